This is an optimization exercise on Yosys and OpenROAD, whose aim is small area, not a production implementation. Where RTL was checked, it was by simulation tests only, not by an equivalence proof against the original. Runs are listed by start time; runs that overlapped did not see each other's results, and the first one shown may already differ from the original design. The series may have gaps, and a smaller design here may also do less where the tests do not look. The RTL of runs 2 to 4 was laid out without a check of its function. No activity file was given, so power comes from the tool's default toggle rates.

===== design/flow/design.v =====
module gpr_hilo_wb #(
    parameter int NUM_REGS = 32,
    parameter int CNT_W    = 32
) (
    input  logic             clk,
    input  logic             rst,
    input  logic             wb_wreg,
    input  logic [4:0]       wb_wd,
    input  logic [31:0]      wb_wdata,
    input  logic             wb_whilo,
    input  logic [31:0]      wb_hi,
    input  logic [31:0]      wb_lo,
    input  logic             re1,
    input  logic [4:0]       raddr1,
    output logic [31:0]      rdata1,
    input  logic             re2,
    input  logic [4:0]       raddr2,
    output logic [31:0]      rdata2,
    output logic [31:0]      hi_o,
    output logic [31:0]      lo_o,
    output logic [CNT_W-1:0] retire_cnt
);
    logic [31:0] regs [NUM_REGS];
    logic [31:0] hi_q;
    logic [31:0] lo_q;
    always_ff @(posedge clk or negedge rst) begin
        if (!rst) begin
            for (int i = 0; i < NUM_REGS; i++) begin
                regs[i] <= '0;
            end
        end else if (wb_wreg && (wb_wd != 5'd0)) begin
            regs[wb_wd] <= wb_wdata;
        end
    end
    always_ff @(posedge clk or negedge rst) begin
        if (!rst) begin
            hi_q <= '0;
            lo_q <= '0;
        end else if (wb_whilo) begin
            hi_q <= wb_hi;
            lo_q <= wb_lo;
        end
    end
    always_ff @(posedge clk or negedge rst) begin
        if (!rst) begin
            retire_cnt <= '0;
        end else if (wb_wreg || wb_whilo) begin
            retire_cnt <= retire_cnt + {{(CNT_W-1){1'b0}}, 1'b1};
        end
    end
    always_comb begin
        rdata1 = '0;
        if (!rst || (raddr1 == 5'd0)) begin
            rdata1 = '0;
        end else if (re1 && wb_wreg && (wb_wd == raddr1)) begin
            rdata1 = wb_wdata;
        end else if (re1) begin
            rdata1 = regs[raddr1];
        end
    end
    always_comb begin
        rdata2 = '0;
        if (!rst || (raddr2 == 5'd0)) begin
            rdata2 = '0;
        end else if (re2 && wb_wreg && (wb_wd == raddr2)) begin
            rdata2 = wb_wdata;
        end else if (re2) begin
            rdata2 = regs[raddr2];
        end
    end
    always_comb begin
        hi_o = '0;
        lo_o = '0;
        if (!rst) begin
            hi_o = '0;
            lo_o = '0;
        end else if (wb_whilo) begin
            hi_o = wb_hi;
            lo_o = wb_lo;
        end else begin
            hi_o = hi_q;
            lo_o = lo_q;
        end
    end
endmodule

===== design/flow/run.sh =====
#!/bin/bash
# synth_recipe.tcl (not shown) runs the flow's synth.tcl, then flattens the netlist and writes it again
# the make line also repeats each setting of config.mk as NAME=value (left out here)
make -C /OpenROAD-flow-scripts/flow DESIGN_CONFIG=/design/flow/config.mk WORK_HOME=/design/flow/orfs CLKGATE_MAP_FILE= SYNTH_SCRIPT=/design/flow/synth_recipe.tcl finish

===== design/flow/config.mk =====
export PLATFORM = sky130hd
export DESIGN_NAME = gpr_hilo_wb
export DESIGN_NICKNAME = gpr_hilo_wb
export VERILOG_FILES = /design/flow/design.v
export SDC_FILE = /design/flow/constraint.sdc
export NUM_CORES = 4
export LEC_CHECK = 0
export CAP_MARGIN = 20
export CORE_MARGIN = 2
export CORE_UTILIZATION = 30
export PLACE_DENSITY = 0.45
export SETUP_SLACK_MARGIN = 0.2
export SLEW_MARGIN = 20

===== design/flow/constraint.sdc =====
create_clock -name core_clock -period 7.0 [get_ports {clk}]
set_input_delay 1.4000 -clock core_clock [delete_from_list [all_inputs] [get_ports {clk}]]
set_output_delay 1.4000 -clock core_clock [all_outputs]
set_load 0.01 [all_outputs]

==> impl_results.md, run 1 <==
* Ys flop type: dfrtp_1
* Area Growth Syn to Fin at 22.3%
* Most common cell on crit path: buf_4
* Max-Cap Viols at 0
* CP peak stage delay at between 0.8 and 0.9 ns
* Fin. max-slew vios at 0
* Num rows at 157
* Grt total ovfl at 0
* Leak pwr at a little under 0.03 µW
* Max Clock Freq at about 150 MHz
* Pre-CTS WS at between 0.4 and 0.5 ns
* Hold Path Class: register to register
* Clock Pin Slew Worst Setup and Hold Paths at ~0.060 ns
* Number of synthesized register bits at between 1000 and 1500
* Sequential area share after synthesis at 0.490
* Cell area after synthesis at 0.0556 mm²
* Asr flop ratio synth at 1.00
* Status: finished clean
* Wire length on met1 at 128 mm
* Clock buffer depth at 3
* Die area at roughly 0.19 mm²
* CTS resizes at 0
* YS warnings at 2
* Cell taking the most area after synthesis: dfrtp_1
* Power per cell area at roughly 280 mW/mm²
* Critical Path AT at roughly 5.5 ns
* # setup viols final at 0
* Nets at 5207
* Top Metal Used: met5
* Global-route wire length before repair at ~440 mm
* Number of synthesized flops with an enable pin at 0
* Startpoint Class: primary input
* TNS Setup at 0 ns
* Die Height at 434 µm
* Postcts setup bufs at 0
* DRT antenna net count at 0
* Worst slew margin at 0.130
* Top cell type's share of synthesized area at 0.490
* Die Span X at about 430 µm
* Vias/cell at between 6 and 7
* CP required at about 5.6 ns
* Final Hold Violating Endpoints at 0
* Crit Path Class: primary input to output port
* Worst path slowest cell: nor2_4
* Period Utilization, post-route at 0.981
* Final clock skew at about 0.019 ns
* DR iter-0 viols at between 9000 and 10000
* Hpwl dp at 209 mm
* Most common cell after layout, fill and taps aside: dfrtp_1
* Most frequent cells in the layout: dfrtp_1 (1088), mux2_2 (1046), a22oi_1 (672), buf_4 (291), and3_1 (278)
* Ports at 277
* Share of layout cells above drive strength 1 at 0.340
* Metal3 WL at 39.8 mm
* CP Max Fanout at 16
* WL final at roughly 330 mm
* Num CTS Buffers at roughly 130
* Slew @ Worst Pin at between 1 and 1.5 ns
* Overall Power at ~19000 µW
* Effective utilization at floorplan at 0.303
* Worst Path Buf+Inv at 5
* Maximum vdd drop at approximately 0.00023 V
* Met2 WL at between 100 and 150 mm
* Core region area at roughly 0.18 mm²
* Fin worst setup slack at around 0.14 ns
* Hold-fix buffers, CTS at 0
* H-tree levels at 4
* Gate Count Post-Synth at a little under 5000
* CP endpoint kind: output port
* Clk sinks at about 1100
* Unrepaired setup endpoints after global routing: false
* Final Wtd Congestion at 0.984
* Netlist cell types at 75
* Total Routing Usage GR at 0.345
* Clock root buffer master: clkbuf_16
* Drt pass-1 iters at 9
* Antenna violations before repair at 39
* Top delay family on crit path: buffers and inverters
* Largest net degree at the start of global routing at ~150
* Worst skew pair latency at between 0.8 and 0.9 ns
* Mapped Avg Cell Area at roughly 12 µm²
* Syn_nets at 4923
* Buffers on Ports at about 280
* Vias in the first global route at a little under 50000
* Routed via count at between 50000 and 60000
* TritonCTS clock tree: done
* Average wire per standard cell at 43.3 µm
* Tmin final at slightly below 7 ns
* CP Cell Sequence: buf_2 -> nand2b_1 -> buf_4 -> nor2_4 -> buf_4 -> a22oi_1 -> nand4_1 -> nor4_1 -> o21ai_1 -> buf_4 -> clkdlybuf4s50_1
* Top cells by area in the synthesized netlist: dfrtp_1 (49%), mux2_2 (21%), a22oi_1 (9.1%)
* Residual DRC at 0
synth_stat cells, types with 22 or more instances:
| cell | instances |
|---|---|
| a221oi_1 | 23 |
| mux2_2 | 1046 |
| o21ai_1 | 39 |
| and3_1 | 279 |
| buf_2 | 177 |
| a21oi_1 | 30 |
| clkbuf_1 | 230 |
| nand4_1 | 167 |
| buf_1 | 47 |
| nand2b_1 | 26 |
| a32oi_1 | 22 |
| nand3_1 | 126 |
| nor3_1 | 24 |
| dfrtp_1 | 1088 |
| nor4_1 | 58 |
| and2_1 | 70 |
| a2111oi_0 | 79 |
| nand2_1 | 174 |
| o21ai_0 | 46 |
| a22oi_1 | 672 |
| nor2_1 | 90 |
| mux2_1 | 22 |
registers in the layout (all words and copies together), names as in the netlist:
register	count
hi_q	32
retire_cnt	32
regs	992
lo_q	32
layer usage:
metal	GRT usage	vias up
li1	-	19000
met1	0.440	26100
met2	0.494	4485
met3	0.106	1346
met4	0.243	10
met5	0	-
power breakdown:
| group | leakage, µW | internal (µW) | switching [µW] | total, µW |
|---|---|---|---|---|
| combinational | 0.0132 | 1380 | 1410 | 2790 |
| sequential | 0.0139 | 7470 | 1310 | 8780 |
| clock | 0.00227 | 4360 | 3090 | 7440 |
| total | 0.0294 | 13200 | 5810 | 19000 |
cell families after synthesis:
| group | synth area share |
|---|---|
| adder cells (fa/ha/maj) | 0.000225 |
| buffers and inverters | 0.0381 |
| multiplexers | 0.219 |
| AND/OR/NAND/NOR | 0.114 |
| flip-flops | 0.490 |
| XOR/XNOR | 0.00646 |
| AO/OA/AOI/OAI | 0.133 |
path summary, 6_finish.rpt:
path	depth (start not counted)	startpoint	to	slack (ns)
min	1	retire_cnt[31]	retire_cnt[31]	0.46
max in group asynchronous	4	rst	regs[14][19]	3.54
max reg2reg	6	retire_cnt[10]	retire_cnt[27]	5.10
max	11	raddr2[4]	rdata2[0]	0.14
min reg2reg	1	retire_cnt[31]	retire_cnt[31]	0.46
min in group asynchronous	1	rst	regs[7][22]	0.47
per-stage QoR:
step | util | instances | cell area, µm² | hold slack, ns
after detailed placement | 0.344 | 7413 | 63200 | 0.456
after CTS | 0.370 | 7658 | 67900 | 0.468
after global routing | 0.370 | 7667 | 68000 | 0.491
final | 0.370 | 7679 | 68000 | 0.465
after floorplan | - | 4805 | 55600 | 0.467
after global placement | 0.344 | 7409 | 63100 | 0.456
cell type report:
| class | count | area, µm² |
|---|---|---|
| clock inverter | 47 | 688 |
| tap | 2464 | 3080 |
| antenna | 16 | 40.0 |
| fill | 18000 | 116000 |
| clock buffer | 198 | 3960 |
| sequential | 1088 | 27200 |
| multi-input combinational | 3236 | 27000 |
| inverter | 8 | 30.0 |
| timing repair buffer | 622 | 6000 |
==> run 2, diff against run 1 <==
==> design/flow/design.v (replaced) <==
module gpr_aoi222 (
    input  logic a0, b0, a1, b1, a2, b2,
    output logic y
);
    assign y = ~((a0 & b0) | (a1 & b1) | (a2 & b2));
endmodule
module gpr_nand2 (
    input  logic a, b,
    output logic y
);
    assign y = ~(a & b);
endmodule
module gpr_nor12n (
    input  logic [11:0] n,
    output logic        y
);
    assign y = ~&n;
endmodule
module gpr_rd_bit (
    input  logic [31:0] sel,
    input  logic [31:0] d,
    output logic        y
);
    logic [11:0] t;
    for (genvar g = 0; g < 10; g++) begin : g_aoi
        gpr_aoi222 u (
            .a0(sel[3*g]),   .b0(d[3*g]),
            .a1(sel[3*g+1]), .b1(d[3*g+1]),
            .a2(sel[3*g+2]), .b2(d[3*g+2]),
            .y(t[g])
        );
    end
    gpr_nand2 u_n30 (.a(sel[30]), .b(d[30]), .y(t[10]));
    gpr_nand2 u_n31 (.a(sel[31]), .b(d[31]), .y(t[11]));
    gpr_nor12n u_or (.n(t), .y(y));
endmodule
module gpr_hilo_wb #(
    parameter int NUM_REGS = 32,
    parameter int CNT_W    = 32
) (
    input  logic             clk,
    input  logic             rst,
    input  logic             wb_wreg,
    input  logic [4:0]       wb_wd,
    input  logic [31:0]      wb_wdata,
    input  logic             wb_whilo,
    input  logic [31:0]      wb_hi,
    input  logic [31:0]      wb_lo,
    input  logic             re1,
    input  logic [4:0]       raddr1,
    output logic [31:0]      rdata1,
    input  logic             re2,
    input  logic [4:0]       raddr2,
    output logic [31:0]      rdata2,
    output logic [31:0]      hi_o,
    output logic [31:0]      lo_o,
    output logic [CNT_W-1:0] retire_cnt
);
    logic [31:0]         regs [1:NUM_REGS-1];
    logic [NUM_REGS-1:1] valid;
    logic [NUM_REGS-1:1] we;
    logic [NUM_REGS-1:1] rd_ok;
    logic [31:0]         sel1, sel2;
    logic                hilo_valid;
    logic [31:0]         hi_q, lo_q;
    logic [31:0]         hi_m, lo_m;
    always_comb begin
        for (int i = 1; i < NUM_REGS; i++) begin
            we[i] = wb_wreg && (wb_wd == i[4:0]);
        end
    end
    always_ff @(posedge clk) begin
        for (int i = 1; i < NUM_REGS; i++) begin
            if (we[i]) regs[i] <= wb_wdata;
        end
    end
    always_ff @(posedge clk or negedge rst) begin
        if (!rst) valid <= '0;
        else      valid <= valid | we;
    end
    always_ff @(posedge clk or negedge rst) begin
        if (!rst) retire_cnt <= '0;
        else      retire_cnt <= retire_cnt + {{(CNT_W-1){1'b0}}, (wb_wreg | wb_whilo)};
    end
    logic en1, en2;
    assign en1 = rst && re1;
    assign en2 = rst && re2;
    always_comb begin
        for (int i = 1; i < NUM_REGS; i++) begin
            rd_ok[i]  = valid[i] && !we[i];
            sel1[i-1] = en1 && (raddr1 == i[4:0]) && rd_ok[i];
            sel2[i-1] = en2 && (raddr2 == i[4:0]) && rd_ok[i];
        end
        sel1[31] = en1 && wb_wreg && (raddr1 != 5'd0) && (wb_wd == raddr1);
        sel2[31] = en2 && wb_wreg && (raddr2 != 5'd0) && (wb_wd == raddr2);
    end
    for (genvar b = 0; b < 32; b++) begin : g_rd
        logic [31:0] col;
        for (genvar i = 1; i < NUM_REGS; i++) begin : g_col
            assign col[i-1] = regs[i][b];
        end
        assign col[31] = wb_wdata[b];
        gpr_rd_bit u_rd1 (.sel(sel1), .d(col), .y(rdata1[b]));
        gpr_rd_bit u_rd2 (.sel(sel2), .d(col), .y(rdata2[b]));
    end
    assign hi_m = wb_whilo ? wb_hi : hi_q;
    assign lo_m = wb_whilo ? wb_lo : lo_q;
    always_ff @(posedge clk) begin
        hi_q <= hi_m;
        lo_q <= lo_m;
    end
    always_ff @(posedge clk or negedge rst) begin
        if (!rst) hilo_valid <= 1'b0;
        else      hilo_valid <= hilo_valid | wb_whilo;
    end
    logic hilo_en;
    assign hilo_en = rst && (wb_whilo || hilo_valid);
    assign hi_o = {32{hilo_en}} & hi_m;
    assign lo_o = {32{hilo_en}} & lo_m;
endmodule
--- a/design/flow/config.mk
+++ b/design/flow/config.mk
@@ -13 +13,2 @@
 export SLEW_MARGIN = 20
+export SYNTH_HIERARCHICAL = 1
==> run 2 against run 1 <==
First-iteration DRC count decreased by 26%. Cell count decreased by 32%. Count of clock-buffer cells in the layout decreased by 52. Worst setup slack improved by 0.079 ns. Wire length decreased by 44%. Sequential power decreased by 14%. Area after synthesis decreased by 20%. Power decreased by 23%. Die area decreased by 20%. Register-to-register slack got worse by 0.02 ns. Global-route usage decreased by 11 points. Clock power decreased by 16%.
==> impl_results.md, run 2 <==
* R2r startpoint: retire_cnt[0] (was retire_cnt[10])
* Number of synthesized flops with an enable pin at 992 (was 0)
* Worst slew margin at 0.218 (was 0.130)
* Fin. max-slew vios at 0 (unchanged)
* Clock buffer depth at 3 (unchanged)
* Routed via count at 33900 (was 50900)
* CP peak stage delay at 0.70 ns (was 0.86 ns)
* Top cell type's share of synthesized area at 0.671 (was 0.490)
* Leak pwr at 0.0179 µW (was 0.0294 µW)
* Critical Path AT at 5.38 ns (was 5.46 ns)
* CP Max Fanout at 20 (was 16)
* Syn_nets at 2762 (was 4923)
* Cell count along the critical path at 11 (unchanged)
* Endpoint of the worst hold path: lo_q[4] (was retire_cnt[31])
* Largest net degree at the start of global routing at 66 (was 154)
* Layout Cells excl Fill at 5208 (was 7679)
* Mapped Avg Cell Area at 16.8 µm² (was 11.6 µm²)
* Unrepaired setup endpoints after global routing: true (was false)
* Slew @ Worst Pin at 1.17 ns (was 1.30 ns)
* Crit Path Class: primary input to output port (unchanged)
* Average wire per standard cell at 35.5 µm (was 43.3 µm)
* Top-count cell post-synth: edfxtp_1 (was dfrtp_1)
* Nets at 3295 (was 5207)
* Postcts setup bufs at 0 (unchanged)
* Final clock skew at 0.0272 ns (was 0.0188 ns)
* Vias in the first global route at 33300 (was 48900)
* Sw Ratio at 0.228 (was 0.305)
* Wire length on met1 at 71.9 mm (was 128 mm)
* Ports at 277 (unchanged)
* FILL cells at 13600 (was 18000)
* Final Hold Violating Endpoints at 0 (unchanged)
* Vias/cell at 6.51 (was 6.63)
* Total Routing Usage GR at 0.235 (was 0.345)
* Most common cell after layout, fill and taps aside: edfxtp_1 (was dfrtp_1)
* Pre-CTS WS at 0.332 ns (was 0.402 ns)
* Share of layout cells above drive strength 1 at 0.167 (was 0.340)
* Startpoint Class: primary input (unchanged)
* Number of synthesized register bits at 1120 (was 1088)
* Sequential area share after synthesis at 0.736 (was 0.490)
* R2r endpoint: retire_cnt[25] (was retire_cnt[27])
* Drt pass-1 iters at 13 (was 9)
* Reg2Reg Setup Slack at 5.08 ns (was 5.10 ns)
* Residual DRC at 0 (unchanged)
* Die Height at 389 µm (was 434 µm)
* Final Wtd Congestion at 0.895 (was 0.984)
* Critical path launch point: wb_wd[2] (was raddr2[4])
* Max-Cap Viols at 0 (unchanged)
* TNS Setup at 0 ns (unchanged)
* Hold-fix buffers, CTS at 0 (unchanged)
* Sequential power share at 0.515 (was 0.462)
* Top cells by area in the synthesized netlist: edfxtp_1 (67%), a222oi_1 (14%), dfrtp_1 (3.6%) (was dfrtp_1 (49%), mux2_2 (21%), a22oi_1 (9.1%))
* Die Span X at 389 µm (was 434 µm)
* Buffers on Ports at 276 (unchanged)
* Worst Path Buf+Inv at 4 (was 5)
* Maximum vdd drop at 0.000205 V (was 0.000234 V)
* Die area at 0.151 mm² (was 0.189 mm²)
* Psw at 3350 µW (was 5810 µW)
* Internal power at 11300 µW (was 13200 µW)
* Period Utilization, post-route at 0.969 (was 0.981)
* YS warnings at 8 (was 2)
* WL final at 185 mm (was 333 mm)
* Effective utilization at floorplan at 0.301 (was 0.303)
* Grt total ovfl at 0 (unchanged)
* Global-route wire length before repair at 254 mm (was 443 mm)
* # setup viols final at 0 (unchanged)
* TritonCTS clock tree: done (unchanged)
* Hpwl dp at 109 mm (was 209 mm)
* Clock Pin Slew Worst Setup and Hold Paths at 0.06 ns (about the same)
* Asr flop ratio synth at 0.0571 (was 1.00)
* Num rows at 141 (was 157)
* Netlist cell types at 32 (was 75)
* Antenna violations before repair at 7 (was 39)
* Gate Count Post-Synth at 2642 (was 4805)
* Footprint of the multi-input gates at 0.0121 mm² (was 0.0270 mm²)
* Worst path slowest cell: clkdlybuf4s50_1 (was nor2_4)
* Placed insts at 4984 (was 7413)
* Hold Path Origin: lo_q[4] (was retire_cnt[31])
* DRT antenna net count at 0 (unchanged)
* Metal3 WL at 23.0 mm (was 39.8 mm)
* Area Growth Syn to Fin at 25.3% (was 22.3%)
* CP endpoint kind: output port (unchanged)
* Fin worst setup slack at 0.215 ns (was 0.136 ns)
* Tmin final at 6.78 ns (was 6.86 ns)
* DR iter-0 viols at 7028 (was 9480)
* Num CTS Buffers at 118 (was 133)
* Synth top cells by count: edfxtp_1 (992), a222oi_1 (640), nand4_1 (202), nand2_1 (171) (was dfrtp_1 (1088), mux2_2 (1046), a22oi_1 (672), and3_1 (279), clkbuf_1 (230))
* Max Clock Freq at 147 MHz (was 146 MHz)
* Worst R2R Path Depth at 5 (was 6)
* Most frequent cells in the layout: edfxtp_1 (992), a222oi_1 (640), clkdlybuf4s50_1 (273), nand4_1 (202), nand2_1 (171) (was dfrtp_1 (1088), mux2_2 (1046), a22oi_1 (672), buf_4 (291), and3_1 (278))
* Clock power frac at 0.425 (was 0.391)
* Status: finished clean (unchanged)
* Top Metal Used: met5 (unchanged)
* Max reg flops at 992 (unchanged)
* CP required at 5.60 ns (about the same)
* Cell area after synthesis at 0.0444 mm² (was 0.0556 mm²)
* CP Cell Sequence: clkdlybuf4s50_1 -> nor4bb_2 -> buf_4 -> nand2_1 -> nand2_1 -> nor3_4 -> buf_12 -> a222oi_1 -> nand4_1 -> or3_1 -> clkdlybuf4s50_1 (was buf_2 -> nand2b_1 -> buf_4 -> nor2_4 -> buf_4 -> a22oi_1 -> nand4_1 -> nor4_1 -> o21ai_1 -> buf_4 -> clkdlybuf4s50_1)
* Reg area at 0.0327 mm² (was 0.0272 mm²)
* Cell taking the most area after synthesis: edfxtp_1 (was dfrtp_1)
* Hold Path Class: register to register (unchanged)
* Largest Register: regs (unchanged)
* Worst skew pair latency at 0.73 ns (was 0.83 ns)
* Met2 WL at 81.2 mm (was 138 mm)
* Top delay family on crit path: simple AND/OR/NAND/NOR gates (was buffers and inverters)
* CTS resizes at 0 (unchanged)
* Power per cell area at 263 mW/mm² (was 280 mW/mm²)
* Hold path depth at 1 (unchanged)
* Ys flop type: edfxtp_1 (was dfrtp_1)
* Clock root buffer master: clkbuf_16 (unchanged)
* Clk sinks at 1120 (was 1088)
* H-tree levels at 3 (was 4)
* Combinational power share at 0.061 (was 0.147)
* Core region area at 0.147 mm² (was 0.184 mm²)
run 2: kinds of logic after synthesis:
kind of cell    Yosys count  share of synthesized area
flops                  1120                      0.736
simple gates            705                     0.0872
compound gates          667                      0.148
mux                      64                     0.0162
buf+inv                  45                    0.00406
xor+xnor                 38                    0.00750
fa+ha+maj                 3                   0.000846
run 2: worst max-delay path by stage:
stage	to	slack [ns]
finish	rdata2[23]	0.22
CTS	rdata1[13]	0.28
floorplan	rdata1[0]	0.55
detailed placement	rdata2[2]	0.33
global route	rdata2[23]	0.16
global placement	rdata1[16]	0.32
run 2: Yosys stat by module (local to each module, per instance), excerpt:
module       flops+latches  cells inside
gpr_nand2                0             1
gpr_hilo_wb           1120          1618
gpr_aoi222               0             1
gpr_nor12n               0             4
run 2: per-layer routing:
layer  vias to the layer above  global-route usage
li1                      13400                   -
met1                     17200               0.321
met5                         -                   0
met2                      2842               0.355
met3                       402              0.0534
met4                         4               0.105
run 2: cell type report:
type / instances / area share
Antenna cell: 1 / 0.0000450
Clock buffer: 146 / 0.0559
Clock inverter: 76 / 0.0127
Timing Repair Buffer: 448 / 0.0826
Inverter: 10 / 0.000765
Sequential cell: 1120 / 0.587
Tap cell: 1930 / 0.0434
Multi-Input combinational cell: 1477 / 0.217
run 2: power by group through the flow:
stage | Clock, µW | Sequential (µW) | Combinational, µW
2_1_floorplan | 0 | 7660 | 305
3_5_place_dp | 0 | 7680 | 884
6_report | 6220 | 7540 | 887
5_1_grt | 6590 | 7560 | 938
4_1_cts | 6320 | 7540 | 887
3_3_place_gp | 0 | 7670 | 868
run 2: per-stage QoR:
step                      utilization  instance area (µm²)  hold WS [ns]  power (µW)
after floorplan                     -                44400         0.432        7970
after global placement          0.351                51700         0.446        8540
after detailed placement        0.351                51800         0.448        8560
after CTS                       0.377                55600         0.463       14800
after global routing            0.378                55600         0.479       15100
final                           0.378                55600         0.469       14600
==> run 3, diff against run 2 <==
==> design/flow/flow/run.sh (new file) <==
#!/bin/bash
# Standard ORFS layout with two changes: ports are buffered with the smallest
# buffer, and clock tree synthesis uses larger sink clusters of mid-size
# clock buffers without dummy loads. Each tool's output goes to its own log
# (ORFS also keeps per-step logs under orfs/logs/).
set -euo pipefail
export BUFFER_PORTS_ARGS="-buffer_cell sky130_fd_sc_hd__buf_1"
export CTS_ARGS="-sink_clustering_enable -repair_clock_nets -dont_use_dummy_load -buf_list sky130_fd_sc_hd__clkbuf_8 -sink_clustering_size 16 -sink_clustering_max_diameter 50"
bash standard.sh finish > standard_flow.log 2>&1
==> design/flow/standard.sh (new file) <==
#!/bin/bash
# synth_recipe.tcl (not shown) runs the flow's synth.tcl, then flattens the netlist and writes it again
# the make line also repeats each setting of config.mk as NAME=value (left out here)
make -C /OpenROAD-flow-scripts/flow DESIGN_CONFIG=/design/flow/config.mk WORK_HOME=/design/flow/orfs CLKGATE_MAP_FILE= SYNTH_SCRIPT=/design/flow/synth_recipe.tcl "${@:-finish}"
--- a/design/flow/config.mk
+++ b/design/flow/config.mk
@@ -7,3 +7,3 @@
 export LEC_CHECK = 0
-export CAP_MARGIN = 20
+export CAP_MARGIN = 0
 export CORE_MARGIN = 2
@@ -11,4 +11,4 @@
 export PLACE_DENSITY = 0.45
-export SETUP_SLACK_MARGIN = 0.2
-export SLEW_MARGIN = 20
+export SETUP_SLACK_MARGIN = 0
+export SLEW_MARGIN = 0
 export SYNTH_HIERARCHICAL = 1
removed: design/flow/run.sh
==> run 3 against run 2 <==
Register-to-register slack is essentially flat. Largest power group unchanged. Clock skew grew 0.048 ns. Die area is the same. Highest routed layer unchanged. Still clean on timing, DRC and antenna. Worst setup slack gained 0.23 ns. Final area shrank 8.5%. Sequential power is essentially flat. Largest cell class unchanged.
==> impl_results.md, run 3 <==
* Die Height at 389 µm (unchanged)
* CP Max Fanout at 32 (was 20)
* Effective utilization at floorplan at 0.301 (unchanged)
* Max Clock Freq at 152 MHz (was 147 MHz)
* Top cells by area in the synthesized netlist: edfxtp_1 (67%), a222oi_1 (14%), dfrtp_1 (3.6%) (unchanged)
* Crit Path Class: primary input to output port (unchanged)
* Largest Register: regs (unchanged)
* Status: finished clean (unchanged)
* Clock root buffer master: clkbuf_8 (was clkbuf_16)
* Top cell type's share of synthesized area at 0.671 (unchanged)
* CP required at 5.60 ns (about the same)
* Num CTS Buffers at 117 (was 118)
* Slew @ Worst Pin at 1.33 ns (was 1.17 ns)
* TNS Setup at 0 ns (unchanged)
* Startpoint Class: primary input (unchanged)
* DRT antenna net count at 0 (unchanged)
* CP endpoint kind: output port (unchanged)
* Die area at 0.151 mm² (unchanged)
* CTS resizes at 0 (unchanged)
* WL final at 191 mm (was 185 mm)
* Largest net degree at the start of global routing at 66 (unchanged)
* Synth top cells by count: edfxtp_1 (992), a222oi_1 (640), nand4_1 (202), nand2_1 (171) (unchanged)
* Final Hold Violating Endpoints at 0 (unchanged)
* Sequential area share after synthesis at 0.736 (unchanged)
* Hpwl dp at 106 mm (was 109 mm)
* Maximum vdd drop at 0.000145 V (was 0.000205 V)
* Clk sinks at 1120 (unchanged)
* Hold path depth at 1 (unchanged)
* Core region area at 0.147 mm² (unchanged)
* Compound-Gate Fraction of Synth Area at 0.148 (unchanged)
* Hold Path Class: register to register (unchanged)
* Syn_nets at 2762 (unchanged)
* H-tree levels at 3 (unchanged)
* Antenna violations before repair at 8 (was 7)
* Asr flop ratio synth at 0.0571 (unchanged)
* Mux contribution to synthesized area at 0.0162 (unchanged)
* Main combinational cell family by area after synthesis: compound AO/OA/AOI/OAI gates (unchanged)
* Grt total ovfl at 0 (unchanged)
* Most common cell after layout, fill and taps aside: edfxtp_1 (unchanged)
* XOR/XNOR Fraction of Synth Area at 0.00750 (unchanged)
* # setup viols final at 0 (unchanged)
* DR iter-0 viols at 6986 (was 7028)
* Reg2Reg Setup Slack at 5.07 ns (was 5.08 ns)
* Hold-fix buffers, CTS at 0 (unchanged)
* Number of synthesized flops with an enable pin at 992 (unchanged)
* Final clock skew at 0.0749 ns (was 0.0272 ns)
* Ports at 277 (unchanged)
* FILL cells at 14100 (was 13600)
* Vias/cell at 6.65 (was 6.51)
* Cell area after synthesis at 0.0444 mm² (unchanged)
* Period Utilization, post-route at 0.937 (was 0.969)
* Simple logic cell fraction of the synthesized area at 0.0872 (unchanged)
* Overall Power at 11900 µW (was 14600 µW)
* Max reg flops at 992 (unchanged)
* Netlist cell types at 32 (unchanged)
* Cell taking the most area after synthesis: edfxtp_1 (unchanged)
* Residual DRC at 0 (unchanged)
* Share of layout cells above drive strength 1 at 0.144 (was 0.167)
* Routed via count at 33700 (was 33900)
* Total Routing Usage GR at 0.243 (was 0.235)
* Leak pwr at 0.0158 µW (was 0.0179 µW)
* Most frequent cells in the layout: edfxtp_1 (992), a222oi_1 (640), buf_1 (273), nand4_1 (202), nand2_1 (171) (was edfxtp_1 (992), a222oi_1 (640), clkdlybuf4s50_1 (273), nand4_1 (202), nand2_1 (171))
* Worst slew margin at 0.108 (was 0.218)
* TritonCTS clock tree: done (unchanged)
* Number of synthesized register bits at 1120 (unchanged)
* Worst R2R Path Depth at 6 (was 5)
* Power per cell area at 234 mW/mm² (was 263 mW/mm²)
* Gate Count Post-Synth at 2642 (unchanged)
* Average wire per standard cell at 37.6 µm (was 35.5 µm)
* Fin. max-slew vios at 0 (unchanged)
* Global-route wire length before repair at 260 mm (was 254 mm)
* Final core occ at 0.346 (was 0.378)
* Area Growth Syn to Fin at 14.7% (was 25.3%)
* Ys flop type: edfxtp_1 (unchanged)
* Postcts setup bufs at 0 (unchanged)
* Mapped Avg Cell Area at 16.8 µm² (unchanged)
* Top-count cell post-synth: edfxtp_1 (unchanged)
* Critical Path AT at 5.16 ns (was 5.38 ns)
* Nets at 3260 (was 3295)
* Adder-Cell Fraction of Synth Area at 0.000846 (unchanged)
* Clock Pin Slew Worst Setup and Hold Paths at 0.08 ns (was 0.06 ns)
* Max-Cap Viols at 0 (unchanged)
* Tmin final at 6.56 ns (was 6.78 ns)
* Num rows at 141 (unchanged)
* Clock buffer depth at 3 (unchanged)
* Worst skew pair latency at 0.86 ns (was 0.73 ns)
* Final Wtd Congestion at 0.922 (was 0.895)
* Vias in the first global route at 33300 (about the same)
* Drt pass-1 iters at 10 (was 13)
* Unrepaired setup endpoints after global routing: false (was true)
* Die Span X at 389 µm (unchanged)
* Buffers on Ports at 276 (unchanged)
* YS warnings at 8 (unchanged)
-- run 3: cell types whose count changed in the layout (fill, tap and decap cells not counted), sizes merged --
cell / change
clkdlybuf4s50: -273
inv: -3
buf: +237
clkbuf: -26
diode: +7
clkinvlp: -8
dlymetal6s2s: -1
clkinv: -56
bufinv: -9
-- run 3: path summary, 6_finish.rpt --
| path | from | endpoint |
|---|---|---|
| worst min-delay path | valid[20] | valid[20] |
| worst min register to register | valid[20] | valid[20] |
| min in group asynchronous | rst | valid[7] |
| worst max register to register | retire_cnt[0] | retire_cnt[30] |
| worst max-delay path | wb_wd[1] | rdata2[31] |
| max in group asynchronous | rst | valid[22] |
-- run 3: layout make-up --
class                      instances  area (µm²)  area share
antenna                            8        20.0    0.000393
clock buffer                     117        1610      0.0316
tap                             1930        2410      0.0474
multi-input combinational       1477       12000       0.236
sequential                      1120       32700       0.642
inverter                          10        37.5    0.000737
timing repair buffer             414        2130      0.0418
-- run 3: cell families (layout without fill, tap and decap cells) --
family                   Yosys count  after routing
flip-flops                      1120           1120
AND/OR/NAND/NOR                  705            705
AO/OA/AOI/OAI                    667            667
multiplexers                      64             64
buffers and inverters             45            541
XOR/XNOR                          38             38
adder cells (fa/ha/maj)            3              3
other                              0              8
-- run 3: critical path, cell delays in order --
cell	delay (ns)
buf_1	0.34
nand2_1	0.49
o21ai_0	0.59
nor3_2	0.10
buf_4	0.37
a222oi_1	0.96
nand4_1	0.20
or3_1	0.51
buf_1	0.18
-- run 3: power by group --
part | internal [µW] | total (µW) | leakage [µW] | switching, µW
Combinational | 217 | 731 | 0.00473 | 514
Sequential | 7440 | 7530 | 0.0103 | 96.7
Clock | 1470 | 3640 | 0.000841 | 2170
Total | 9120 | 11900 | 0.0158 | 2780
-- run 3: metal layers --
layer	track usage	wire, µm	vias up
met5	0	27	-
met4	0.114	9870	4
met3	0.0561	22100	502
met2	0.373	84400	2701
met1	0.325	74600	17300
li1	-	-	13200
-- run 3: Yosys stat by module (local to each module, per instance), a selection --
module	area (µm²)	flip-flops and latches
gpr_hilo_wb	35900	1120
gpr_aoi222	10.0	0
gpr_nor12n	25.0	0
gpr_nand2	3.75	0
-- run 3: per-stage QoR --
step	area [µm²]	setup WS (ns)	std cells	hold WS [ns]
after global routing	50900	0.420	5070	0.423
after global placement	49300	0.622	4951	0.446
final	50900	0.441	5076	0.464
after floorplan	44400	0.552	2642	0.432
after CTS	50900	0.574	5068	0.389
after detailed placement	49300	0.596	4951	0.452
==> run 4, diff against run 3 <==
--- a/design/flow/flow/run.sh
+++ b/design/flow/flow/run.sh
@@ -7,3 +7,3 @@
 export BUFFER_PORTS_ARGS="-buffer_cell sky130_fd_sc_hd__buf_1"
-export CTS_ARGS="-sink_clustering_enable -repair_clock_nets -dont_use_dummy_load -buf_list sky130_fd_sc_hd__clkbuf_8 -sink_clustering_size 16 -sink_clustering_max_diameter 50"
+export CTS_ARGS="-sink_clustering_enable -repair_clock_nets -dont_use_dummy_load -buf_list sky130_fd_sc_hd__clkbuf_16 -sink_clustering_size 30 -sink_clustering_max_diameter 70"
 bash standard.sh finish > standard_flow.log 2>&1
==> run 4 against run 3 <==
Highest routed layer unchanged. Final area is 1.1% higher. Synthesized cell count stayed put. Non-clock buffer count stayed put. Sequential share of layout area is 0.70 points lower. Via count is 0.37% lower. Critical path depth stayed put. Maximum frequency is 0.65% higher. Still clean on timing, DRC and antenna. Die area stayed put. Largest cell class unchanged. Cell count is 0.61% lower. Worst hold slack better by 0.0025 ns. Combinational power hardly changed.
==> impl_results.md, run 4 <==
* Crit Path Class: primary input to output port (unchanged)
* Final clock skew at 0.0524 ns (was 0.0749 ns)
* Share of layout cells above drive strength 1 at 0.135 (was 0.144)
* Placed insts at 4951 (unchanged)
* Hold Path Class: register to register (unchanged)
* Largest Register: regs (unchanged)
* Unrepaired setup endpoints after global routing: false (unchanged)
* CP peak stage delay at 0.87 ns (was 0.96 ns)
* Largest net degree at the start of global routing at 66 (unchanged)
* Max-Cap Viols at 0 (unchanged)
* Startpoint Class: primary input (unchanged)
* Top cell type's share of synthesized area at 0.671 (unchanged)
* Synth top cells by count: edfxtp_1 (992), a222oi_1 (640), nand4_1 (202), nand2_1 (171) (unchanged)
* Netlist cell types at 32 (unchanged)
* Fin. max-slew vios at 0 (unchanged)
* Most common cell after layout, fill and taps aside: edfxtp_1 (unchanged)
* Die Height at 389 µm (unchanged)
* Most common cell on crit path: buf_1 (unchanged)
* Overall Power at 12700 µW (was 11900 µW)
* Top-count cell post-synth: edfxtp_1 (unchanged)
* Global-route wire length before repair at 259 mm (was 260 mm)
* Core region area at 0.147 mm² (unchanged)
* Drt pass-1 iters at 13 (was 10)
* Status: finished clean (unchanged)
* Hpwl dp at 106 mm (unchanged)
* Ys flop type: edfxtp_1 (unchanged)
* Effective utilization at floorplan at 0.301 (unchanged)
* Power per cell area at 247 mW/mm² (was 234 mW/mm²)
* Layout Cells excl Fill at 5045 (was 5076)
* Clock root buffer master: clkbuf_16 (was clkbuf_8)
* XOR/XNOR Fraction of Synth Area at 0.00750 (unchanged)
* Cell area after synthesis at 0.0444 mm² (unchanged)
* # setup viols final at 0 (unchanged)
* CP required at 5.60 ns (about the same)
* Pre-CTS WS at 0.596 ns (unchanged)
* Mux contribution to synthesized area at 0.0162 (unchanged)
* FILL cells at 14000 (was 14100)
* Simple logic cell fraction of the synthesized area at 0.0872 (unchanged)
* Number of synthesized flops with an enable pin at 992 (unchanged)
* Syn_nets at 2762 (unchanged)
* Critical path launch point: wb_wd[1] (unchanged)
* Sequential area share after synthesis at 0.736 (unchanged)
* Worst skew pair latency at 0.70 ns (was 0.86 ns)
* Num rows at 141 (unchanged)
* Clock buffer depth at 3 (unchanged)
* Num CTS Buffers at 87 (was 117)
* Clock Pin Slew Worst Setup and Hold Paths at 0.05 ns (was 0.08 ns)
* Asr flop ratio synth at 0.0571 (unchanged)
* Die Span X at 389 µm (unchanged)
* Top cells by area in the synthesized netlist: edfxtp_1 (67%), a222oi_1 (14%), dfrtp_1 (3.6%) (unchanged)
* Worst setup path end: rdata2[11] (was rdata2[31])
* Nets at 3230 (was 3260)
* H-tree levels at 3 (unchanged)
* Critical Path AT at 5.12 ns (was 5.16 ns)
* Buffers on Ports at 276 (unchanged)
* Routed via count at 33600 (was 33700)
* Hold Path Origin: valid[20] (unchanged)
* Clk sinks at 1120 (unchanged)
* Vias/cell at 6.66 (was 6.65)
* Reg2Reg Setup Slack at 5.09 ns (was 5.07 ns)
* YS warnings at 8 (unchanged)
* Tmin final at 6.52 ns (was 6.56 ns)
* Residual DRC at 0 (unchanged)
* Period Utilization, post-route at 0.931 (was 0.937)
* Cell taking the most area after synthesis: edfxtp_1 (unchanged)
* Compound-Gate Fraction of Synth Area at 0.148 (unchanged)
* Max Clock Freq at 153 MHz (was 152 MHz)
* TritonCTS clock tree: done (unchanged)
* Final Hold Violating Endpoints at 0 (unchanged)
* R2r startpoint: retire_cnt[0] (unchanged)
* Worst R2R Path Depth at 5 (was 6)
* CP Cell Sequence: buf_1 -> nand2_1 -> o21ai_0 -> nor3_2 -> buf_4 -> a222oi_1 -> nand4_1 -> or3_1 -> buf_1 (unchanged)
* Maximum vdd drop at 0.000169 V (was 0.000145 V)
* Postcts setup bufs at 0 (unchanged)
* Number of synthesized register bits at 1120 (unchanged)
* Vias in the first global route at 33000 (was 33300)
* Mapped Avg Cell Area at 16.8 µm² (unchanged)
* Final core occ at 0.349 (was 0.346)
* Average wire per standard cell at 37.8 µm (was 37.6 µm)
* Max reg flops at 992 (unchanged)
* Antenna violations before repair at 7 (was 8)
* Ports at 277 (unchanged)
* Hold-fix buffers, CTS at 0 (unchanged)
* Gate Count Post-Synth at 2642 (unchanged)
* R2r endpoint: retire_cnt[25] (was retire_cnt[30])
* CTS resizes at 0 (unchanged)
* Area Growth Syn to Fin at 16.0% (was 14.7%)
* Most frequent cells in the layout: edfxtp_1 (992), a222oi_1 (640), buf_1 (273), nand4_1 (202), nand2_1 (171) (unchanged)
* Die area at 0.151 mm² (unchanged)
* Grt total ovfl at 0 (unchanged)
* DR iter-0 viols at 7180 (was 6986)
* Final Wtd Congestion at 0.922 (unchanged)
* DRT antenna net count at 0 (unchanged)
* Fin worst setup slack at 0.483 ns (was 0.441 ns)
* Worst path slowest cell: a222oi_1 (unchanged)
* Slew @ Worst Pin at 1.37 ns (was 1.33 ns)
* CP endpoint kind: output port (unchanged)
* Leak pwr at 0.0161 µW (was 0.0158 µW)
* Worst slew margin at 0.0805 (was 0.108)
* CP Max Fanout at 32 (unchanged)
* Adder-Cell Fraction of Synth Area at 0.000846 (unchanged)
* TNS Setup at 0 ns (unchanged)
* Total Routing Usage GR at 0.242 (was 0.243)
* WL final at 191 mm (about the same)
* Main combinational cell family by area after synthesis: compound AO/OA/AOI/OAI gates (unchanged)
## run 4: cell types whose count changed in the layout (fill, tap and decap cells not counted)
cell / delta
clkbuf_8: -117
diode_2: -1
clkbuf_16: +87
## run 4: how the worst min path moves through the flow
stage / end / slack, ns / depth (start not counted)
after global placement: valid[21] / 0.45 / 1
after CTS: valid[20] / 0.46 / 1
final: valid[20] / 0.47 / 1
after detailed placement: valid[20] / 0.45 / 1
after floorplan: valid[11] / 0.43 / 1
after global routing: valid[20] / 0.47 / 1
## run 4: stage by stage
step                      hold slack, ns  instance area, µm²
after floorplan                    0.432               44400
after global placement             0.446               49300
after detailed placement           0.452               49300
after CTS                          0.462               51500
after global routing               0.472               51500
final                              0.467               51500
## run 4: modules after synthesis (local to each module, per instance), excerpt
module,copies in the design,flops+latches
gpr_aoi222,640,0
gpr_hilo_wb,1,1120
gpr_nand2,128,0
gpr_nor12n,64,0
## run 4: layout make-up
class	instances	area, µm²	area share
antenna	7	17.5	0.000340
sequential	1120	32700	0.635
timing repair buffer	414	2130	0.0413
multi-input combinational	1477	12000	0.234
tap	1930	2410	0.0469
clock buffer	87	2180	0.0423
inverter	10	37.5	0.000729
## run 4: cells by family (layout without fill, tap and decap cells)
kind of cell    after synthesis  in the layout
flops                      1120           1120
mux                          64             64
simple gates                705            705
compound gates              667            667
buf+inv                      45            511
other cells                   0              7
fa+ha+maj                     3              3
xor+xnor                     38             38
## run 4: worst max-delay path, delay by kind of cell
family / cells / cell delay (ns)
buf+inv: 3 / 0.87
compound gates: 2 / 1.48
simple gates: 4 / 1.31
## run 4: power breakdown
part | switching, µW | leakage (µW) | internal (µW)
Combinational | 513 | 0.00473 | 217
Clock | 2260 | 0.00107 | 2190
Sequential | 97.0 | 0.0103 | 7440
Total | 2870 | 0.0161 | 9840
## run 4: metal layers
| metal | wire, µm | share of wire | vias up | global-route usage |
|---|---|---|---|---|
| li1 | - | - | 13200 | - |
| met1 | 74000 | 0.39 | 17200 | 0.327 |
| met2 | 85100 | 0.45 | 2763 | 0.375 |
| met3 | 22500 | 0.12 | 479 | 0.0521 |
| met4 | 8910 | 0.047 | 4 | 0.105 |
| met5 | 28 | 0.00015 | - | 0 |
==> run 5, diff against run 4 <==
--- a/design/flow/design.v
+++ b/design/flow/design.v
@@ -61,3 +61,2 @@
     logic [NUM_REGS-1:1] we;
-    logic [NUM_REGS-1:1] rd_ok;
     logic [31:0]         sel1, sel2;
@@ -66,6 +65,8 @@
     logic [31:0]         hi_m, lo_m;
+    logic [3:0] wpa;
+    logic [7:0] wpb;
     always_comb begin
-        for (int i = 1; i < NUM_REGS; i++) begin
-            we[i] = wb_wreg && (wb_wd == i[4:0]);
-        end
+        for (int k = 0; k < 4; k++) wpa[k] = (wb_wd[1:0] == k[1:0]);
+        for (int m = 0; m < 8; m++) wpb[m] = wb_wreg && (wb_wd[4:2] == m[2:0]);
+        for (int i = 1; i < NUM_REGS; i++) we[i] = wpa[i%4] && wpb[i/4];
     end
@@ -84,13 +85,24 @@
     end
-    logic en1, en2;
-    assign en1 = rst && re1;
-    assign en2 = rst && re2;
+    logic hit1, hit2, en1, en2;
+    assign hit1 = wb_wreg && (raddr1 != 5'd0) && (wb_wd == raddr1);
+    assign hit2 = wb_wreg && (raddr2 != 5'd0) && (wb_wd == raddr2);
+    assign en1  = rst && re1 && !hit1;
+    assign en2  = rst && re2 && !hit2;
+    logic [3:0] pa1, pa2;
+    logic [7:0] pb1, pb2;
     always_comb begin
+        for (int k = 0; k < 4; k++) begin
+            pa1[k] = (raddr1[1:0] == k[1:0]);
+            pa2[k] = (raddr2[1:0] == k[1:0]);
+        end
+        for (int m = 0; m < 8; m++) begin
+            pb1[m] = en1 && (raddr1[4:2] == m[2:0]);
+            pb2[m] = en2 && (raddr2[4:2] == m[2:0]);
+        end
         for (int i = 1; i < NUM_REGS; i++) begin
-            rd_ok[i]  = valid[i] && !we[i];
-            sel1[i-1] = en1 && (raddr1 == i[4:0]) && rd_ok[i];
-            sel2[i-1] = en2 && (raddr2 == i[4:0]) && rd_ok[i];
+            sel1[i-1] = pa1[i%4] && pb1[i/4] && valid[i];
+            sel2[i-1] = pa2[i%4] && pb2[i/4] && valid[i];
         end
-        sel1[31] = en1 && wb_wreg && (raddr1 != 5'd0) && (wb_wd == raddr1);
-        sel2[31] = en2 && wb_wreg && (raddr2 != 5'd0) && (wb_wd == raddr2);
+        sel1[31] = rst && re1 && hit1;
+        sel2[31] = rst && re2 && hit2;
     end
--- a/design/flow/flow/run.sh
+++ b/design/flow/flow/run.sh
@@ -7,3 +7,3 @@
 export BUFFER_PORTS_ARGS="-buffer_cell sky130_fd_sc_hd__buf_1"
-export CTS_ARGS="-sink_clustering_enable -repair_clock_nets -dont_use_dummy_load -buf_list sky130_fd_sc_hd__clkbuf_16 -sink_clustering_size 30 -sink_clustering_max_diameter 70"
+export CTS_ARGS="-sink_clustering_enable -repair_clock_nets -dont_use_dummy_load -buf_list sky130_fd_sc_hd__clkbuf_8 -sink_clustering_size 16 -sink_clustering_max_diameter 50"
 bash standard.sh finish > standard_flow.log 2>&1
==> run 5 against run 4 <==
Critical path type unchanged. Area after synthesis about the same. Still clean. Maximum frequency fell by 2.8%. Via count down 1.3%. Largest power group unchanged. Power shrank 6.3%. Clock skew fell by 0.023 ns. Register-to-register slack improved by 0.03 ns. Final area decreased by 1.2%. Global-route usage fell by 1.4 points. Worst hold slack about the same.
==> impl_results.md, run 5 <==
* Status: finished clean (unchanged)
* Hold path depth at 1 (unchanged)
* CP endpoint kind: output port (unchanged)
* Largest net degree at the start of global routing at 88 (was 66)
* Global-route wire length before repair at 247 mm (was 259 mm)
* Pre-CTS WS at 0.532 ns (was 0.596 ns)
* Top cells by area in the synthesized netlist: edfxtp_1 (67%), a222oi_1 (14%), dfrtp_1 (3.6%) (unchanged)
* Clock Pin Slew Worst Setup and Hold Paths at 0.05 ns (about the same)
* Most common cell on crit path: buf_1 (unchanged)
* Syn_nets at 2712 (was 2762)
* Worst slew margin at 0.136 (was 0.0805)
* Sw Ratio at 0.231 (was 0.226)
* CP peak stage delay at 1.14 ns (was 0.87 ns)
* Cell count along the critical path at 9 (unchanged)
* Largest Register: regs (unchanged)
* Grt total ovfl at 0 (unchanged)
* CP required at 5.60 ns (about the same)
* Effective utilization at floorplan at 0.301 (about the same)
* TritonCTS clock tree: done (unchanged)
* Buffers on Ports at 276 (unchanged)
* Worst path slowest cell: and3_2 (was a222oi_1)
* Drt pass-1 iters at 13 (unchanged)
* Overall Power at 11900 µW (was 12700 µW)
* Critical Path AT at 5.31 ns (was 5.12 ns)
* Worst R2R Path Depth at 6 (was 5)
* Top cell type's share of synthesized area at 0.672 (was 0.671)
* Period Utilization, post-route at 0.958 (was 0.931)
* Slew @ Worst Pin at 1.30 ns (was 1.37 ns)
* Vias in the first global route at 33000 (about the same)
* Routed via count at 33200 (was 33600)
* Sequential power share at 0.632 (was 0.593)
* WL final at 179 mm (was 191 mm)
* Footprint of the multi-input gates at 0.0118 mm² (was 0.0120 mm²)
* Maximum vdd drop at 0.000146 V (was 0.000169 V)
* Hold-fix buffers, CTS at 0 (unchanged)
* Num CTS Buffers at 121 (was 87)
* Ports at 277 (unchanged)
* Mapped Avg Cell Area at 17.1 µm² (was 16.8 µm²)
* Netlist cell types at 39 (was 32)
* Average wire per standard cell at 35.7 µm (was 37.8 µm)
* CP Max Fanout at 32 (unchanged)
* Fin. max-slew vios at 0 (unchanged)
* Synth top cells by count: edfxtp_1 (992), a222oi_1 (640), nand4_1 (198), nand2_1 (147), and3_1 (106) (was edfxtp_1 (992), a222oi_1 (640), nand4_1 (202), nand2_1 (171))
* Vias/cell at 6.59 (was 6.66)
* Ys flop type: edfxtp_1 (unchanged)
* Final Hold Violating Endpoints at 0 (unchanged)
* Area Growth Syn to Fin at 14.7% (was 16.0%)
* Combinational power share at 0.056 (was 0.057)
* Crit Path Class: primary input to output port (unchanged)
* Final Wtd Congestion at 0.855 (was 0.922)
* TNS Setup at 0 ns (unchanged)
* Psw at 2750 µW (was 2870 µW)
* Top-count cell post-synth: edfxtp_1 (unchanged)
* Hpwl dp at 110 mm (was 106 mm)
* Worst Path Buf+Inv at 2 (was 3)
* Clk sinks at 1120 (unchanged)
* Worst skew pair latency at 0.85 ns (was 0.70 ns)
* CP Cell Sequence: buf_1 -> nor3_1 -> nand2_1 -> a31oi_1 -> and3_2 -> a222oi_1 -> nand4_1 -> or3_1 -> buf_1 (was buf_1 -> nand2_1 -> o21ai_0 -> nor3_2 -> buf_4 -> a222oi_1 -> nand4_1 -> or3_1 -> buf_1)
* Max-Cap Viols at 0 (unchanged)
* Asr flop ratio synth at 0.0571 (unchanged)
* Fin worst setup slack at 0.294 ns (was 0.483 ns)
* Die Height at 388 µm (was 389 µm)
* Share of layout cells above drive strength 1 at 0.151 (was 0.135)
* Hold Path Class: register to register (unchanged)
* Residual DRC at 0 (unchanged)
* Reg area at 0.0327 mm² (unchanged)
* Startpoint Class: primary input (unchanged)
* Total Routing Usage GR at 0.229 (was 0.242)
* Most common cell after layout, fill and taps aside: edfxtp_1 (unchanged)
* Cell taking the most area after synthesis: edfxtp_1 (unchanged)
* Die area at 0.151 mm² (about the same)
* Die Span X at 388 µm (was 389 µm)
* Clock root buffer master: clkbuf_8 (was clkbuf_16)
* Gate Count Post-Synth at 2593 (was 2642)
* Max Clock Freq at 149 MHz (was 153 MHz)
* H-tree levels at 3 (unchanged)
* DRT antenna net count at 0 (unchanged)
* Top delay family on crit path: simple AND/OR/NAND/NOR gates (was compound AO/OA/AOI/OAI gates)
* Core region area at 0.147 mm² (unchanged)
* Number of synthesized flops with an enable pin at 992 (unchanged)
* Unrepaired setup endpoints after global routing: false (unchanged)
* Leak pwr at 0.0161 µW (about the same)
* Clock buffer depth at 3 (unchanged)
* Power per cell area at 234 mW/mm² (was 247 mW/mm²)
* Number of synthesized register bits at 1120 (unchanged)
* FILL cells at 14100 (was 14000)
* CTS resizes at 0 (unchanged)
* Clock power frac at 0.312 (was 0.350)
* Final clock skew at 0.0299 ns (was 0.0524 ns)
* Max reg flops at 992 (unchanged)
* YS warnings at 8 (unchanged)
* Tmin final at 6.71 ns (was 6.52 ns)
* Postcts setup bufs at 0 (unchanged)
* Cell area after synthesis at 0.0443 mm² (was 0.0444 mm²)
* Internal power at 9170 µW (was 9840 µW)
* # setup viols final at 0 (unchanged)
* Nets at 3217 (was 3230)
* DR iter-0 viols at 7109 (was 7180)
* Sequential area share after synthesis at 0.737 (was 0.736)
* Num rows at 141 (unchanged)
* Most frequent cells in the layout: edfxtp_1 (992), a222oi_1 (640), buf_1 (274), nand4_1 (198), nand2_1 (147) (was edfxtp_1 (992), a222oi_1 (640), buf_1 (273), nand4_1 (202), nand2_1 (171))
* Min Hold Slack at 0.467 ns (about the same)
* Antenna violations before repair at 5 (was 7)
==> run 5: cell types whose count changed after synthesis, sizes merged, moves of 10 or more <==
cell / previous run / this run
nand2b: 22 / 3
nand3: 24 / 12
xor2: 11 / 23
nor3: 58 / 13
xnor2: 27 / 17
and4: 2 / 30
o21ai: 23 / 0
nand2: 171 / 147
and3: 68 / 106
==> run 5: cell families (layout without fill, tap and decap cells) <==
logic type / count (synthesis) / count (layout) / synth area share
AOI/OAI and AO/OA: 647 / 647 / 0.147
xor gates and xnor gates: 40 / 40 / 0.00790
adders and majority gates: 2 / 2 / 0.000564
buffers and inverters: 44 / 547 / 0.00457
DFF: 1120 / 1120 / 0.737
muxes: 64 / 64 / 0.0163
other: 0 / 5 / 0
and+or+nand+nor: 676 / 676 / 0.0867
==> run 5: power groups by stage <==
stage	combinational (µW)	clock (µW)	sequential, µW
2_1_floorplan	284	0	7660
3_3_place_gp	655	0	7660
3_5_place_dp	670	0	7670
4_1_cts	671	3800	7530
5_1_grt	716	4040	7550
6_report	669	3710	7530
==> run 5: routing by layer <==
metal	wire [µm]	GRT usage	vias to the layer above	share of wire
met5	0	0.00159	-	0
met3	22800	0.0633	388	0.13
met2	78900	0.346	2741	0.44
li1	-	-	13100	-
met4	8110	0.0942	0	0.045
met1	69600	0.308	17000	0.39
==> run 5: worst register-to-register path, cell delays in order, from the launching register on <==
cell and delay, ns:
dfrtp_1 0.36, ha_1 0.17, ha_1 0.18, and2_1 0.22, nand4_2 0.33, nor3_1 0.35, xor2_1 0.21
==> run 5: per-module statistics from Yosys, one instance, submodules excluded, excerpt <==
module	cell area [µm²]	flops+latches	cells inside
gpr_nor12n	25.0	0	4
gpr_hilo_wb	35800	1120	1569
gpr_nand2	3.75	0	1
gpr_aoi222	10.0	0	1
==> run 5: metrics by stage <==
step | instances | utilization | cell area (µm²)
floorplan | 2593 | - | 44300
global placement | 4905 | 0.334 | 49200
detailed placement | 4905 | 0.334 | 49200
CTS | 5026 | 0.345 | 50800
global route | 5027 | 0.345 | 50800
finish | 5031 | 0.345 | 50900
==> run 5: layout make-up <==
| type | count | area share |
|---|---|---|
| Antenna cell | 5 | 0.000246 |
| Clock buffer | 121 | 0.0327 |
| Inverter | 7 | 0.000517 |
| Multi-Input combinational cell | 1429 | 0.232 |
| Sequential cell | 1120 | 0.642 |
| Tap cell | 1930 | 0.0475 |
| Timing Repair Buffer | 419 | 0.0450 |
==> run 5: path summary, 6_finish.rpt <==
path	startpoint	end	slack [ns]
max	raddr1[4]	rdata1[3]	0.29
max in group asynchronous	rst	valid[26]	5.01
min reg2reg	hi_q[31]	hi_q[31]	0.47
min in group asynchronous	rst	retire_cnt[24]	0.69
max reg2reg	retire_cnt[0]	retire_cnt[26]	5.12
min	hi_q[31]	hi_q[31]	0.47
==> run 6, diff against run 5 <==
--- a/design/flow/flow/run.sh
+++ b/design/flow/flow/run.sh
@@ -7,3 +7,3 @@
 export BUFFER_PORTS_ARGS="-buffer_cell sky130_fd_sc_hd__buf_1"
-export CTS_ARGS="-sink_clustering_enable -repair_clock_nets -dont_use_dummy_load -buf_list sky130_fd_sc_hd__clkbuf_8 -sink_clustering_size 16 -sink_clustering_max_diameter 50"
+export CTS_ARGS="-sink_clustering_enable -repair_clock_nets -dont_use_dummy_load -buf_list sky130_fd_sc_hd__clkbuf_8 -sink_clustering_size 18 -sink_clustering_max_diameter 60"
 bash standard.sh finish > standard_flow.log 2>&1
--- a/design/flow/config.mk
+++ b/design/flow/config.mk
@@ -9,4 +9,4 @@
 export CORE_MARGIN = 2
-export CORE_UTILIZATION = 30
-export PLACE_DENSITY = 0.45
+export CORE_UTILIZATION = 40
+export PLACE_DENSITY = 0.55
 export SETUP_SLACK_MARGIN = 0
==> run 6 against run 5 <==
Wire length down 9.0%. Cell count down 9.3%. First-iteration DRC count down 0.66%. Largest cell class unchanged. Largest power group unchanged. Still clean. Area after synthesis unchanged. Sequential share of layout area up 1.4 points. Non-clock buffer count down 3. Critical path depth up 1. Core utilization up 11 points.
==> impl_results.md, run 6 <==
* Design Area, Final at 0.0498 mm² (was 0.0509 mm²)
* Adder-Cell Fraction of Synth Area at 0.000564 (unchanged)
* Status: finished clean (unchanged)
* Mux contribution to synthesized area at 0.0163 (unchanged)
* Postcts setup bufs at 0 (unchanged)
* Vias/cell at 7.12 (was 6.59)
* Top cell type's share of synthesized area at 0.672 (unchanged)
* Num rows at 122 (was 141)
* Effective utilization at floorplan at 0.402 (was 0.301)
* Residual DRC at 0 (unchanged)
* Number of synthesized flops with an enable pin at 992 (unchanged)
* Top cells by area in the synthesized netlist: edfxtp_1 (67%), a222oi_1 (14%), dfrtp_1 (3.6%) (unchanged)
* Drt pass-1 iters at 12 (was 13)
* WL final at 163 mm (was 179 mm)
* Share of layout cells above drive strength 1 at 0.124 (was 0.151)
* Max-Cap Viols at 0 (unchanged)
* Total Routing Usage GR at 0.279 (was 0.229)
* Footprint of the multi-input gates at 0.0117 mm² (was 0.0118 mm²)
* Die Span X at 337 µm (was 388 µm)
* Nets at 3191 (was 3217)
* Worst setup path end: rdata1[15] (was rdata1[3])
* Average wire per standard cell at 35.8 µm (was 35.7 µm)
* Global-route wire length before repair at 228 mm (was 247 mm)
* Asr flop ratio synth at 0.0571 (unchanged)
* Vias in the first global route at 32600 (was 33000)
* CTS resizes at 0 (unchanged)
* FILL cells at 9693 (was 14100)
* XOR/XNOR Fraction of Synth Area at 0.00790 (unchanged)
* Crit Path Class: primary input to output port (unchanged)
* YS warnings at 8 (unchanged)
* Mapped Avg Cell Area at 17.1 µm² (unchanged)
* CP Max Fanout at 17 (was 32)
* Sequential area share after synthesis at 0.737 (unchanged)
* Leak pwr at 0.0159 µW (was 0.0161 µW)
* Ports at 277 (unchanged)
* TritonCTS clock tree: done (unchanged)
* DR iter-0 viols at 7062 (was 7109)
* Top-count cell post-synth: edfxtp_1 (unchanged)
* Die Height at 337 µm (was 388 µm)
* Antenna violations before repair at 3 (was 5)
* Simple logic cell fraction of the synthesized area at 0.0867 (unchanged)
* Tmin final at 6.28 ns (was 6.71 ns)
* Power per cell area at 231 mW/mm² (was 234 mW/mm²)
* Slew @ Worst Pin at 1.29 ns (was 1.30 ns)
* Core region area at 0.110 mm² (was 0.147 mm²)
* Area Growth Syn to Fin at 12.4% (was 14.7%)
* Fin. max-slew vios at 0 (unchanged)
* R2r startpoint: retire_cnt[0] (unchanged)
* Placement Cell Area at 0.0485 mm² (was 0.0492 mm²)
* CP required at 5.60 ns (about the same)
* Buffers on Ports at 276 (unchanged)
* Unrepaired setup endpoints after global routing: false (unchanged)
* CP endpoint kind: output port (unchanged)
* Ys flop type: edfxtp_1 (unchanged)
* Final Wtd Congestion at 0.930 (was 0.855)
* Critical Path AT at 4.88 ns (was 5.31 ns)
* Startpoint Class: primary input (unchanged)
* Synth top cells by count: edfxtp_1 (992), a222oi_1 (640), nand4_1 (198), nand2_1 (147), and3_1 (106) (unchanged)
* Die area at 0.114 mm² (was 0.151 mm²)
* Largest Register: regs (unchanged)
* Clock root buffer master: clkbuf_8 (unchanged)
* Num CTS Buffers at 98 (was 121)
* Most frequent cells in the layout: edfxtp_1 (992), a222oi_1 (640), buf_1 (274), nand4_1 (198), nand2_1 (147) (unchanged)
* Grt total ovfl at 0 (unchanged)
* Largest net degree at the start of global routing at 67 (was 88)
* Period Utilization, post-route at 0.897 (was 0.958)
* Number of synthesized register bits at 1120 (unchanged)
* Netlist cell types at 39 (unchanged)
* Worst R2R Path Depth at 6 (unchanged)
* Final Hold Violating Endpoints at 0 (unchanged)
* Hold Path Class: register to register (unchanged)
* Critical path launch point: raddr1[4] (unchanged)
* Reg area at 0.0327 mm² (unchanged)
* Compound-Gate Fraction of Synth Area at 0.147 (unchanged)
* Main combinational cell family by area after synthesis: compound AO/OA/AOI/OAI gates (unchanged)
* H-tree levels at 3 (unchanged)
* R2r endpoint: retire_cnt[28] (was retire_cnt[26])
* Final clock skew at 0.0942 ns (was 0.0299 ns)
* Clock Pin Slew Worst Setup and Hold Paths at 0.07 ns (was 0.05 ns)
* Clk sinks at 1120 (unchanged)
* Reg2Reg Setup Slack at 5.11 ns (was 5.12 ns)
* Cell taking the most area after synthesis: edfxtp_1 (unchanged)
* TNS Setup at 0 ns (unchanged)
* # setup viols final at 0 (unchanged)
* Routed via count at 32500 (was 33200)
* Maximum vdd drop at 0.000154 V (was 0.000146 V)
* Syn_nets at 2712 (unchanged)
* Worst skew pair latency at 0.80 ns (was 0.85 ns)
* Max Clock Freq at 159 MHz (was 149 MHz)
* Max reg flops at 992 (unchanged)
* Hold-fix buffers, CTS at 0 (unchanged)
* DRT antenna net count at 0 (unchanged)
* Worst slew margin at 0.138 (was 0.136)
* Hpwl dp at 92.5 mm (was 110 mm)
* Clock buffer depth at 3 (unchanged)
* Most common cell after layout, fill and taps aside: edfxtp_1 (unchanged)
* Gate Count Post-Synth at 2593 (unchanged)
* Cell area after synthesis at 0.0443 mm² (unchanged)
[run 6: cell counts after synthesis]
Identical to the previous run, type by type.
[run 6: critical path, stage by stage]
cell and delay [ns]:
buf_1 0.17, nor3_1 0.49, nand2_1 0.14, a31oi_1 0.82, and3_2 0.79, buf_12 0.25, a222oi_1 0.09, nand4_1 0.24
or3_1 0.28, buf_1 0.19
[run 6: where the power goes]
group / internal, µW / switching [µW]
Clock: 1240 / 2070
Combinational: 210 / 442
Sequential: 7430 / 90.9
Total: 8890 / 2610
[run 6: cells by family after synthesis]
| logic type | after synthesis |
|---|---|
| flops | 1120 |
| simple gates | 676 |
| compound gates | 647 |
| mux | 64 |
| buf+inv | 44 |
| xor+xnor | 40 |
| fa+ha+maj | 2 |
[run 6: through the flow]
step	power (µW)	util	cells	hold slack (ns)	worst slack (ns)
floorplan	7940	-	2593	0.445	2.00
global placement	8290	0.439	4460	0.452	0.904
detailed placement	8320	0.439	4460	0.458	0.848
CTS	11500	0.451	4558	0.473	0.858
global route	11800	0.451	4560	0.483	0.689
finish	11500	0.451	4561	0.470	0.721
[run 6: area by class of cell]
class	instances	share of cell area
sequential	1120	0.656
multi-input combinational	1429	0.235
timing repair buffer	416	0.0440
tap	1488	0.0374
clock buffer	98	0.0271
inverter	7	0.000528
antenna	3	0.000151
[run 6: worst min path at each step]
stage | startpoint | to | slack, ns | cells past startpoint
4_1_cts | lo_q[27] | lo_q[27] | 0.47 | 1
5_1_grt | hi_q[18] | hi_q[18] | 0.48 | 1
6_report | lo_q[11] | lo_q[11] | 0.47 | 1
3_5_place_dp | lo_q[11] | lo_q[11] | 0.46 | 1
2_1_floorplan | lo_q[30] | lo_q[30] | 0.44 | 1
3_3_place_gp | lo_q[20] | lo_q[20] | 0.45 | 1
[run 6: metal layers]
layer,share of wire,GRT usage,vias up
li1,-,-,13000
met4,0.050,0.136,0
met3,0.14,0.0699,413
met1,0.37,0.372,16200
met2,0.44,0.427,2796
met5,0,0,-
[run 6: modules after synthesis (local to each module, per instance), excerpt]
module,times used,area (µm²),cells,flip-flops and latches
gpr_aoi222,640,10.0,1,0
gpr_hilo_wb,1,35800,1569,1120
gpr_nand2,128,3.75,1,0
gpr_nor12n,64,25.0,4,0
==> run 7, diff against run 6 <==
==> design/flow/flow/run.sh (replaced) <==
#!/bin/bash
# Standard ORFS layout with these changes: ports are buffered with the
# smallest buffer; before repair_design, each high-fanout net's driver is
# replaced by a stronger cell of the same function; clock tree synthesis
# uses larger sink clusters of mid-size clock buffers without dummy loads.
# ORFS keeps each step's full log under orfs/logs/; make's output goes to
# standard_flow.log.
set -euo pipefail
here=$(pwd)
export BUFFER_PORTS_ARGS="-buffer_cell sky130_fd_sc_hd__buf_1"
export PRE_GLOBAL_PLACE_TCL="$here/flow/pre_gpl.tcl"
export PRE_RESIZE_TCL="$here/flow/upsize_hf.tcl"
export CTS_ARGS="-sink_clustering_enable -repair_clock_nets -dont_use_dummy_load -buf_list sky130_fd_sc_hd__clkbuf_8 -sink_clustering_size 18 -sink_clustering_max_diameter 60"
bash standard.sh finish > standard_flow.log 2>&1
==> design/flow/flow/pre_gpl.tcl (new file) <==
# Remove synthesis buffers before placement, as the standard flow does when
# placement is timing-driven.
remove_buffers
==> design/flow/flow/upsize_hf.tcl (new file) <==
# Drive each high-fanout net from one stronger cell of the same function
# (a drive-strength change only), instead of leaving repair_design to add
# buffer trees after a weak driver.
set upsized 0
foreach net [get_nets *] {
  set loads [get_pins -quiet -of_objects $net -filter "direction == input"]
  set n [llength $loads]
  if { $n < 12 } { continue }
  set drv [get_pins -quiet -of_objects $net -filter "direction == output"]
  if { [llength $drv] != 1 } { continue }
  set inst [get_cells -of_objects $drv]
  set master [get_property $inst ref_name]
  if { [regexp {__(df|edf|sdf|dl|clk|conb)} $master] } { continue }
  if { ![regexp {^(sky130_fd_sc_hd__\w+)_(\d+)$} $master -> base ds] } { continue }
  if { $n >= 24 } { set want {4 2} } else { set want {2} }
  foreach s $want {
    if { $s <= $ds } { break }
    set lc [get_lib_cells -quiet "*/${base}_$s"]
    if { [llength $lc] == 1 } {
      replace_cell $inst $lc
      incr upsized
      break
    }
  }
}
puts "upsize_hf: upsized $upsized high-fanout drivers"
--- a/design/flow/config.mk
+++ b/design/flow/config.mk
@@ -7,8 +7,9 @@
 export LEC_CHECK = 0
-export CAP_MARGIN = 0
+export CAP_MARGIN = 10
 export CORE_MARGIN = 2
 export CORE_UTILIZATION = 40
+export GPL_TIMING_DRIVEN = 0
 export PLACE_DENSITY = 0.55
 export SETUP_SLACK_MARGIN = 0
-export SLEW_MARGIN = 0
+export SLEW_MARGIN = 10
 export SYNTH_HIERARCHICAL = 1
==> run 7 against run 6 <==
Die area unchanged. Synthesized cell count stayed put. Sequential power hardly changed. Clock skew fell by 0.078 ns. Global-route usage shrank 0.90 points. Clock power shrank 3%. Power fell by 0.83%. Count of clock-buffer cells in the layout is 5 lower. Final area decreased by 0.19%. Largest cell class unchanged.
==> impl_results.md, run 7 <==
* Most frequent cells in the layout: edfxtp_1 (992), a222oi_1 (640), buf_1 (242), nand4_1 (198), nand2_1 (147) (was edfxtp_1 (992), a222oi_1 (640), buf_1 (274), nand4_1 (198), nand2_1 (147))
* Worst slew margin at 0.0920 (was 0.138)
* Most common cell after layout, fill and taps aside: edfxtp_1 (unchanged)
* Max reg flops at 992 (unchanged)
* Core region area at 0.110 mm² (unchanged)
* CP Max Fanout at 131 (was 17)
* Asr flop ratio synth at 0.0571 (unchanged)
* Maximum vdd drop at 0.000172 V (was 0.000154 V)
* Sequential area share after synthesis at 0.737 (unchanged)
* Placed insts at 4348 (was 4460)
* Buffers on Ports at 276 (unchanged)
* Tmin final at 6.78 ns (was 6.28 ns)
* Drt pass-1 iters at 13 (was 12)
* Vias in the first global route at 31500 (was 32600)
* DRT antenna net count at 0 (unchanged)
* TritonCTS clock tree: done (unchanged)
* Ports at 277 (unchanged)
* Clock root buffer master: clkbuf_8 (unchanged)
* # setup viols final at 0 (unchanged)
* Grt total ovfl at 0 (unchanged)
* Final Hold Violating Endpoints at 0 (unchanged)
* Cell taking the most area after synthesis: edfxtp_1 (unchanged)
* Clock Pin Slew Worst Setup and Hold Paths at 0.03 ns (was 0.07 ns)
* Crit Path Class: primary input to output port (unchanged)
* Residual DRC at 0 (unchanged)
* Power per cell area at 229 mW/mm² (was 231 mW/mm²)
* Reg2Reg Setup Slack at 5.18 ns (was 5.11 ns)
* Met2 WL at 69.2 mm (was 72.4 mm)
* CP Cell Sequence: buf_6 -> nand2_1 -> a2111oi_4 -> and3_4 -> a222oi_1 -> nand4_1 -> or3_1 -> buf_1 (was buf_1 -> nor3_1 -> nand2_1 -> a31oi_1 -> and3_2 -> buf_12 -> a222oi_1 -> nand4_1 -> or3_1 -> buf_1)
* Die Span X at 337 µm (unchanged)
* Area Growth Syn to Fin at 12.1% (was 12.4%)
* Worst skew pair latency at 0.74 ns (was 0.80 ns)
* Die Height at 337 µm (unchanged)
* Hpwl dp at 93.7 mm (was 92.5 mm)
* Worst path slowest cell: a2111oi_4 (was a31oi_1)
* Largest Register: regs (unchanged)
* Period Utilization, post-route at 0.969 (was 0.897)
* Share of layout cells above drive strength 1 at 0.123 (was 0.124)
* Final core occ at 0.450 (was 0.451)
* Fin. max-slew vios at 0 (unchanged)
* H-tree levels at 3 (unchanged)
* Largest net degree at the start of global routing at 132 (was 67)
* CP peak stage delay at 0.95 ns (was 0.82 ns)
* Global-route wire length before repair at 219 mm (was 228 mm)
* Ys flop type: edfxtp_1 (unchanged)
* Clk sinks at 1120 (unchanged)
* Top cells by area in the synthesized netlist: edfxtp_1 (67%), a222oi_1 (14%), dfrtp_1 (3.6%) (unchanged)
* Top delay family on crit path: simple AND/OR/NAND/NOR gates (unchanged)
* Num rows at 122 (unchanged)
* Effective utilization at floorplan at 0.402 (unchanged)
* Max-Cap Viols at 0 (unchanged)
* Startpoint Class: primary input (unchanged)
* Max Clock Freq at 147 MHz (was 159 MHz)
* Nets at 3079 (was 3191)
* Wire length on met1 at 57.8 mm (was 60.0 mm)
* Worst Path Buf+Inv at 2 (was 3)
* Synth top cells by count: edfxtp_1 (992), a222oi_1 (640), nand4_1 (198), nand2_1 (147), and3_1 (106) (unchanged)
* CP endpoint kind: output port (unchanged)
* WL final at 159 mm (was 163 mm)
* Unrepaired setup endpoints after global routing: false (unchanged)
* Total Routing Usage GR at 0.270 (was 0.279)
* Number of synthesized flops with an enable pin at 992 (unchanged)
* Leak pwr at 0.0155 µW (was 0.0159 µW)
* Final Wtd Congestion at 0.897 (was 0.930)
* Hold Path Class: register to register (unchanged)
* Antenna violations before repair at 7 (was 3)
* FILL cells at 9575 (was 9693)
* Metal3 WL at 23.8 mm (was 22.7 mm)
* Critical Path AT at 5.38 ns (was 4.88 ns)
* Clock buffer depth at 3 (unchanged)
* YS warnings at 8 (unchanged)
* Top Metal Used: met5 (was met4)
* DR iter-0 viols at 7582 (was 7062)
* Hold-fix buffers, CTS at 0 (unchanged)
* Mapped Avg Cell Area at 17.1 µm² (unchanged)
* Gate Count Post-Synth at 2593 (unchanged)
* Postcts setup bufs at 0 (unchanged)
* Die area at 0.114 mm² (unchanged)
* Num CTS Buffers at 93 (was 98)
* Cell area after synthesis at 0.0443 mm² (unchanged)
* Vias/cell at 7.20 (was 7.12)
* Average wire per standard cell at 35.7 µm (was 35.8 µm)
* Number of synthesized register bits at 1120 (unchanged)
* Syn_nets at 2712 (unchanged)
* Routed via count at 32100 (was 32500)
* Slew @ Worst Pin at 1.36 ns (was 1.29 ns)
* Netlist cell types at 39 (unchanged)
* TNS Setup at 0 ns (unchanged)
* Top cell type's share of synthesized area at 0.672 (unchanged)
* Top-count cell post-synth: edfxtp_1 (unchanged)
* CP required at 5.60 ns (about the same)
* Status: finished clean (unchanged)
* Final clock skew at 0.0163 ns (was 0.0942 ns)
* Layout Cells excl Fill at 4450 (was 4561)
run 7: worst reg2reg max path: cells and delay by family (launching register included):
| kind | cells | cell delay [ns] |
|---|---|---|
| fa+ha+maj | 2 | 0.34 |
| flops | 1 | 0.36 |
| simple gates | 3 | 0.87 |
| xor+xnor | 1 | 0.18 |
run 7: metal layers:
metal  vias to the layer above  global-route usage
li1                      12800                   -
met1                     16100               0.361
met2                      2791               0.403
met3                       376              0.0790
met4                         2               0.132
met5                         -                   0
run 7: modules after synthesis, one instance, submodules excluded, a selection:
| module | cells | cell area (µm²) | flops+latches | copies in the design |
|---|---|---|---|---|
| gpr_nand2 | 1 | 3.75 | 0 | 128 |
| gpr_hilo_wb | 1569 | 35800 | 1120 | 1 |
| gpr_aoi222 | 1 | 10.0 | 0 | 640 |
| gpr_nor12n | 4 | 25.0 | 0 | 64 |
run 7: through the flow:
stage	area (µm²)	total power [µW]	hold WS, ns	setup slack, ns
2_1_floorplan	44300	7940	0.445	2.00
3_3_place_gp	47100	8260	0.452	-4.74
3_5_place_dp	48300	8310	0.457	-0.0697
4_1_cts	49600	11400	0.473	0.338
5_1_grt	49700	11800	0.482	0.0433
6_report	49700	11400	0.471	0.216
run 7: area by class of cell:
class	count	area [µm²]	area share
well taps	1488	1860	0.0374
clock buffers	93	1280	0.0257
diodes	4	10.0	0.000201
inverters	7	26.3	0.000528
multi-input cells	1429	12000	0.241
repair buffers	309	1900	0.0381
flip-flops and latches	1120	32700	0.657
run 7: timing repair:
action | 4_1_cts | 5_1_grt
endpoints found under the setup margin | 24 | 0
gates resized for setup | 2 | 0
hold endpoints to repair | 0 | 0
run 7: cells by family after synthesis:
family	count (synthesis)	synth area share
AO/OA/AOI/OAI	647	0.147
XOR/XNOR	40	0.00790
adder cells (fa/ha/maj)	2	0.000564
buffers and inverters	44	0.00457
flip-flops	1120	0.737
multiplexers	64	0.0163
AND/OR/NAND/NOR	676	0.0867
run 7: report_power, final:
part	internal [µW]	switching [µW]
clock	1180	2040
sequential	7430	96.1
combinational	209	433
run 7: final timing paths:
check / end / from / cells past startpoint
min in group asynchronous: valid[26] / rst / 1
max in group asynchronous: retire_cnt[25] / rst / 1
hold reg to reg: hi_q[31] / hi_q[31] / 1
setup reg to reg: retire_cnt[22] / retire_cnt[0] / 6
hold / removal: hi_q[31] / hi_q[31] / 1
setup / recovery: rdata1[18] / rst / 8
==> run 8, diff against run 7 <==
--- a/design/flow/config.mk
+++ b/design/flow/config.mk
@@ -7,3 +7,3 @@
 export LEC_CHECK = 0
-export CAP_MARGIN = 10
+export CAP_MARGIN = 5
 export CORE_MARGIN = 2
@@ -13,3 +13,3 @@
 export SETUP_SLACK_MARGIN = 0
-export SLEW_MARGIN = 10
+export SLEW_MARGIN = 5
 export SYNTH_HIERARCHICAL = 1
==> run 8 against run 7 <==
Non-clock buffer count down 9. Still clean on timing, DRC and antenna. Count of clock-buffer cells in the layout up 1. Sequential cell count unchanged. Cell count down 0.22%. Maximum frequency about the same. Core utilization down 0.16 points. Power about the same. Critical path depth unchanged. Combinational power about the same. Via count down 0.49%. Largest power group unchanged.
==> impl_results.md, run 8 <==
* Effective utilization at floorplan at 0.402 (unchanged)
* Top-count cell post-synth: edfxtp_1 (unchanged)
* YS warnings at 8 (unchanged)
* Ys flop type: edfxtp_1 (unchanged)
* CP Cell Sequence: buf_6 -> nand2_1 -> a2111oi_4 -> and3_4 -> a222oi_1 -> nand4_1 -> or3_1 -> buf_1 (unchanged)
* Clock Pin Slew Worst Setup and Hold Paths at 0.06 ns (was 0.03 ns)
* Internal power at 8840 µW (was 8820 µW)
* Placed insts at 4337 (was 4348)
* Largest Register: regs (unchanged)
* DR iter-0 viols at 7761 (was 7582)
* Routed via count at 31900 (was 32100)
* Met2 Track Usage GR at 0.400 (was 0.403)
* Gate Count Post-Synth at 2593 (unchanged)
* Final core occ at 0.449 (was 0.450)
* Worst R2R Path Depth at 6 (unchanged)
* Final Wtd Congestion at 0.897 (unchanged)
* Unrepaired setup endpoints after global routing: false (unchanged)
* Cell taking the most area after synthesis: edfxtp_1 (unchanged)
* Die Span X at 337 µm (unchanged)
* Num rows at 122 (unchanged)
* Vias/cell at 7.19 (was 7.20)
* Area Growth Syn to Fin at 11.7% (was 12.1%)
* Sequential power share at 0.660 (about the same)
* WL final at 159 mm (about the same)
* Netlist cell types at 39 (unchanged)
* Total Routing Usage GR at 0.270 (about the same)
* Antenna violations before repair at 7 (unchanged)
* Most frequent cells in the layout: edfxtp_1 (992), a222oi_1 (640), buf_1 (242), nand4_1 (198), nand2_1 (147) (unchanged)
* Worst path slowest cell: a2111oi_4 (unchanged)
* Final clock skew at 0.0286 ns (was 0.0163 ns)
* Max Clock Freq at 147 MHz (about the same)
* Sw Ratio at 0.225 (was 0.226)
* Period Utilization, post-route at 0.969 (about the same)
* Layout Cells excl Fill at 4440 (was 4450)
* Combinational power share at 0.056 (about the same)
* Die Height at 337 µm (unchanged)
* Maximum vdd drop at 0.000154 V (was 0.000172 V)
* Clock buffer depth at 3 (unchanged)
* Num CTS Buffers at 94 (was 93)
* GRT met3 Usage at 0.0730 (was 0.0790)
* Reg2Reg Setup Slack at 5.15 ns (was 5.18 ns)
* DRT antenna net count at 0 (unchanged)
* Fin worst setup slack at 0.218 ns (was 0.216 ns)
* Tmin final at 6.78 ns (about the same)
* Number of synthesized flops with an enable pin at 992 (unchanged)
* Top delay family on crit path: simple AND/OR/NAND/NOR gates (unchanged)
* Buffers on Ports at 276 (unchanged)
* Syn_nets at 2712 (unchanged)
* Hold Path Origin: lo_q[12] (was hi_q[31])
* R2r startpoint: retire_cnt[0] (unchanged)
* TNS Setup at 0 ns (unchanged)
* TritonCTS clock tree: done (unchanged)
* Nets at 3071 (was 3079)
* H-tree levels at 3 (unchanged)
* Worst skew pair latency at 0.78 ns (was 0.74 ns)
* CP endpoint kind: output port (unchanged)
* Fin. max-slew vios at 0 (unchanged)
* CP Max Fanout at 131 (unchanged)
* Clock power frac at 0.283 (about the same)
* CP required at 5.60 ns (about the same)
* Psw at 2560 µW (was 2570 µW)
* Drt pass-1 iters at 14 (was 13)
* Global-route wire length before repair at 219 mm (about the same)
* Power per cell area at 230 mW/mm² (was 229 mW/mm²)
* Hpwl dp at 92.0 mm (was 93.7 mm)
* Final Hold Violating Endpoints at 0 (unchanged)
* Cell area after synthesis at 0.0443 mm² (unchanged)
* Global route hottest layer: met2 (unchanged)
* Average wire per standard cell at 35.7 µm (about the same)
* Synth top cells by count: edfxtp_1 (992), a222oi_1 (640), nand4_1 (198), nand2_1 (147), and3_1 (106) (unchanged)
* Endpoint of the worst hold path: lo_q[12] (was hi_q[31])
* Crit Path Class: primary input to output port (unchanged)
* Pre-CTS WS at -0.110 ns (was -0.0697 ns)
* Largest net degree at the start of global routing at 132 (unchanged)
* Most common cell after layout, fill and taps aside: edfxtp_1 (unchanged)
* Worst slew margin at 0.0406 (was 0.0920)
* Vias in the first global route at 31400 (was 31500)
* Share of layout cells above drive strength 1 at 0.121 (was 0.123)
* Core region area at 0.110 mm² (unchanged)
* Max reg flops at 992 (unchanged)
* Residual DRC at 0 (unchanged)
* Clk sinks at 1120 (unchanged)
* Number of synthesized register bits at 1120 (unchanged)
* Grt total ovfl at 0 (unchanged)
* Status: finished clean (unchanged)
* Leak pwr at 0.0154 µW (was 0.0155 µW)
* Mapped Avg Cell Area at 17.1 µm² (unchanged)
* Startpoint Class: primary input (unchanged)
* Ports at 277 (unchanged)
* Top cell type's share of synthesized area at 0.672 (unchanged)
* Hold path depth at 1 (unchanged)
* Clock root buffer master: clkbuf_8 (unchanged)
* Critical Path AT at 5.38 ns (about the same)
* CP peak stage delay at 0.96 ns (was 0.95 ns)
* Die area at 0.114 mm² (unchanged)
* FILL cells at 9557 (was 9575)
* Worst Path Buf+Inv at 2 (unchanged)
* Top cells by area in the synthesized netlist: edfxtp_1 (67%), a222oi_1 (14%), dfrtp_1 (3.6%) (unchanged)
* Max-Cap Viols at 0 (unchanged)
* Met1 Use GR at 0.367 (was 0.361)
* Asr flop ratio synth at 0.0571 (unchanged)
* Cell count along the critical path at 8 (unchanged)
* # setup viols final at 0 (unchanged)
* Sequential area share after synthesis at 0.737 (unchanged)
* R2r endpoint: retire_cnt[30] (was retire_cnt[22])
* Postcts setup bufs at 0 (unchanged)
* Hold Path Class: register to register (unchanged)
* Slew @ Worst Pin at 1.44 ns (was 1.36 ns)
-- run 8: Yosys stat by module (local to each module, per instance), a selection --
module,flip-flops and latches,area (µm²),cells
gpr_aoi222,0,10.0,1
gpr_nor12n,0,25.0,4
gpr_nand2,0,3.75,1
gpr_hilo_wb,1120,35800,1569
-- run 8: worst max-delay path by stage --
| stage | from | end | slack (ns) |
|---|---|---|---|
| 2_1_floorplan | wb_wd[3] | rdata1[0] | 2.00 |
| 3_5_place_dp | rst | rdata2[2] | -0.11 |
| 5_1_grt | rst | rdata1[19] | 0.07 |
| 3_3_place_gp | rst | rdata1[2] | -4.74 |
| 6_report | rst | rdata1[2] | 0.22 |
| 4_1_cts | rst | rdata1[20] | 0.33 |
-- run 8: routing by layer --
metal  vias to the layer above  share of wire
met5                         -              0
met2                      2786           0.44
met3                       376           0.15
met1                     15900           0.37
li1                      12800              -
met4                         0          0.052
-- run 8: kinds of logic after synthesis --
kind of cell | Yosys count | synth area share
compound gates | 647 | 0.147
xor+xnor | 40 | 0.00790
fa+ha+maj | 2 | 0.000564
buf+inv | 44 | 0.00457
flops | 1120 | 0.737
mux | 64 | 0.0163
simple gates | 676 | 0.0867
-- run 8: metrics by stage --
step	hold WS [ns]	instance area, µm²	total power (µW)
6_report	0.467	49500	11400
3_5_place_dp	0.457	48100	8300
3_3_place_gp	0.452	47100	8260
2_1_floorplan	0.445	44300	7940
5_1_grt	0.487	49500	11800
4_1_cts	0.473	49400	11400
-- run 8: layout make-up --
cell class              count  area [µm²]  area share
inverters                   7        26.3    0.000530
well taps                1488        1860      0.0376
repair buffers            300        1710      0.0345
flip-flops and latches   1120       32700       0.660
multi-input cells        1429       12000       0.242
clock buffers              94        1290      0.0261
diodes                      2        5.00    0.000101
-- run 8: repair_timing --
action | in CTS | in global routing
endpoints found under the setup margin | 30 | 0
hold buffers | 0 | 0
resized for setup | 2 | 0
-- run 8: power groups by stage --
| stage | clock network, µW | registers, µW | logic [µW] |
|---|---|---|---|
| after floorplan | 0 | 7660 | 284 |
| final | 3230 | 7530 | 640 |
| after global placement | 0 | 7670 | 588 |
| after CTS | 3290 | 7530 | 632 |
| after detailed placement | 0 | 7680 | 629 |
| after global routing | 3530 | 7550 | 679 |
==> run 9, diff against run 8 <==
--- a/design/flow/flow/run.sh
+++ b/design/flow/flow/run.sh
@@ -12,3 +12,3 @@
 export PRE_RESIZE_TCL="$here/flow/upsize_hf.tcl"
-export CTS_ARGS="-sink_clustering_enable -repair_clock_nets -dont_use_dummy_load -buf_list sky130_fd_sc_hd__clkbuf_8 -sink_clustering_size 18 -sink_clustering_max_diameter 60"
+export CTS_ARGS="-sink_clustering_enable -repair_clock_nets -dont_use_dummy_load -buf_list sky130_fd_sc_hd__clkbuf_8 -sink_clustering_size 18 -sink_clustering_max_diameter 72"
 bash standard.sh finish > standard_flow.log 2>&1
==> run 9 against run 8 <==
First-iteration DRC count is 1.6% higher. Wire length fell by 0.11%. Count of clock-buffer cells in the layout shrank 18. Worst setup slack worse by 0.012 ns. Sequential power hardly changed. Clock skew up 0.0064 ns. Critical path depth unchanged. Global-route usage decreased by 0.12 points. Power fell by 2.3%. Largest cell class unchanged. Largest power group unchanged. Highest routed layer unchanged.
==> impl_results.md, run 9 <==
* Status: finished clean (unchanged)
* Worst skew pair latency at 0.76 ns (was 0.78 ns)
* Nets at 3054 (was 3071)
* Syn_nets at 2712 (unchanged)
* Compound-Gate Fraction of Synth Area at 0.147 (unchanged)
* Max reg flops at 992 (unchanged)
* Max Clock Freq at 147 MHz (about the same)
* FILL cells at 9573 (was 9557)
* Startpoint Class: primary input (unchanged)
* Average wire per standard cell at 35.8 µm (was 35.7 µm)
* Residual DRC at 0 (unchanged)
* Clock buffer depth at 3 (unchanged)
* Tmin final at 6.79 ns (was 6.78 ns)
* CP Cell Sequence: buf_6 -> nand2_1 -> a2111oi_4 -> and3_4 -> a222oi_1 -> nand4_1 -> or3_1 -> buf_1 (unchanged)
* GRT met3 Usage at 0.0753 (was 0.0730)
* Number of synthesized register bits at 1120 (unchanged)
* Unrepaired setup endpoints after global routing: false (unchanged)
* Layout Cells excl Fill at 4426 (was 4440)
* Placed insts at 4337 (unchanged)
* CP endpoint kind: output port (unchanged)
* Synth top cells by count: edfxtp_1 (992), a222oi_1 (640), nand4_1 (198), nand2_1 (147), and3_1 (106) (unchanged)
* # setup viols final at 0 (unchanged)
* Maximum vdd drop at 0.000144 V (was 0.000154 V)
* Most frequent cells in the layout: edfxtp_1 (992), a222oi_1 (640), buf_1 (242), nand4_1 (198), nand2_1 (147) (unchanged)
* Slew @ Worst Pin at 1.44 ns (about the same)
* Simple logic cell fraction of the synthesized area at 0.0867 (unchanged)
* Met1 Use GR at 0.365 (was 0.367)
* Clock Pin Slew Worst Setup and Hold Paths at 0.09 ns (was 0.06 ns)
* Main combinational cell family by area after synthesis: compound AO/OA/AOI/OAI gates (unchanged)
* DR iter-0 viols at 7888 (was 7761)
* H-tree levels at 3 (unchanged)
* Total Routing Usage GR at 0.269 (was 0.270)
* Largest Register: regs (unchanged)
* Reg2Reg Setup Slack at 5.14 ns (was 5.15 ns)
* Postcts setup bufs at 0 (unchanged)
* Hpwl dp at 92.0 mm (unchanged)
* TritonCTS clock tree: done (unchanged)
* Pre-CTS WS at -0.110 ns (unchanged)
* Top cell type's share of synthesized area at 0.672 (unchanged)
* Final clock skew at 0.0350 ns (was 0.0286 ns)
* Gate Count Post-Synth at 2593 (unchanged)
* Final Hold Violating Endpoints at 0 (unchanged)
* Worst path slowest cell: a2111oi_4 (unchanged)
* Design Area, Final at 0.0493 mm² (was 0.0495 mm²)
* CTS resizes at 2 (unchanged)
* Share of layout cells above drive strength 1 at 0.116 (was 0.121)
* Mux contribution to synthesized area at 0.0163 (unchanged)
* Antenna violations before repair at 4 (was 7)
* Ports at 277 (unchanged)
* Num rows at 122 (unchanged)
* Cell taking the most area after synthesis: edfxtp_1 (unchanged)
* Hold Path Class: register to register (unchanged)
* Adder-Cell Fraction of Synth Area at 0.000564 (unchanged)
* Netlist cell types at 39 (unchanged)
* Number of synthesized flops with an enable pin at 992 (unchanged)
* Max-Cap Viols at 0 (unchanged)
* Hold-fix buffers, CTS at 0 (unchanged)
* Met2 Track Usage GR at 0.396 (was 0.400)
* YS warnings at 8 (unchanged)
* DRT antenna net count at 0 (unchanged)
* Die area at 0.114 mm² (unchanged)
* Leak pwr at 0.0153 µW (was 0.0154 µW)
* Crit Path Class: primary input to output port (unchanged)
* CP peak stage delay at 0.94 ns (was 0.96 ns)
* Grt total ovfl at 0 (unchanged)
* Drt pass-1 iters at 13 (was 14)
* Vias/cell at 7.21 (was 7.19)
* Fin worst setup slack at 0.205 ns (was 0.218 ns)
* Effective utilization at floorplan at 0.402 (unchanged)
* Period Utilization, post-route at 0.971 (was 0.969)
* XOR/XNOR Fraction of Synth Area at 0.00790 (unchanged)
* Critical Path AT at 5.39 ns (was 5.38 ns)
* Ys flop type: edfxtp_1 (unchanged)
* CP required at 5.60 ns (about the same)
* Num CTS Buffers at 76 (was 94)
* Area Growth Syn to Fin at 11.2% (was 11.7%)
* Sequential area share after synthesis at 0.737 (unchanged)
* Fin. max-slew vios at 0 (unchanged)
* Die Span X at 337 µm (unchanged)
* Placement Cell Area at 0.0481 mm² (unchanged)
* WL final at 158 mm (was 159 mm)
* Die Height at 337 µm (unchanged)
* Largest net degree at the start of global routing at 132 (unchanged)
* Global-route wire length before repair at 218 mm (was 219 mm)
* CP Max Fanout at 131 (unchanged)
* Global route hottest layer: met2 (unchanged)
* Buffers on Ports at 276 (unchanged)
* Most common cell after layout, fill and taps aside: edfxtp_1 (unchanged)
* Core region area at 0.110 mm² (unchanged)
* Clk sinks at 1120 (unchanged)
* Routed via count at 31900 (about the same)
* Worst Path Buf+Inv at 2 (unchanged)
* Vias in the first global route at 31200 (was 31400)
* Top cells by area in the synthesized netlist: edfxtp_1 (67%), a222oi_1 (14%), dfrtp_1 (3.6%) (unchanged)
* Final Wtd Congestion at 0.897 (unchanged)
* Mapped Avg Cell Area at 17.1 µm² (unchanged)
* Top delay family on crit path: simple AND/OR/NAND/NOR gates (unchanged)
* Top-count cell post-synth: edfxtp_1 (unchanged)
* Clock root buffer master: clkbuf_8 (unchanged)
* Power per cell area at 226 mW/mm² (was 230 mW/mm²)
* Cell area after synthesis at 0.0443 mm² (unchanged)
* Asr flop ratio synth at 0.0571 (unchanged)
* Worst slew margin at 0.0424 (was 0.0406)
==> run 9: cell count changes in the layout (fill, tap and decap cells not counted), sizes merged <==
cell / delta
clkbuf: -18
diode: +3
buf: +1
==> run 9: worst paths after layout <==
kind / from / end / cells past startpoint
max: rst / rdata1[2] / 8
min: lo_q[13] / lo_q[13] / 1
max reg2reg: retire_cnt[0] / retire_cnt[30] / 6
min reg2reg: lo_q[13] / lo_q[13] / 1
max in group asynchronous: rst / hilo_valid / 1
min in group asynchronous: rst / retire_cnt[3] / 1
==> run 9: final cells by class <==
cell class / instances / area [µm²] / area share
Inverter: 7 / 26.3 / 0.000533
Multi-Input combinational cell: 1429 / 12000 / 0.243
Antenna cell: 5 / 12.5 / 0.000254
Tap cell: 1488 / 1860 / 0.0378
Sequential cell: 1120 / 32700 / 0.662
Clock buffer: 76 / 1050 / 0.0212
Timing Repair Buffer: 301 / 1730 / 0.0350
==> run 9: logic make-up (layout without fill, tap and decap cells) <==
logic type      Yosys count  in the layout
other cells               0              5
buf+inv                  44            384
compound gates          647            647
simple gates            676            676
flops                  1120           1120
mux                      64             64
xor+xnor                 40             40
fa+ha+maj                 2              2
==> run 9: modules after synthesis (local to each module, per instance), excerpt <==
module / times used / flops+latches
gpr_aoi222: 640 / 0
gpr_nand2: 128 / 0
gpr_nor12n: 64 / 0
gpr_hilo_wb: 1 / 1120
==> run 9: where the power goes <==
part | internal (µW) | switching, µW | leakage [µW]
combinational | 207 | 434 | 0.00448
clock | 980 | 1990 | 0.000546
sequential | 7430 | 95.9 | 0.0103
==> run 9: metal layers <==
metal | vias up | wire length, µm | share of wire
met1 | 16000 | 58500 | 0.37
met3 | 372 | 22800 | 0.14
met2 | 2720 | 68800 | 0.43
li1 | 12800 | - | -
met5 | - | 0 | 0
met4 | 0 | 8340 | 0.053
==> run 9: metrics by stage <==
| stage | total power [µW] | TNS (ns) | hold slack, ns | utilization |
|---|---|---|---|---|
| global route | 11500 | 0 | 0.492 | 0.447 |
| detailed placement | 8300 | -1.73 | 0.457 | 0.436 |
| global placement | 8260 | -326.55 | 0.452 | 0.426 |
| floorplan | 7940 | 0 | 0.445 | - |
| CTS | 11200 | 0 | 0.479 | 0.445 |
| finish | 11100 | 0 | 0.476 | 0.447 |
==> run 10, diff against run 9 <==
--- a/design/flow/flow/run.sh
+++ b/design/flow/flow/run.sh
@@ -12,3 +12,3 @@
 export PRE_RESIZE_TCL="$here/flow/upsize_hf.tcl"
-export CTS_ARGS="-sink_clustering_enable -repair_clock_nets -dont_use_dummy_load -buf_list sky130_fd_sc_hd__clkbuf_8 -sink_clustering_size 18 -sink_clustering_max_diameter 72"
+export CTS_ARGS="-sink_clustering_enable -repair_clock_nets -dont_use_dummy_load -buf_list sky130_fd_sc_hd__clkbuf_8 -sink_clustering_size 18 -sink_clustering_max_diameter 85"
 bash standard.sh finish > standard_flow.log 2>&1
==> run 10 against run 9 <==
Worst setup slack improved by 0.012 ns. Final area about the same. Area after synthesis unchanged. Highest routed layer unchanged. Largest power group unchanged. Register-to-register slack about the same. First-iteration DRC count decreased by 3.6%. Wire length about the same. Still clean on timing, DRC and antenna.
==> impl_results.md, run 10 <==
* Ports at 277 (unchanged)
* DR iter-0 viols at 7606 (was 7888)
* Number of synthesized flops with an enable pin at 992 (unchanged)
* CP Max Fanout at 131 (unchanged)
* Syn_nets at 2712 (unchanged)
* Period Utilization, post-route at 0.969 (was 0.971)
* Vias in the first global route at 31200 (about the same)
* Mux contribution to synthesized area at 0.0163 (unchanged)
* FILL cells at 9582 (was 9573)
* Placement Cell Area at 0.0481 mm² (unchanged)
* WL final at 158 mm (about the same)
* CP required at 5.60 ns (about the same)
* Unrepaired setup endpoints after global routing: false (unchanged)
* Clk sinks at 1120 (unchanged)
* Largest Register: regs (unchanged)
* Area Growth Syn to Fin at 11.1% (was 11.2%)
* Most common cell after layout, fill and taps aside: edfxtp_1 (unchanged)
* Final Wtd Congestion at 0.897 (unchanged)
* Top cells by area in the synthesized netlist: edfxtp_1 (67%), a222oi_1 (14%), dfrtp_1 (3.6%) (unchanged)
* Worst slew margin at 0.0401 (was 0.0424)
* Drt pass-1 iters at 13 (unchanged)
* Gate Count Post-Synth at 2593 (unchanged)
* Clock Pin Slew Worst Setup and Hold Paths at 0.11 ns (was 0.09 ns)
* Num rows at 122 (unchanged)
* Share of layout cells above drive strength 1 at 0.115 (was 0.116)
* Slew @ Worst Pin at 1.44 ns (about the same)
* Asr flop ratio synth at 0.0571 (unchanged)
* Hold Path Class: register to register (unchanged)
* Leak pwr at 0.0153 µW (about the same)
* Nets at 3051 (was 3054)
* # setup viols final at 0 (unchanged)
* Cell taking the most area after synthesis: edfxtp_1 (unchanged)
* R2r endpoint: retire_cnt[30] (unchanged)
* Min Hold Slack at 0.478 ns (was 0.476 ns)
* CP Cell Sequence: buf_6 -> nand2_1 -> a2111oi_4 -> and3_4 -> a222oi_1 -> nand4_1 -> or3_1 -> buf_1 (unchanged)
* Die Span X at 337 µm (unchanged)
* Max reg flops at 992 (unchanged)
* YS warnings at 8 (unchanged)
* Routed via count at 31800 (was 31900)
* Worst setup path end: rdata1[2] (unchanged)
* Clock root buffer master: clkbuf_8 (unchanged)
* Sequential area share after synthesis at 0.737 (unchanged)
* Final clock skew at 0.0451 ns (was 0.0350 ns)
* Antenna violations before repair at 5 (was 4)
* Max-Cap Viols at 0 (unchanged)
* Clock buffer depth at 3 (unchanged)
* Average wire per standard cell at 35.8 µm (about the same)
* Residual DRC at 0 (unchanged)
* Crit Path Class: primary input to output port (unchanged)
* XOR/XNOR Fraction of Synth Area at 0.00790 (unchanged)
* Max Clock Freq at 147 MHz (about the same)
* Footprint of the multi-input gates at 0.0120 mm² (unchanged)
* Most frequent cells in the layout: edfxtp_1 (992), a222oi_1 (640), buf_1 (242), nand4_1 (198), nand2_1 (147) (unchanged)
* Total Routing Usage GR at 0.269 (about the same)
* Critical path launch point: rst (unchanged)
* Netlist cell types at 39 (unchanged)
* Final Hold Violating Endpoints at 0 (unchanged)
* Number of synthesized register bits at 1120 (unchanged)
* Synth top cells by count: edfxtp_1 (992), a222oi_1 (640), nand4_1 (198), nand2_1 (147), and3_1 (106) (unchanged)
* Worst Path Buf+Inv at 2 (unchanged)
* Worst path slowest cell: a2111oi_4 (unchanged)
* Critical Path AT at 5.38 ns (was 5.39 ns)
* Adder-Cell Fraction of Synth Area at 0.000564 (unchanged)
* Die area at 0.114 mm² (unchanged)
* Simple logic cell fraction of the synthesized area at 0.0867 (unchanged)
* Buffers on Ports at 276 (unchanged)
* Hpwl dp at 92.0 mm (unchanged)
* Top cell type's share of synthesized area at 0.672 (unchanged)
* Hold Path Origin: lo_q[12] (was lo_q[13])
* Num CTS Buffers at 72 (was 76)
* Cell area after synthesis at 0.0443 mm² (unchanged)
* Grt total ovfl at 0 (unchanged)
* Main combinational cell family by area after synthesis: compound AO/OA/AOI/OAI gates (unchanged)
* R2r startpoint: retire_cnt[0] (unchanged)
* Startpoint Class: primary input (unchanged)
* Worst R2R Path Depth at 6 (unchanged)
* Maximum vdd drop at 0.000171 V (was 0.000144 V)
* Status: finished clean (unchanged)
* Ys flop type: edfxtp_1 (unchanged)
* Worst skew pair latency at 0.75 ns (was 0.76 ns)
* Effective utilization at floorplan at 0.402 (unchanged)
* Core region area at 0.110 mm² (unchanged)
* Vias/cell at 7.20 (was 7.21)
* DRT antenna net count at 0 (unchanged)
* Reg2Reg Setup Slack at 5.14 ns (about the same)
* Power per cell area at 225 mW/mm² (was 226 mW/mm²)
* TNS Setup at 0 ns (unchanged)
* Tmin final at 6.78 ns (was 6.79 ns)
* TritonCTS clock tree: done (unchanged)
* H-tree levels at 3 (unchanged)
* CP peak stage delay at 0.96 ns (was 0.94 ns)
* Largest net degree at the start of global routing at 132 (unchanged)
* Die Height at 337 µm (unchanged)
* Design Area, Final at 0.0493 mm² (about the same)
* Compound-Gate Fraction of Synth Area at 0.147 (unchanged)
* Global-route wire length before repair at 218 mm (about the same)
* Cell count along the critical path at 8 (unchanged)
* CP endpoint kind: output port (unchanged)
* Top delay family on crit path: simple AND/OR/NAND/NOR gates (unchanged)
* Fin. max-slew vios at 0 (unchanged)
* Reg area at 0.0327 mm² (unchanged)
* Top-count cell post-synth: edfxtp_1 (unchanged)
* Mapped Avg Cell Area at 17.1 µm² (unchanged)
run 10: logic make-up after synthesis:
logic type | count (synthesis)
adders and majority gates | 2
DFF | 1120
AOI/OAI and AO/OA | 647
xor gates and xnor gates | 40
muxes | 64
buffers and inverters | 44
and+or+nand+nor | 676
run 10: cell type report:
type | count | area share
flip-flops and latches | 1120 | 0.663
well taps | 1488 | 0.0378
repair buffers | 302 | 0.0353
diodes | 3 | 0.000152
inverters | 7 | 0.000533
multi-input cells | 1429 | 0.243
clock buffers | 72 | 0.0201
run 10: worst register-to-register path, stage by stage, from the launching register on:
cell,delay [ns]
dfrtp_1,0.37
ha_1,0.17
ha_1,0.17
and2_1,0.22
nand4_2,0.33
nor3_1,0.35
xnor2_1,0.16
run 10: metrics by stage:
step / worst slack (ns) / instances / utilization / power [µW]
floorplan: 2.00 / 2593 / - / 7940
global placement: -4.74 / 4320 / 0.426 / 8260
detailed placement: -0.110 / 4337 / 0.436 / 8300
CTS: 0.319 / 4409 / 0.445 / 11100
global route: 0.0701 / 4419 / 0.446 / 11400
finish: 0.217 / 4421 / 0.446 / 11100
run 10: worst min path at each step:
| stage | depth (start not counted) | end | slack [ns] |
|---|---|---|---|
| 5_1_grt | 1 | hi_q[9] | 0.50 |
| 6_report | 1 | lo_q[12] | 0.48 |
| 3_3_place_gp | 1 | hi_q[13] | 0.45 |
| 4_1_cts | 1 | lo_q[12] | 0.48 |
| 2_1_floorplan | 1 | lo_q[30] | 0.44 |
| 3_5_place_dp | 1 | lo_q[12] | 0.46 |
run 10: modules after synthesis (local to each module, per instance), excerpt:
module,copies in the design,cells,area (µm²),flops+latches
gpr_aoi222,640,1,10.0,0
gpr_nor12n,64,4,25.0,0
gpr_nand2,128,1,3.75,0
gpr_hilo_wb,1,1569,35800,1120
run 10: timing repair:
action | in CTS | in global routing
resized for setup | 2 | 0
setup buffers | 0 | 0
setup endpoints to repair | 34 | 0
hold buffers | 0 | 0
run 10: metal layers:
layer  global-route usage  routed length (µm)  vias to the layer above  part of all wire
met3               0.0766               23400                      374              0.15
met4                0.130                8220                        0             0.052
li1                     -                   -                    12800                 -
met1                0.364               57900                    15900              0.37
met5                    0                   0                        -                 0
met2                0.399               68900                     2785              0.43
run 10: where the power goes:
group	total [µW]	switching (µW)	internal [µW]
Clock	2910	1980	931
Combinational	640	433	207
Sequential	7530	96.5	7430
==> run 11, diff against run 10 <==
==> design/flow/flow/run.sh (replaced) <==
#!/bin/bash
# Standard ORFS layout with these changes: ports are buffered with the
# smallest buffer; before repair_design, each high-fanout net's driver is
# replaced by a stronger cell of the same function (NOR gates excepted); clock tree synthesis
# uses larger sink clusters of mid-size clock buffers without dummy loads.
# ORFS keeps each step's full log under orfs/logs/; make's output goes to
# standard_flow.log.
set -euo pipefail
here=$(pwd)
export BUFFER_PORTS_ARGS="-buffer_cell sky130_fd_sc_hd__buf_1"
export PRE_GLOBAL_PLACE_TCL="$here/flow/pre_gpl.tcl"
export PRE_RESIZE_TCL="$here/flow/upsize_hf.tcl"
export CTS_ARGS="-sink_clustering_enable -repair_clock_nets -dont_use_dummy_load -buf_list sky130_fd_sc_hd__clkbuf_8 -sink_clustering_size 18 -sink_clustering_max_diameter 72"
bash standard.sh finish > standard_flow.log 2>&1
--- a/design/flow/flow/upsize_hf.tcl
+++ b/design/flow/flow/upsize_hf.tcl
@@ -13,2 +13,5 @@
   if { [regexp {__(df|edf|sdf|dl|clk|conb)} $master] } { continue }
+  # NOR-type cells drive large loads poorly even when upsized; leave those
+  # nets to repair_design, which buffers them.
+  if { [regexp {__nor} $master] } { continue }
   if { ![regexp {^(sky130_fd_sc_hd__\w+)_(\d+)$} $master -> base ds] } { continue }
==> run 11 against run 10 <==
Sequential share of layout area down 0.23 points. Power is 0.46% higher. Worst setup slack lost 0.023 ns. Maximum frequency down 0.34%. Area after synthesis stayed put. Core utilization grew 0.16 points. Worst hold slack improved by 0.0056 ns. Sequential power about the same. Still clean. First-iteration DRC count decreased by 0.62%. Largest cell class unchanged.
==> impl_results.md, run 11 <==
* Clock root buffer master: clkbuf_8 (unchanged)
* Max Clock Freq at 147 MHz (about the same)
* Vias in the first global route at 31400 (was 31200)
* Residual DRC at 0 (unchanged)
* Average wire per standard cell at 35.8 µm (about the same)
* Num rows at 122 (unchanged)
* Max-Cap Viols at 0 (unchanged)
* Ys flop type: edfxtp_1 (unchanged)
* Die Height at 337 µm (unchanged)
* Gate Count Post-Synth at 2593 (unchanged)
* Ports at 277 (unchanged)
* R2r startpoint: retire_cnt[0] (unchanged)
* Reg2Reg Setup Slack at 5.16 ns (was 5.14 ns)
* YS warnings at 8 (unchanged)
* Global-route wire length before repair at 219 mm (was 218 mm)
* Worst slew margin at 0.238 (was 0.0401)
* Startpoint Class: primary input (unchanged)
* Top-count cell post-synth: edfxtp_1 (unchanged)
* Mapped Avg Cell Area at 17.1 µm² (unchanged)
* Worst skew pair latency at 0.75 ns (about the same)
* Internal power at 8620 µW (was 8570 µW)
* Routed via count at 32000 (was 31800)
* Final core occ at 0.448 (was 0.446)
* Fin worst setup slack at 0.194 ns (was 0.217 ns)
* H-tree levels at 3 (unchanged)
* Total Routing Usage GR at 0.270 (was 0.269)
* Unrepaired setup endpoints after global routing: false (unchanged)
* Clock buffer depth at 3 (unchanged)
* Combinational power share at 0.058 (about the same)
* WL final at 159 mm (was 158 mm)
* Pre-CTS WS at -0.108 ns (was -0.110 ns)
* CP Cell Sequence: buf_6 -> nand2_1 -> a2111oi_4 -> and3_4 -> a222oi_1 -> nand4_1 -> or3_1 -> buf_1 (unchanged)
* Largest net degree at the start of global routing at 132 (unchanged)
* Clock Pin Slew Worst Setup and Hold Paths at 0.11 ns (about the same)
* Leak pwr at 0.0153 µW (about the same)
* Area Growth Syn to Fin at 11.5% (was 11.1%)
* Most common cell after layout, fill and taps aside: edfxtp_1 (unchanged)
* Largest Register: regs (unchanged)
* Sequential area share after synthesis at 0.737 (unchanged)
* Number of synthesized flops with an enable pin at 992 (unchanged)
* Design Area, Final at 0.0494 mm² (was 0.0493 mm²)
* CP Max Fanout at 131 (unchanged)
* Die area at 0.114 mm² (unchanged)
* Worst R2R Path Depth at 6 (unchanged)
* Cell taking the most area after synthesis: edfxtp_1 (unchanged)
* Core region area at 0.110 mm² (unchanged)
* CP required at 5.60 ns (about the same)
* Final Wtd Congestion at 0.897 (unchanged)
* Final Hold Violating Endpoints at 0 (unchanged)
* Nets at 3061 (was 3051)
* Syn_nets at 2712 (unchanged)
* Buffers on Ports at 276 (unchanged)
* TNS Setup at 0 ns (unchanged)
* DR iter-0 viols at 7559 (was 7606)
* Hold-fix buffers, CTS at 0 (unchanged)
* Fin. max-slew vios at 0 (unchanged)
* Asr flop ratio synth at 0.0571 (unchanged)
* Clk sinks at 1120 (unchanged)
* Die Span X at 337 µm (unchanged)
* Placement Cell Area at 0.0484 mm² (was 0.0481 mm²)
* Vias/cell at 7.22 (was 7.20)
* Psw at 2510 µW (about the same)
* Hold Path Origin: hi_q[29] (was lo_q[12])
* Hold Path Class: register to register (unchanged)
* Most frequent cells in the layout: edfxtp_1 (992), a222oi_1 (640), buf_1 (242), nand4_1 (198), nand2_1 (147) (unchanged)
* Top cell type's share of synthesized area at 0.672 (unchanged)
* Endpoint of the worst hold path: hi_q[29] (was lo_q[12])
* TritonCTS clock tree: done (unchanged)
* Antenna violations before repair at 5 (unchanged)
* Drt pass-1 iters at 13 (unchanged)
* Cell area after synthesis at 0.0443 mm² (unchanged)
* Worst Path Buf+Inv at 2 (unchanged)
* Hold path depth at 1 (unchanged)
* Tmin final at 6.81 ns (was 6.78 ns)
* Sw Ratio at 0.225 (was 0.226)
* Sequential power share at 0.676 (was 0.680)
* R2r endpoint: retire_cnt[22] (was retire_cnt[30])
* CP endpoint kind: output port (unchanged)
* Top cells by area in the synthesized netlist: edfxtp_1 (67%), a222oi_1 (14%), dfrtp_1 (3.6%) (unchanged)
* Min Hold Slack at 0.483 ns (was 0.478 ns)
* Critical Path AT at 5.41 ns (was 5.38 ns)
* Effective utilization at floorplan at 0.402 (unchanged)
* Critical path launch point: rst (unchanged)
* Worst path slowest cell: a2111oi_4 (unchanged)
* DRT antenna net count at 0 (unchanged)
* CP peak stage delay at 0.96 ns (about the same)
* Crit Path Class: primary input to output port (unchanged)
* Num CTS Buffers at 76 (was 72)
* Netlist cell types at 39 (unchanged)
* Top delay family on crit path: simple AND/OR/NAND/NOR gates (unchanged)
* Max reg flops at 992 (unchanged)
* # setup viols final at 0 (unchanged)
* Number of synthesized register bits at 1120 (unchanged)
* Maximum vdd drop at 0.000203 V (was 0.000171 V)
* Share of layout cells above drive strength 1 at 0.118 (was 0.115)
* Period Utilization, post-route at 0.972 (was 0.969)
* Slew @ Worst Pin at 1.14 ns (was 1.44 ns)
* Grt total ovfl at 0 (unchanged)
* Hpwl dp at 94.4 mm (was 92.0 mm)
* Status: finished clean (unchanged)
* Power per cell area at 225 mW/mm² (about the same)
* Final clock skew at 0.0327 ns (was 0.0451 ns)
* Synth top cells by count: edfxtp_1 (992), a222oi_1 (640), nand4_1 (198), nand2_1 (147), and3_1 (106) (unchanged)
* Clock power frac at 0.266 (was 0.263)
-- run 11: cell counts after synthesis --
No cell type changed its count.
-- run 11: kinds of logic (layout without fill, tap and decap cells) --
kind of cell / after synthesis / in the layout / share of synthesized area
buffers and inverters: 44 / 391 / 0.00457
xor gates and xnor gates: 40 / 40 / 0.00790
AOI/OAI and AO/OA: 647 / 647 / 0.147
other: 0 / 6 / 0
muxes: 64 / 64 / 0.0163
and+or+nand+nor: 676 / 676 / 0.0867
adders and majority gates: 2 / 2 / 0.000564
DFF: 1120 / 1120 / 0.737
-- run 11: per-module statistics from Yosys (local to each module, per instance), excerpt --
module	area (µm²)	flops+latches	cells inside
gpr_nor12n	25.0	0	4
gpr_hilo_wb	35800	1120	1569
gpr_aoi222	10.0	0	1
gpr_nand2	3.75	0	1
-- run 11: area by class of cell --
type / count / area, µm²
fill: 9601 / 60900
sequential: 1120 / 32700
multi-input combinational: 1429 / 12000
tap: 1488 / 1860
timing repair buffer: 308 / 1850
clock buffer: 76 / 1050
inverter: 7 / 26.3
antenna: 6 / 15.0
-- run 11: how the worst max path moves through the flow --
stage / to / depth (start not counted)
finish: rdata1[19] / 8
global route: rdata1[3] / 8
CTS: rdata1[3] / 8
detailed placement: rdata2[2] / 8
global placement: rdata1[2] / 8
floorplan: rdata1[0] / 8
-- run 11: metrics by stage --
| step | power [µW] | instances |
|---|---|---|
| floorplan | 7940 | 2593 |
| global placement | 8260 | 4320 |
| detailed placement | 8310 | 4352 |
| CTS | 11200 | 4428 |
| global route | 11500 | 4430 |
| finish | 11100 | 4434 |
-- run 11: repair_timing --
action	CTS	global route
gates resized for setup	2	0
endpoints found under the setup margin	38	0
setup buffers	0	0
-- run 11: layer usage --
| metal | part of all wire | track usage | vias up |
|---|---|---|---|
| met2 | 0.43 | 0.402 | 2782 |
| li1 | - | - | 12800 |
| met3 | 0.15 | 0.0681 | 384 |
| met1 | 0.37 | 0.370 | 16100 |
| met5 | 0.000069 | 0.00128 | - |
| met4 | 0.051 | 0.132 | 2 |
-- run 11: power by group through the flow --
stage | logic, µW | registers (µW) | clock network (µW)
after global placement | 588 | 7670 | 0
after detailed placement | 634 | 7680 | 0
final | 644 | 7530 | 2960
after global routing | 682 | 7550 | 3230
after floorplan | 284 | 7660 | 0
after CTS | 637 | 7520 | 3010
==> run 12, diff against run 11 <==
--- a/design/flow/config.mk
+++ b/design/flow/config.mk
@@ -9,5 +9,5 @@
 export CORE_MARGIN = 2
-export CORE_UTILIZATION = 40
+export CORE_UTILIZATION = 45
 export GPL_TIMING_DRIVEN = 0
-export PLACE_DENSITY = 0.55
+export PLACE_DENSITY = 0.6
 export SETUP_SLACK_MARGIN = 0
==> run 12 against run 11 <==
Via count rose by 0.90%. Critical endpoint is now rdata1[8]. Synthesized cell count did not move. Final area fell by 0.27%. Global-route usage rose by 2.8 points. Power rose by 0.10%. Combinational power barely moved. Maximum frequency rose by 1.2%. Critical path type unchanged.
==> impl_results.md, run 12 <==
* Status: finished clean (unchanged)
* FILL cells at 8048 (was 9601)
* Nets at 3064 (was 3061)
* Startpoint Class: primary input (unchanged)
* Total Routing Usage GR at 0.298 (was 0.270)
* Cell taking the most area after synthesis: edfxtp_1 (unchanged)
* Critical Path AT at 5.33 ns (was 5.41 ns)
* Max Clock Freq at 149 MHz (was 147 MHz)
* Antenna violations before repair at 3 (was 5)
* Power per cell area at 226 mW/mm² (was 225 mW/mm²)
* Tmin final at 6.73 ns (was 6.81 ns)
* Sequential power share at 0.676 (about the same)
* Die Height at 318 µm (was 337 µm)
* Clock buffer depth at 3 (unchanged)
* Layout Cells excl Fill at 4234 (was 4434)
* TNS Setup at 0 ns (unchanged)
* Residual DRC at 0 (unchanged)
* CP required at 5.60 ns (about the same)
* Hpwl dp at 91.2 mm (was 94.4 mm)
* Effective utilization at floorplan at 0.452 (was 0.402)
* Buffers on Ports at 276 (unchanged)
* Reg2Reg Setup Slack at 5.16 ns (about the same)
* Asr flop ratio synth at 0.0571 (unchanged)
* Clock power frac at 0.266 (about the same)
* CP endpoint kind: output port (unchanged)
* Most common cell after layout, fill and taps aside: edfxtp_1 (unchanged)
* Worst skew pair latency at 0.72 ns (was 0.75 ns)
* Adder-Cell Fraction of Synth Area at 0.000564 (unchanged)
* Mapped Avg Cell Area at 17.1 µm² (unchanged)
* Fin worst setup slack at 0.273 ns (was 0.194 ns)
* DRT antenna net count at 0 (unchanged)
* Internal power at 8610 µW (was 8620 µW)
* DR iter-0 viols at 8422 (was 7559)
* Worst slew margin at 0.267 (was 0.238)
* Slew @ Worst Pin at 1.10 ns (was 1.14 ns)
* CP Cell Sequence: clkbuf_8 -> nand2_1 -> a2111oi_4 -> and3_4 -> a222oi_1 -> nand4_1 -> or3_1 -> buf_1 (was buf_6 -> nand2_1 -> a2111oi_4 -> and3_4 -> a222oi_1 -> nand4_1 -> or3_1 -> buf_1)
* Mux contribution to synthesized area at 0.0163 (unchanged)
* Period Utilization, post-route at 0.961 (was 0.972)
* Number of synthesized register bits at 1120 (unchanged)
* Crit Path Class: primary input to output port (unchanged)
* Hold Path Origin: lo_q[28] (was hi_q[29])
* Min Hold Slack at 0.475 ns (was 0.483 ns)
* Clock root buffer master: clkbuf_8 (unchanged)
* Critical path launch point: rst (unchanged)
* Final clock skew at 0.0280 ns (was 0.0327 ns)
* Leak pwr at 0.0154 µW (was 0.0153 µW)
* Hold-fix buffers, CTS at 0 (unchanged)
* Fin. max-slew vios at 0 (unchanged)
* Worst R2R Path Depth at 6 (unchanged)
* Num rows at 115 (was 122)
* Vias/cell at 7.63 (was 7.22)
* Simple logic cell fraction of the synthesized area at 0.0867 (unchanged)
* Routed via count at 32300 (was 32000)
* Placed insts at 4155 (was 4352)
* XOR/XNOR Fraction of Synth Area at 0.00790 (unchanged)
* Compound-Gate Fraction of Synth Area at 0.147 (unchanged)
* Hold Path Class: register to register (unchanged)
* Share of layout cells above drive strength 1 at 0.119 (was 0.118)
* Grt total ovfl at 0 (unchanged)
* Psw at 2530 µW (was 2510 µW)
* Max-Cap Viols at 0 (unchanged)
* Netlist cell types at 39 (unchanged)
* Clock Pin Slew Worst Setup and Hold Paths at 0.08 ns (was 0.11 ns)
* Average wire per standard cell at 37.2 µm (was 35.8 µm)
* # setup viols final at 0 (unchanged)
* Synth top cells by count: edfxtp_1 (992), a222oi_1 (640), nand4_1 (198), nand2_1 (147), and3_1 (106) (unchanged)
* CP peak stage delay at 0.89 ns (was 0.96 ns)
* Largest net degree at the start of global routing at 132 (unchanged)
* Top-count cell post-synth: edfxtp_1 (unchanged)
* R2r endpoint: retire_cnt[20] (was retire_cnt[22])
* WL final at 157 mm (was 159 mm)
* Global-route wire length before repair at 218 mm (was 219 mm)
* Final Hold Violating Endpoints at 0 (unchanged)
* Die area at 0.101 mm² (was 0.114 mm²)
* Endpoint of the worst hold path: lo_q[28] (was hi_q[29])
* Most frequent cells in the layout: edfxtp_1 (992), a222oi_1 (640), buf_1 (242), nand4_1 (198), nand2_1 (147) (unchanged)
* Ys flop type: edfxtp_1 (unchanged)
* Top cell type's share of synthesized area at 0.672 (unchanged)
* Vias in the first global route at 31500 (was 31400)
* Num CTS Buffers at 75 (was 76)
* Main combinational cell family by area after synthesis: compound AO/OA/AOI/OAI gates (unchanged)
* Area Growth Syn to Fin at 11.2% (was 11.5%)
* Core region area at 0.0980 mm² (was 0.110 mm²)
* Unrepaired setup endpoints after global routing: false (unchanged)
* Gate Count Post-Synth at 2593 (unchanged)
* Sw Ratio at 0.227 (was 0.225)
* TritonCTS clock tree: done (unchanged)
* Maximum vdd drop at 0.000170 V (was 0.000203 V)
* Clk sinks at 1120 (unchanged)
* Die Span X at 318 µm (was 337 µm)
* CTS resizes at 2 (unchanged)
* Postcts setup bufs at 0 (unchanged)
* Drt pass-1 iters at 12 (was 13)
* Ports at 277 (unchanged)
* Sequential area share after synthesis at 0.737 (unchanged)
* Final Wtd Congestion at 0.891 (was 0.897)
* Top cells by area in the synthesized netlist: edfxtp_1 (67%), a222oi_1 (14%), dfrtp_1 (3.6%) (unchanged)
* Pre-CTS WS at -0.146 ns (was -0.108 ns)
* YS warnings at 8 (unchanged)
* R2r startpoint: retire_cnt[0] (unchanged)
* Worst path slowest cell: a2111oi_4 (unchanged)
* Largest Register: regs (unchanged)
* Hold path depth at 1 (unchanged)
* Combinational power share at 0.058 (about the same)
* Max reg flops at 992 (unchanged)
* H-tree levels at 3 (unchanged)
* Cell area after synthesis at 0.0443 mm² (unchanged)
* Syn_nets at 2712 (unchanged)
* CP Max Fanout at 131 (unchanged)
* Number of synthesized flops with an enable pin at 992 (unchanged)
-- run 12: changes by cell type in the layout (fill, tap and decap cells not counted) --
| cell | before | now |
|---|---|---|
| diode_2 | 6 | 4 |
| buf_16 | 6 | 13 |
| buf_12 | 26 | 23 |
| buf_6 | 1 | 0 |
-- run 12: worst max path at each step --
stage	to	slack, ns	cells after the start
after floorplan	rdata1[0]	2.00	8
after global routing	rdata1[8]	0.11	8
after detailed placement	rdata2[2]	-0.15	8
after global placement	rdata2[2]	-4.88	8
after CTS	rdata1[18]	0.32	8
final	rdata1[8]	0.27	8
-- run 12: area by class of cell --
cell class	count	area, µm²	area share
sequential	1120	32700	0.663
multi-input combinational	1429	12000	0.243
timing repair buffer	312	1990	0.0403
tap	1287	1610	0.0327
clock buffer	75	1030	0.0209
inverter	7	26.3	0.000533
antenna	4	10.0	0.000203
-- run 12: power by group through the flow --
| stage | Combinational [µW] | Sequential (µW) | Clock (µW) |
|---|---|---|---|
| after floorplan | 284 | 7660 | 0 |
| after global routing | 682 | 7550 | 3220 |
| final | 647 | 7530 | 2960 |
| after detailed placement | 634 | 7670 | 0 |
| after CTS | 636 | 7520 | 2990 |
| after global placement | 582 | 7670 | 0 |
-- run 12: layer usage --
layer	vias up	routed length [µm]	GRT usage
li1	12800	-	-
met1	16100	54600	0.403
met2	3056	69300	0.446
met3	378	25300	0.0858
met4	0	8040	0.137
met5	-	0	0
-- run 12: logic make-up after synthesis --
family,count (synthesis)
buffers and inverters,44
XOR/XNOR,40
flip-flops,1120
adder cells (fa/ha/maj),2
AO/OA/AOI/OAI,647
AND/OR/NAND/NOR,676
multiplexers,64
-- run 12: stage by stage --
| stage | util | power [µW] | area [µm²] |
|---|---|---|---|
| after CTS | 0.503 | 11200 | 49300 |
| after detailed placement | 0.492 | 8310 | 48300 |
| after floorplan | - | 7940 | 44300 |
| after global placement | 0.478 | 8250 | 46800 |
| after global routing | 0.503 | 11400 | 49300 |
| final | 0.503 | 11100 | 49300 |
-- run 12: modules after synthesis, one instance, submodules excluded, excerpt --
module / flip-flops and latches / cell area [µm²]
gpr_aoi222: 0 / 10.0
gpr_hilo_wb: 1120 / 35800
gpr_nand2: 0 / 3.75
gpr_nor12n: 0 / 25.0
-- run 12: critical path, delay by kind of cell --
family / cells / cell delay [ns]
AO/OA/AOI/OAI: 2 / 1.14
AND/OR/NAND/NOR: 4 / 1.90
buffers and inverters: 2 / 0.81
==> run 13, diff against run 12 <==
--- a/design/flow/design.v
+++ b/design/flow/design.v
@@ -11,2 +11,14 @@
     assign y = ~(a & b);
+endmodule
+module gpr_and2 (
+    input  logic a, b,
+    output logic y
+);
+    assign y = a & b;
+endmodule
+module gpr_and3 (
+    input  logic a, b, c,
+    output logic y
+);
+    assign y = a & b & c;
 endmodule
@@ -70,3 +82,5 @@
         for (int m = 0; m < 8; m++) wpb[m] = wb_wreg && (wb_wd[4:2] == m[2:0]);
-        for (int i = 1; i < NUM_REGS; i++) we[i] = wpa[i%4] && wpb[i/4];
+    end
+    for (genvar i = 1; i < NUM_REGS; i++) begin : g_we
+        gpr_and2 u_we (.a(wpa[i%4]), .b(wpb[i/4]), .y(we[i]));
     end
@@ -101,9 +115,9 @@
         end
-        for (int i = 1; i < NUM_REGS; i++) begin
-            sel1[i-1] = pa1[i%4] && pb1[i/4] && valid[i];
-            sel2[i-1] = pa2[i%4] && pb2[i/4] && valid[i];
-        end
-        sel1[31] = rst && re1 && hit1;
-        sel2[31] = rst && re2 && hit2;
     end
+    for (genvar i = 1; i < NUM_REGS; i++) begin : g_sel
+        gpr_and3 u_s1 (.a(pa1[i%4]), .b(pb1[i/4]), .c(valid[i]), .y(sel1[i-1]));
+        gpr_and3 u_s2 (.a(pa2[i%4]), .b(pb2[i/4]), .c(valid[i]), .y(sel2[i-1]));
+    end
+    assign sel1[31] = rst && re1 && hit1;
+    assign sel2[31] = rst && re2 && hit2;
     for (genvar b = 0; b < 32; b++) begin : g_rd
--- a/design/flow/config.mk
+++ b/design/flow/config.mk
@@ -9,5 +9,5 @@
 export CORE_MARGIN = 2
-export CORE_UTILIZATION = 45
+export CORE_UTILIZATION = 40
 export GPL_TIMING_DRIVEN = 0
-export PLACE_DENSITY = 0.6
+export PLACE_DENSITY = 0.55
 export SETUP_SLACK_MARGIN = 0
==> run 13 against run 12 <==
Maximum frequency shrank 0.20%. Count of clock-buffer cells in the layout stayed put. Non-clock buffer count decreased by 25. Via count rose by 1.6%. Critical path type unchanged. Largest power group unchanged. Highest routed layer is now met5.
==> impl_results.md, run 13 <==
* Status: finished clean (unchanged)
* Leak pwr at 0.0152 µW (was 0.0154 µW)
* Clock Pin Slew Worst Setup and Hold Paths at 0.07 ns (was 0.08 ns)
* Startpoint Class: primary input (unchanged)
* Hold-fix buffers, CTS at 0 (unchanged)
* DR iter-0 viols at 7274 (was 8422)
* Sw Ratio at 0.228 (was 0.227)
* Ys flop type: edfxtp_1 (unchanged)
* Internal power at 8600 µW (was 8610 µW)
* Hpwl dp at 89.4 mm (was 91.2 mm)
* Most common cell after layout, fill and taps aside: edfxtp_1 (unchanged)
* CP Max Fanout at 32 (was 131)
* FILL cells at 9654 (was 8048)
* # setup viols final at 0 (unchanged)
* Unrepaired setup endpoints after global routing: false (unchanged)
* Top cells by area in the synthesized netlist: edfxtp_1 (67%), a222oi_1 (14%), dfrtp_1 (3.6%) (unchanged)
* H-tree levels at 3 (unchanged)
* Nets at 3053 (was 3064)
* Final clock skew at 0.0926 ns (was 0.0280 ns)
* Largest Register: regs (unchanged)
* Residual DRC at 0 (unchanged)
* Gate Count Post-Synth at 2596 (was 2593)
* Asr flop ratio synth at 0.0571 (unchanged)
* Most common cell on crit path: buf_1
* Syn_nets at 2716 (was 2712)
* Effective utilization at floorplan at 0.402 (was 0.452)
* Combinational power share at 0.056 (was 0.058)
* Pre-CTS WS at 0.276 ns (was -0.146 ns)
* Period Utilization, post-route at 0.963 (was 0.961)
* Power per cell area at 228 mW/mm² (was 226 mW/mm²)
* Max Clock Freq at 148 MHz (was 149 MHz)
* Top-count cell post-synth: edfxtp_1 (unchanged)
* Most frequent cells in the layout: edfxtp_1 (992), a222oi_1 (640), buf_1 (241), nand4_1 (203), nand2_1 (146) (was edfxtp_1 (992), a222oi_1 (640), buf_1 (242), nand4_1 (198), nand2_1 (147))
* Sequential power share at 0.677 (was 0.676)
* Netlist cell types at 40 (was 39)
* Worst skew pair latency at 0.74 ns (was 0.72 ns)
* Final Wtd Congestion at 0.843 (was 0.891)
* Core region area at 0.110 mm² (was 0.0980 mm²)
* Slew @ Worst Pin at 1.03 ns (was 1.10 ns)
* Ports at 277 (unchanged)
* Max reg flops at 992 (unchanged)
* Num CTS Buffers at 75 (unchanged)
* Die area at 0.114 mm² (was 0.101 mm²)
* CTS resizes at 0 (was 2)
* Global-route wire length before repair at 237 mm (was 218 mm)
* Fin worst setup slack at 0.259 ns (was 0.273 ns)
* Placement Cell Area at 0.0478 mm² (was 0.0483 mm²)
* Grt total ovfl at 0 (unchanged)
* Total Routing Usage GR at 0.296 (was 0.298)
* Psw at 2540 µW (was 2530 µW)
* Cell taking the most area after synthesis: edfxtp_1 (unchanged)
* Area Growth Syn to Fin at 10.0% (was 11.2%)
* Die Height at 337 µm (was 318 µm)
* Clk sinks at 1120 (unchanged)
* Antenna violations before repair at 15 (was 3)
* Design Area, Final at 0.0488 mm² (was 0.0493 mm²)
* Cell area after synthesis at 0.0444 mm² (was 0.0443 mm²)
* Routed via count at 32800 (was 32300)
* Postcts setup bufs at 0 (unchanged)
* Buffers on Ports at 276 (unchanged)
* Vias/cell at 7.41 (was 7.63)
* Number of synthesized flops with an enable pin at 992 (unchanged)
* Worst slew margin at 0.309 (was 0.267)
* Tmin final at 6.74 ns (was 6.73 ns)
* Clock power frac at 0.267 (was 0.266)
* Clock buffer depth at 3 (unchanged)
* Hold Path Class: register to register (unchanged)
* Num rows at 122 (was 115)
* Maximum vdd drop at 0.000105 V (was 0.000170 V)
* Fin. max-slew vios at 0 (unchanged)
* Final Hold Violating Endpoints at 0 (unchanged)
* Sequential area share after synthesis at 0.736 (was 0.737)
* Clock root buffer master: clkbuf_8 (unchanged)
* CP peak stage delay at 0.80 ns (was 0.89 ns)
* Synth top cells by count: edfxtp_1 (992), a222oi_1 (640), nand4_1 (203), nand2_1 (146), and3_1 (129) (was edfxtp_1 (992), a222oi_1 (640), nand4_1 (198), nand2_1 (147), and3_1 (106))
* TritonCTS clock tree: done (unchanged)
* Number of synthesized register bits at 1120 (unchanged)
* Worst path slowest cell: nor4_1 (was a2111oi_4)
* CP required at 5.60 ns (about the same)
* Average wire per standard cell at 39.3 µm (was 37.2 µm)
* Vias in the first global route at 32400 (was 31500)
* Mapped Avg Cell Area at 17.1 µm² (about the same)
* Top cell type's share of synthesized area at 0.671 (was 0.672)
* WL final at 174 mm (was 157 mm)
* CP Cell Sequence: buf_1 -> nor2_1 -> nor4b_2 -> o31ai_1 -> nor4_1 -> and3_4 -> a222oi_1 -> nand4_1 -> or3_1 -> buf_1 (was clkbuf_8 -> nand2_1 -> a2111oi_4 -> and3_4 -> a222oi_1 -> nand4_1 -> or3_1 -> buf_1)
* Max-Cap Viols at 0 (unchanged)
* Die Span X at 337 µm (was 318 µm)
* Share of layout cells above drive strength 1 at 0.0989 (was 0.119)
* YS warnings at 8 (unchanged)
* Largest net degree at the start of global routing at 134 (was 132)
* DRT antenna net count at 0 (unchanged)
* CP endpoint kind: output port (unchanged)
* Drt pass-1 iters at 12 (unchanged)
* Critical Path AT at 5.34 ns (was 5.33 ns)
* Crit Path Class: primary input to output port (unchanged)
-- run 13: metrics by stage --
step / total power (µW) / setup TNS [ns] / cells / util / hold WS [ns]
3_5_place_dp: 8300 / 0 / 4343 / 0.433 / 0.438
5_1_grt: 11400 / 0 / 4420 / 0.443 / 0.455
2_1_floorplan: 7940 / 0 / 2596 / - / 0.426
4_1_cts: 11200 / 0 / 4418 / 0.442 / 0.454
6_report: 11100 / 0 / 4424 / 0.443 / 0.454
3_3_place_gp: 8250 / -490.21 / 4333 / 0.427 / 0.433
-- run 13: cell families after synthesis --
family / count (synthesis) / share of synthesized area
compound gates: 647 / 0.146
simple gates: 690 / 0.0899
flops: 1120 / 0.736
mux: 64 / 0.0162
fa+ha+maj: 3 / 0.000846
buf+inv: 33 / 0.00347
xor+xnor: 39 / 0.00769
-- run 13: final timing paths --
kind	startpoint	to	slack (ns)	depth (start not counted)
worst max-delay path	raddr1[1]	rdata1[2]	0.26	10
worst max register to register	retire_cnt[3]	retire_cnt[29]	5.09	4
worst min-delay path	hi_q[15]	hi_q[15]	0.45	1
max in group asynchronous	rst	valid[3]	5.80	2
min in group asynchronous	rst	retire_cnt[27]	0.48	1
worst min register to register	hi_q[15]	hi_q[15]	0.45	1
-- run 13: layer usage --
metal  up-vias  routed length [µm]  track usage  part of all wire
li1      12800                   -            -                 -
met1     16600               59500        0.357              0.34
met2      2757               80800        0.475              0.46
met3       629               23500       0.0906              0.14
met4        12                9910        0.162             0.057
met5         -                 171      0.00894           0.00098
-- run 13: cell type report --
| cell class | instances | area, µm² | area share |
|---|---|---|---|
| Multi-Input combinational cell | 1443 | 12000 | 0.245 |
| Inverter | 6 | 22.5 | 0.000461 |
| Sequential cell | 1120 | 32700 | 0.669 |
| Antenna cell | 5 | 12.5 | 0.000256 |
| Clock buffer | 75 | 1030 | 0.0211 |
| Timing Repair Buffer | 287 | 1280 | 0.0262 |
| Tap cell | 1488 | 1860 | 0.0381 |
-- run 13: power by group through the flow --
stage / clock network, µW / registers (µW) / logic (µW)
4_1_cts: 3020 / 7540 / 614
6_report: 2970 / 7540 / 624
5_1_grt: 3220 / 7560 / 662
2_1_floorplan: 0 / 7660 / 280
3_3_place_gp: 0 / 7680 / 578
3_5_place_dp: 0 / 7690 / 613
-- run 13: critical path, delay by kind of cell --
kind / cells / cell delay [ns]
and+or+nand+nor: 6 / 2.91
AOI/OAI and AO/OA: 2 / 0.45
buffers and inverters: 2 / 0.47
-- run 13: per-module statistics from Yosys (local to each module, per instance), excerpt --
module | copies in the design | area [µm²] | flip-flops and latches | cells inside
gpr_and2 | 31 | 6.26 | 0 | 1
gpr_and3 | 62 | 6.26 | 0 | 1
gpr_aoi222 | 640 | 10.0 | 0 | 1
gpr_hilo_wb | 1 | 35300 | 1120 | 1479
gpr_nand2 | 128 | 3.75 | 0 | 1
gpr_nor12n | 64 | 25.0 | 0 | 4

==> separate check: timing with driven ports <==
The results above use ideal ports. As a check the final layouts listed here were re-extracted and re-timed, cells and wires unchanged.
Step 1, drivers: a clkbuf_16 drives clk and a buf_2 each remaining input, both assumed.
Step 2 also shifts input and output timing later by t, the mid clock arrival at the registers, as if the neighbouring blocks saw the same clock.
Three values: no drivers, after step 1, after step 2; two values: the first two.
run | t (ns) | slack for setup (ns) | latest minus earliest clock arrival (ns)
run 1 | 0.916 | 0.136 / 0.104 / 0.104 | 0.083 / 0.083
run 2 | 0.801 | 0.215 / 0.169 / 0.169 | 0.063 / 0.063
run 3 | 0.909 | 0.441 / 0.397 / 0.397 | 0.125 / 0.124
run 4 | 0.752 | 0.483 / 0.436 / 0.436 | 0.088 / 0.087
run 5 | 0.900 | 0.294 / 0.263 / 0.263 | 0.093 / 0.093
run 6 | 0.826 | 0.721 / 0.698 / 0.698 | 0.143 / 0.143
run 7 | 0.810 | 0.216 / 0.177 / 0.177 | 0.091 / 0.091
run 8 | 0.826 | 0.218 / 0.179 / 0.179 | 0.105 / 0.105
run 9 | 0.819 | 0.205 / 0.167 / 0.167 | 0.076 / 0.077
run 10 | 0.820 | 0.217 / 0.179 / 0.179 | 0.079 / 0.079
run 11 | 0.804 | 0.194 / 0.156 / 0.156 | 0.096 / 0.095
run 12 | 0.790 | 0.273 / 0.232 / 0.232 | 0.063 / 0.063
run 13 | 0.776 | 0.259 / 0.222 / 0.222 | 0.115 / 0.114
After both steps every run listed still meets setup and hold. For run 4, which loses most, drivers alone change the setup slack by -0.047 ns; drivers and shift together by -0.047 ns.
